Source: an optimization exercise on an open RTL-to-GDS flow (aim: a short achievable clock period and few clock cycles). Production flows keep margins and buffers that such runs may drop. Where RTL was checked, it was by simulation tests only, not by an equivalence proof against the original. Order is by start time. A run may have started before the one above it ended, and the first run may already hold edits. Not every run is shown, and edits may drop behaviour that the tests do not exercise. Function not checked in run 1: the RTL went through the layout flow alone.

`design/flow/config.mk`:
```
export PLATFORM = sky130hd
export DESIGN_NAME = moldudp64_rx_top
export DESIGN_NICKNAME = moldudp64_rx_top
export VERILOG_FILES = /design/flow/design.v
export SDC_FILE = /design/flow/constraint.sdc
export NUM_CORES = 4
export LEC_CHECK = 0
export CAP_MARGIN = 20
export CORE_MARGIN = 2
export CORE_UTILIZATION = 40
export SLEW_MARGIN = 20
```
`design/flow/constraint.sdc`:
```
create_clock -name core_clock -period 6.5 [get_ports {clk}]
set_input_delay 1.3000 -clock core_clock [delete_from_list [all_inputs] [get_ports {clk}]]
set_output_delay 1.3000 -clock core_clock [all_outputs]
set_load 0.01 [all_outputs]
```
`design/flow/design.v`:
```
`default_nettype none
package mold_pkg;
	typedef struct packed {
		logic                    valid;
		logic                    last;
		logic [8-1:0] keep;
		logic [64-1:0] data;
	} axis_beat_t;
	typedef struct packed {
		logic [80-1:0] sid;
		logic [64-1:0] seq;
		logic [16-1:0]  msg_cnt;
	} mold_header_t;
	typedef struct packed {
		logic [4-1:0]  cnt;
		logic [64-1:0] data;
	} byte_push_t;
	typedef struct packed {
		logic                    valid;
		logic                    start;
		logic                    last;
		logic [8-1:0] mask;
		logic [64-1:0] data;
	} mold_word_t;
	typedef struct packed {
		logic [80-1:0] sid;
		logic [64-1:0] seq;
	} mold_id_t;
endpackage
`default_nettype wire
`timescale 1ns/1ps
`default_nettype none
module moldudp64_rx
(
	input  wire        clk,
	input  wire        nreset,
	input  mold_pkg::axis_beat_t udp_axis_i,
	output logic       udp_axis_tready_o,
	output mold_pkg::mold_word_t mold_msg_o,
	output mold_pkg::mold_id_t   mold_id_o
);
localparam int NB = 8;    
localparam int NP = 4;     
localparam int BCW = $clog2(NB + 1);
localparam int PCW = $clog2(NP + 1);
localparam logic [1:0] M_PKT  = 2'd0;
localparam logic [1:0] M_LEN  = 2'd1;
localparam logic [1:0] M_BODY = 2'd2;
localparam logic [1:0] M_ZERO = 2'd3;
logic        tready_q;
logic        in_v_q;
logic        in_last_q;
logic [63:0] in_d_q;
always_ff @(posedge clk) begin
	if (!nreset)
		in_v_q <= 1'b0;
	else
		in_v_q <= udp_axis_i.valid & tready_q;
	in_d_q    <= udp_axis_i.data;
	in_last_q <= udp_axis_i.last;
end
assign udp_axis_tready_o = tready_q;
logic [1:0]  bidx_q;
logic [63:0] sid_hi_q;
logic [15:0] sid_lo_q;
logic [47:0] seq_hi_q;
logic [15:0] hdr_cnt;
logic        hdr_hb;
logic        push_b;
logic        push_p;
function automatic logic [7:0] in_byte(input logic [63:0] d, input int i);
	in_byte = d[8*i +: 8];
endfunction
assign hdr_cnt = {in_byte(in_d_q, 2), in_byte(in_d_q, 3)};
assign hdr_hb  = (hdr_cnt == 16'h0000) | (hdr_cnt == 16'hffff);
assign push_p  = in_v_q & (bidx_q == 2'd2) & ~hdr_hb;
assign push_b  = in_v_q & ((bidx_q == 2'd3) | ((bidx_q == 2'd2) & ~hdr_hb));
always_ff @(posedge clk) begin
	if (!nreset) begin
		bidx_q <= 2'd0;
	end else if (in_v_q) begin
		if (in_last_q)
			bidx_q <= 2'd0;
		else if (bidx_q != 2'd3)
			bidx_q <= bidx_q + 2'd1;
	end
end
always_ff @(posedge clk) begin
	if (in_v_q && bidx_q == 2'd0)
		for (int i = 0; i < 8; i++) sid_hi_q[8*(7-i) +: 8] <= in_byte(in_d_q, i);
	if (in_v_q && bidx_q == 2'd1) begin
		sid_lo_q <= {in_byte(in_d_q, 0), in_byte(in_d_q, 1)};
		for (int i = 0; i < 6; i++) seq_hi_q[8*(5-i) +: 8] <= in_byte(in_d_q, 2 + i);
	end
end
logic [79:0] pq_sid [NP];
logic [63:0] pq_seq [NP];
logic [15:0] pq_cnt [NP];
logic        pq_one [NP];
logic [PCW-1:0] pc_q, pc_next, pc_wr;
logic        pop_p;
assign pc_wr   = pc_q - {{(PCW-1){1'b0}}, pop_p};
assign pc_next = pc_wr + {{(PCW-1){1'b0}}, push_p};
always_ff @(posedge clk) begin
	for (int i = 0; i < NP; i++) begin
		if (push_p && pc_wr == i[PCW-1:0]) begin
			pq_sid[i] <= {sid_hi_q, sid_lo_q};
			pq_seq[i] <= {seq_hi_q, in_byte(in_d_q, 0), in_byte(in_d_q, 1)};
			pq_cnt[i] <= hdr_cnt;
			pq_one[i] <= (hdr_cnt == 16'd1);
		end else if (pop_p && i + 1 < NP) begin
			pq_sid[i] <= pq_sid[i + 1];
			pq_seq[i] <= pq_seq[i + 1];
			pq_cnt[i] <= pq_cnt[i + 1];
			pq_one[i] <= pq_one[i + 1];
		end
	end
end
logic [63:0] bq [NB];
logic [BCW-1:0] bc_q, bc_next, bc_wr;
logic [1:0]  pop_b;
assign bc_wr   = bc_q - {{(BCW-2){1'b0}}, pop_b};
assign bc_next = bc_wr + {{(BCW-1){1'b0}}, push_b};
always_ff @(posedge clk) begin
	for (int i = 0; i < NB; i++) begin
		if (push_b && bc_wr == i[BCW-1:0])
			bq[i] <= in_d_q;
		else if (pop_b == 2'd1 && i + 1 < NB)
			bq[i] <= bq[i + 1];
		else if (pop_b == 2'd2 && i + 2 < NB)
			bq[i] <= bq[i + 2];
	end
end
always_ff @(posedge clk) begin
	if (!nreset) begin
		bc_q     <= '0;
		pc_q     <= '0;
		tready_q <= 1'b1;
	end else begin
		bc_q     <= bc_next;
		pc_q     <= pc_next;
		tready_q <= (bc_next <= BCW'(NB - 2)) && (pc_next <= PCW'(NP - 2));
	end
end
logic [191:0] win;
logic [2:0]   v;
logic [7:0]   wbyte [24];
assign win = {bq[2], bq[1], bq[0]};
assign v   = {bc_q >= BCW'(3), bc_q >= BCW'(2), bc_q >= BCW'(1)};
always_comb for (int i = 0; i < 24; i++) wbyte[i] = win[8*i +: 8];
logic [1:0]  mode_q, mode_n;
logic [2:0]  o_q, o_n;
logic [3:0]  e_q, e_n;
logic [15:0] rem_q, rem_n;
logic        last_q, last_n;
logic        first_q, first_n;
logic [7:0]  lmask_q, lmask_n;
logic [15:0] cnt_q, cnt_n;
logic        one_q, one_n;
logic [63:0] seq_q, seq_n;
logic [79:0] sid_q, sid_n;
logic        emit, step, ld, ldpkt;
logic [4:0]  lpos;
logic [15:0] lval;
logic [2:0]  lcnt;
logic [2:0]  kpk;
assign pop_p = ldpkt;
always_comb begin
	kpk = 3'(((e_q - 4'd1) >> 3) + 4'd1);
	emit  = 1'b0;
	step  = 1'b0;
	ld    = 1'b0;
	ldpkt = 1'b0;
	pop_b = 2'd0;
	lpos  = 5'd0;
	mode_n  = mode_q;
	o_n     = o_q;
	e_n     = e_q;
	rem_n   = rem_q;
	last_n  = last_q;
	first_n = first_q;
	lmask_n = lmask_q;
	cnt_n   = cnt_q;
	one_n   = one_q;
	seq_n   = seq_q;
	sid_n   = sid_q;
	case (mode_q)
		M_PKT: if (v[0] && pc_q != '0) begin
			ldpkt = 1'b1;
			ld    = 1'b1;
			lpos  = 5'd4;
		end
		M_LEN: if (o_q == 3'd7 ? v[1] : v[0]) begin
			ld    = 1'b1;
			lpos  = {2'b00, o_q};
			pop_b = (o_q >= 3'd6) ? 2'd1 : 2'd0;
		end
		M_ZERO: begin
			step = 1'b1;
			if (one_q) begin
				pop_b  = (o_q != 3'd0) ? 2'd1 : 2'd0;
				mode_n = M_PKT;
			end else begin
				mode_n = M_LEN;
			end
		end
		default: if (last_q ? (e_q > 4'd8 ? v[1] : v[0]) : (o_q != 3'd0 ? v[1] : v[0])) begin
			emit    = 1'b1;
			first_n = 1'b0;
			if (!last_q) begin
				pop_b  = 2'd1;
				rem_n  = rem_q - 16'd8;
				last_n = (rem_q <= 16'd16);
			end else begin
				step = 1'b1;
				if (one_q) begin
					pop_b = kpk[1:0];
					if (v[kpk] && pc_q != '0) begin
						ldpkt = 1'b1;
						ld    = 1'b1;
						lpos  = 5'd4 + {kpk[1:0], 3'b000};
					end else begin
						mode_n = M_PKT;
					end
				end else if (v[(5'(e_q) + 5'd1) >> 3]) begin
					ld    = 1'b1;
					lpos  = {1'b0, e_q};
					pop_b = 2'((5'(e_q) + 5'd2) >> 3);
				end else begin
					pop_b  = 2'(e_q >> 3);
					o_n    = e_q[2:0];
					mode_n = M_LEN;
				end
			end
		end
	endcase
	lval = {wbyte[lpos], wbyte[lpos + 5'd1]};
	lcnt = lval[2:0];
	if (step) begin
		seq_n = seq_q + 64'd1;
		cnt_n = cnt_q - 16'd1;
		one_n = (cnt_q == 16'd2);
	end
	if (ldpkt) begin
		sid_n = pq_sid[0];
		seq_n = pq_seq[0];
		cnt_n = pq_cnt[0];
		one_n = pq_one[0];
	end
	if (ld) begin
		o_n     = lpos[2:0] + 3'd2;
		e_n     = {1'b0, o_n} + ((lcnt == 3'd0) ? 4'd8 : {1'b0, lcnt});
		rem_n   = lval;
		last_n  = (lval <= 16'd8);
		first_n = 1'b1;
		for (int i = 0; i < 8; i++)
			lmask_n[i] = (lcnt == 3'd0) || (3'(i) < lcnt);
		mode_n  = (lval == 16'd0) ? M_ZERO : M_BODY;
	end
end
always_ff @(posedge clk) begin
	if (!nreset)
		mode_q <= M_PKT;
	else
		mode_q <= mode_n;
	o_q     <= o_n;
	e_q     <= e_n;
	rem_q   <= rem_n;
	last_q  <= last_n;
	first_q <= first_n;
	lmask_q <= lmask_n;
	cnt_q   <= cnt_n;
	one_q   <= one_n;
	seq_q   <= seq_n;
	sid_q   <= sid_n;
end
logic [63:0] word;
always_comb for (int j = 0; j < 8; j++) word[8*j +: 8] = wbyte[{2'b00, o_q} + 5'(j)];
always_ff @(posedge clk) begin
	if (!nreset)
		mold_msg_o.valid <= 1'b0;
	else
		mold_msg_o.valid <= emit;
	mold_msg_o.start <= first_q;
	mold_msg_o.last  <= last_q;
	mold_msg_o.mask  <= last_q ? lmask_q : 8'hff;
	mold_msg_o.data  <= word;
	mold_id_o.sid    <= sid_q;
	mold_id_o.seq    <= seq_q;
end
endmodule
`default_nettype wire
`timescale 1ns/1ps
`default_nettype none
module moldudp64_rx_top
(
	input  wire        clk,
	input  wire        nreset,
	input  wire        s_tvalid,
	input  wire        s_tlast,
	input  wire [7:0]  s_tkeep,
	input  wire [63:0] s_tdata,
	output logic       s_tready,
	output logic       msg_valid,
	output logic       msg_start,
	output logic       msg_last,
	output logic [7:0] msg_mask,
	output logic [63:0] msg_data,
	output logic [79:0] msg_sid,
	output logic [63:0] msg_seq
);
mold_pkg::axis_beat_t beat;
mold_pkg::mold_word_t word;
mold_pkg::mold_id_t   id;
assign beat.valid = s_tvalid;
assign beat.last  = s_tlast;
assign beat.keep  = s_tkeep;
assign beat.data  = s_tdata;
moldudp64_rx u_rx (
	.clk              (clk),
	.nreset           (nreset),
	.udp_axis_i       (beat),
	.udp_axis_tready_o(s_tready),
	.mold_msg_o       (word),
	.mold_id_o        (id)
);
assign msg_valid = word.valid;
assign msg_start = word.start;
assign msg_last  = word.last;
assign msg_mask  = word.mask;
assign msg_data  = word.data;
assign msg_sid   = id.sid;
assign msg_seq   = id.seq;
endmodule
`default_nettype wire
```
`design/flow/run.sh`:
```
#!/bin/bash
# synth_recipe.tcl (not shown) runs the flow's synth.tcl, then flattens the netlist and writes it again
# the make line also repeats each setting of config.mk as NAME=value (left out here)
make -C /OpenROAD-flow-scripts/flow DESIGN_CONFIG=/design/flow/config.mk WORK_HOME=/design/flow/orfs CLKGATE_MAP_FILE= SYNTH_SCRIPT=/design/flow/synth_recipe.tcl finish
```
==> impl_metrics.csv, run 1 <==
group,metric,value,unit
timing,finClkSkew,59.47,ps
yosys,avgSynthCellArea,13.22,sq um
run,drv_cap,0,
drt,vias,51620,
yosys,ys_ff_latch,1775,
status,status,"complete, no violations",
worst_setup_path,path_cells,"nand2_1 > inv_1 > ha_1 > nand2b_1 > nand2_1 > nand4_1 > nand2_1 > ha_1 > o2111ai_1 > or2_2 > a22oi_1 > a21oi_1 > buf_4 > a221oi_1 > o221ai_4 > buf_4 > o32ai_4 > inv_1 > ha_1 > a21oi_1 > xor2_1",
yosys,synth_warnings,7,
timing,setup_viol,0,
drt,wl,251400,um
cells_and_area,layout_commonest_cell,"edfxtp_1",
floorplanning,design.core.area,194800,sq um
place,detailed_place_hpwl,165100,um
global_routing,antenna_found_initial,28,
cells_and_area,area_growth,16.31,%
worst_setup_path,crit_type,"reg2reg",
floorplanning,dieWidth,446.4,um
floorplanning,num_io_pins,296,
place,pre_cts_ws,564.8,ps
cts,cts_resized,0,
yosys,synth_top_area_share,0.5666,
cells_and_area,fill_cells,17150,
yosys,synth_fp_nets,6030,
global_routing,grt_usage,0.2482,
cells_and_area,layout_common_cells,"edfxtp_1 (1477), nand2_1 (602), mux2_2 (580), mux2i_1 (474), o21ai_0 (459)",
yosys,async_flop_share,0,
floorplanning,rows,162,
cells_and_area,num-nets-final,6272,
global_routing,grt_pass1_wl,362100,um
yosys,synth_top_area_cell,"edfxtp_1",
worst_hold_path,hold_class,"reg2reg",
cts,path_clk_slew,70,ps
cts,cts_setup_buffers,0,
cells_and_area,drive_gt1_frac,0.1869,
cts,h-tree-depth,4,
worst_setup_path,crit_path_max_incr_delay,500,ps
drt,drc_errors,0,
drt,drtIter0Drc,6005,
worst_setup_path,critPathLaunchType,"flip-flop",
drt,vias_per_cell,5.772,
worst_setup_path,arrival,6670,ps
cts,ctsHoldBuffers,0,
yosys,synthCells,5920,
timing,drv_slew,0,
yosys,synth_edf_count,1477,
timing,fmax,163.7,MHz
drt,routedWlPerCell,28.11,um
cts,insertion_delay,860,ps
floorplanning,design.die.area,199300,sq um
drt,first_pass_iters,9,
timing,hold_viol,0,
cells_and_area,fin_util,0.4674,
floorplanning,initial_core_util,0.4019,
worst_setup_path,critical_path_required,7070,ps
global_routing,grt_max_degree,169,
cts,root_buffer,"clkbuf_16",
global_routing,overflow,0,
yosys,synthesis.area,78280,sq um
worst_setup_path,path_max_fanout,17,
timing,relSlewSlack,0.1563,
worst_setup_path,cpMaxStageDelayCell,"edfxtp_1",
timing,timing.final.ws_setup,392.3,ps
global_routing,grt_pass1_vias,49980,
yosys,netlist-cell-type-count,101,
place,io_buffer_count,287,
timing,rsz0062_at_grt,"false",
yosys,seq_area_frac_synth,0.6428,
cts,clk_path_buf_depth,3,
place,place.gp.congestion,0.9878,
yosys,synth_flop_cell,"edfxtp_1",
timing,post-route-min-period,6108,ps
timing,fin_setup_tns,0,ps
cts,cts_buffers,183,
timing,worst_pin_slew,1261,ps
timing,finalCritPeriodShare,0.9397,
yosys,synthTopCellsByArea,"edfxtp_1 (57%), mux2_2 (8.3%), dfxtp_1 (7.6%)",
drt,ant_nets,0,
floorplanning,dieHeight,446.4,um
worst_setup_path,end_kind,"flip-flop",
cts,clock-sinks,1775,
cts,cts_tree,"built",
==> stage by stage <==
step,hold slack [ps],instances,instance area [sq um]
after floorplan,323.3,5920,78440
after global placement,326.6,8601,85120
after detailed placement,326.9,8601,85120
after CTS,321.9,8938,91030
after global routing,338.3,8939,91040
final,329.1,8943,91050
==> flip-flops by register name, indices dropped and copies added (netlist names), 4 cells and up <==
| register | count |
|---|---|
| u_rx.mold_msg_o | 75 |
| u_rx.pq_seq | 256 |
| u_rx.seq_q | 64 |
| u_rx.mold_id_o | 144 |
| u_rx.cnt_q | 16 |
| u_rx.lmask_q | 8 |
| u_rx.pq_one | 4 |
| u_rx.rem_q | 16 |
| u_rx.e_q | 4 |
| u_rx.sid_q | 80 |
| u_rx.sid_hi_q | 64 |
| u_rx.bc_q | 4 |
| u_rx.pq_sid | 320 |
| u_rx.seq_hi_q | 48 |
| u_rx.pq_cnt | 64 |
| u_rx.in_d_q | 64 |
| u_rx.bq | 512 |
| u_rx.sid_lo_q | 16 |
==> cells in the mapped netlist (7+ instances only) <==
cell and number:
inv_1 49, nand4_1 29, or4_1 7, a222oi_1 28, a221o_1 10, a221oi_1 45, nand2_1 609, nor2b_1 11
o32a_1 7, nand3_1 117, o211ai_1 18, and2_1 24, and3_1 45, o21ai_0 460, nor4_1 23, nand2b_1 18
mux4_2 28, ha_1 32, a311oi_1 9, a32o_1 11, edfxtp_1 1477, xnor2_1 55, o22ai_1 24, nor3_1 54
a22oi_1 57, nor2_1 292, a21oi_1 279, buf_1 39, clkbuf_1 394, buf_2 21, o21a_1 9, a211oi_1 15
a22o_1 21, mux2i_1 474, xor2_1 41, dfxtp_1 298, a31oi_1 46, a32oi_1 20, mux2_2 580
==> final cells by class <==
| cell class | instances | area [sq um] | share of cell area |
|---|---|---|---|
| sequential | 1775 | 50320 | 0.5526 |
| multi-input combinational | 3630 | 26240 | 0.2882 |
| timing repair buffer | 521 | 5084 | 0.05583 |
| clock buffer | 241 | 4922 | 0.05406 |
| tap | 2624 | 3283 | 0.03606 |
| clock inverter | 96 | 989.7 | 0.01087 |
| inverter | 51 | 198.9 | 0.002185 |
| antenna | 5 | 12.51 | 0.0001374 |
==> logic make-up (layout without fill, tap and decap cells) <==
logic type,count (synthesis),in the layout,synth area share
other cells,1,6,0.00004790
compound gates,1150,1150,0.09205
fa+ha+maj,34,34,0.005626
xor+xnor,97,97,0.01109
buf+inv,515,909,0.02552
mux,1082,1082,0.1521
simple gates,1266,1266,0.07079
flops,1775,1775,0.6428
==> final timing paths <==
path	startpoint	end	slack, ps	depth (start not counted)
max	u_rx.o_q[1]	u_rx.e_q[3]	390	21
min	u_rx.sid_q[24]	u_rx.mold_id_o[88]	330	0
max reg2reg	u_rx.o_q[1]	u_rx.e_q[3]	390	21
min reg2reg	u_rx.sid_q[24]	u_rx.mold_id_o[88]	330	0
==> routing by layer <==
layer / up-vias / wire length, um / global-route usage
li1: 22870 / - / -
met1: 25950 / 111800 / 0.3577
met2: 2302 / 111200 / 0.3750
met3: 493 / 19840 / 0.04808
met4: 0 / 8532 / 0.08249
met5: - / 0 / 0
==> worst max-delay path, delay by kind of cell (launching register included) <==
family          cells  cell delay (ps)
buf+inv             4              770
compound gates      7             2010
simple gates        6             1620
flops               1              500
fa+ha+maj           3              860
xor+xnor            1               80
Power of run 1 is not shown: the default activity estimate is doubtful for this run.
==> inputs of run 2 (changes only) <==
--- a/design/flow/design.v
+++ b/design/flow/design.v
@@ -41,8 +41,8 @@
 );
 localparam int NB = 8;    
 localparam int NP = 4;     
-localparam int BCW = $clog2(NB + 1);
-localparam int PCW = $clog2(NP + 1);
+localparam int BCW = 4;   
+localparam int PCW = 3;   
 localparam logic [1:0] M_PKT  = 2'd0;
 localparam logic [1:0] M_LEN  = 2'd1;
 localparam logic [1:0] M_BODY = 2'd2;
==> run 2 against run 1 <==
Effect of this change:
- die area unchanged
- design area stayed put
- final cell count unchanged
==> impl_metrics.csv, run 2 <==
group,metric,value,unit
worst_hold_path,min_path_cells,0,
global_routing,antenna_found_initial,28,
yosys,synthesis.area,78280,sq um
floorplanning,initial_core_util,0.4019,
cells_and_area,layout_commonest_cell,"edfxtp_1",
cts,cts_buffers,183,
run,drv_cap,0,
place,place.gp.congestion,0.9878,
worst_hold_path,hold_class,"reg2reg",
cts,h-tree-depth,4,
worst_setup_path,rrSetupSlack,390,ps
drt,ant_nets,0,
cts,ctsHoldBuffers,0,
worst_setup_path,r2r-end,"u_rx.e_q[3]",
place,detailed_place_hpwl,165100,um
global_routing,grt_max_degree,169,
global_routing,grt_pass1_vias,49980,
cts,clock-sinks,1775,
global_routing,grt_pass1_wl,362100,um
cts,cts_tree,"built",
worst_setup_path,r2r_start,"u_rx.o_q[1]",
cts,root_buffer,"clkbuf_16",
drt,first_pass_iters,9,
yosys,synth_top_area_share,0.5666,
floorplanning,rows,162,
global_routing,grt_usage,0.2482,
cells_and_area,multi_input_area,26240,sq um
floorplanning,design.die.area,199300,sq um
worst_setup_path,critical_path_required,7070,ps
cells_and_area,area_growth,16.31,%
floorplanning,design.core.area,194800,sq um
worst_setup_path,crit_type,"reg2reg",
timing,post-route-min-period,6108,ps
cells_and_area,top_regs,"u_rx.bq x512, u_rx.pq_sid x320, u_rx.pq_seq x256",
cts,path_clk_slew,70,ps
timing,relSlewSlack,0.1563,
timing,whs,329.1,ps
yosys,synth_warnings,7,
yosys,avgSynthCellArea,13.22,sq um
drt,wl,251400,um
drt,vias_per_cell,5.772,
cells_and_area,layout_common_cells,"edfxtp_1 (1477), nand2_1 (602), mux2_2 (580), mux2i_1 (474), o21ai_0 (459)",
timing,setup_viol,0,
cells_and_area,drive_gt1_frac,0.1869,
timing,fmax,163.7,MHz
yosys,synthTopCellsByCount,"edfxtp_1 (1477), nand2_1 (609), mux2_2 (580)",
cells_and_area,fill_cells,17150,
yosys,yosys.area_share.simple,0.07079,
drt,drtIter0Drc,6005,
cells_and_area,num-nets-final,6272,
worst_setup_path,critPathLaunchType,"flip-flop",
yosys,seq_area_frac_synth,0.6428,
yosys,synthCells,5920,
worst_hold_path,whs_endpoint,"u_rx.mold_id_o[88]",
cells_and_area,top_register,"u_rx.bq",
global_routing,overflow,0,
yosys,synth-compound-area-share,0.09205,
drt,routedWlPerCell,28.11,um
timing,hold_viol,0,
yosys,synth_flop_cell,"edfxtp_1",
yosys,synth_edf_count,1477,
place,io_buffer_count,287,
yosys,ys_ff_latch,1775,
yosys,synthMuxAreaShare,0.1521,
yosys,synthTopCellsByArea,"edfxtp_1 (57%), mux2_2 (8.3%), dfxtp_1 (7.6%)",
cells_and_area,seq_area,50320,sq um
timing,worst_pin_slew,1261,ps
yosys,netlist-cell-type-count,101,
yosys,yosysMostFrequentCell,"edfxtp_1",
yosys,synthXorXnorAreaFrac,0.01109,
yosys,synth_comb_area_leader,"multiplexers",
cts,cts_resized,0,
cts,clk_path_buf_depth,3,
floorplanning,dieHeight,446.4,um
drt,vias,51620,
floorplanning,dieWidth,446.4,um
cts,cts_setup_buffers,0,
timing,finalCritPeriodShare,0.9397,
timing,rsz0062_at_grt,"false",
floorplanning,num_io_pins,296,
timing,drv_slew,0,
worst_setup_path,path_max_fanout,17,
timing,finClkSkew,59.47,ps
drt,drc_errors,0,
status,status,"complete, no violations",
worst_setup_path,arrival,6670,ps
yosys,synth_fp_nets,6030,
yosys,synth_top_area_cell,"edfxtp_1",
worst_hold_path,hold_start,"u_rx.sid_q[24]",
cts,insertion_delay,860,ps
cells_and_area,largest_register_ff_count,512,
worst_setup_path,end_kind,"flip-flop",
yosys,async_flop_share,0,
worst_setup_path,ff2ff_path_depth,21,
yosys,synthAdderAreaFrac,0.005626,
## run 2: logic make-up after synthesis
group,Yosys count
buf+inv,515
compound gates,1150
fa+ha+maj,34
xor+xnor,97
flops,1775
simple gates,1266
mux,1082
other cells,1
## run 2: metrics by stage
step	cell area [sq um]	TNS, ps	utilization	setup WS, ps	instances
final	91050	0	0.4674	392.3	8943
after global routing	91040	0	0.4674	46.07	8939
after CTS	91030	0	0.4673	511.1	8938
after detailed placement	85120	0	0.4370	564.8	8601
after global placement	85120	0	0.4370	648.0	8601
after floorplan	78440	-76040	-	-461.4	5920
## run 2: layer usage
metal | wire, um | part of all wire | vias up | GRT usage
met3 | 19840 | 0.079 | 493 | 0.04808
met1 | 111800 | 0.44 | 25950 | 0.3577
met5 | 0 | 0 | - | 0
li1 | - | - | 22870 | -
met2 | 111200 | 0.44 | 2302 | 0.3750
met4 | 8532 | 0.034 | 0 | 0.08249
## run 2: final cells by class
class	instances	area share
Sequential cell	1775	0.5526
Multi-Input combinational cell	3630	0.2882
Timing Repair Buffer	521	0.05583
Clock buffer	241	0.05406
Tap cell	2624	0.03606
Clock inverter	96	0.01087
Inverter	51	0.002185
Antenna cell	5	0.0001374
## run 2: how the worst max path moves through the flow
stage	startpoint	endpoint	slack [ps]	depth (start not counted)
floorplan	u_rx.bc_q[3]	u_rx.pq_cnt[3][0]	-460	13
global placement	u_rx.o_q[1]	u_rx.e_q[3]	650	21
detailed placement	u_rx.o_q[1]	u_rx.e_q[3]	560	21
CTS	u_rx.o_q[1]	u_rx.e_q[3]	510	21
global route	u_rx.o_q[1]	u_rx.e_q[3]	50	21
finish	u_rx.o_q[1]	u_rx.e_q[3]	390	21
## run 2: critical path: stages (launching register included)
cell and delay, ps:
edfxtp_1 500, nand2_1 140, inv_1 70, ha_1 190, nand2b_1 210, nand2_1 170
nand4_1 350, nand2_1 400, ha_1 320, o2111ai_1 170, or2_2 350, a22oi_1 440
a21oi_1 120, buf_4 240, a221oi_1 500, o221ai_4 300, buf_4 280, o32ai_4 320
inv_1 180, ha_1 350, a21oi_1 160, xor2_1 80
Testbench counts for the RTL of run 2, summed over its fixed seeds: cycles 14,978.
Power of run 2 is not shown: the default activity estimate is doubtful for this run.
==> inputs of run 3 (changes only) <==
==> design/flow/design.v (replaced) <==
`default_nettype none
package mold_pkg;
	typedef struct packed {
		logic                    valid;
		logic                    last;
		logic [8-1:0] keep;
		logic [64-1:0] data;
	} axis_beat_t;
	typedef struct packed {
		logic [80-1:0] sid;
		logic [64-1:0] seq;
		logic [16-1:0]  msg_cnt;
	} mold_header_t;
	typedef struct packed {
		logic [4-1:0]  cnt;
		logic [64-1:0] data;
	} byte_push_t;
	typedef struct packed {
		logic                    valid;
		logic                    start;
		logic                    last;
		logic [8-1:0] mask;
		logic [64-1:0] data;
	} mold_word_t;
	typedef struct packed {
		logic [80-1:0] sid;
		logic [64-1:0] seq;
	} mold_id_t;
endpackage
`default_nettype wire
`timescale 1ns/1ps
`default_nettype none
module moldudp64_rx
(
	input  wire        clk,
	input  wire        nreset,
	input  mold_pkg::axis_beat_t udp_axis_i,
	output logic       udp_axis_tready_o,
	output mold_pkg::mold_word_t mold_msg_o,
	output mold_pkg::mold_id_t   mold_id_o
);
localparam int NB = 8;    
localparam int NP = 3;     
logic        tready_q;
logic        in_v_q;
logic        in_last_q;
logic [63:0] in_d_q;
always_ff @(posedge clk) begin
	if (!nreset)
		in_v_q <= 1'b0;
	else
		in_v_q <= udp_axis_i.valid & tready_q;
	in_d_q    <= udp_axis_i.data;
	in_last_q <= udp_axis_i.last;
end
assign udp_axis_tready_o = tready_q;
logic [1:0]  bidx_q;
logic [63:0] sid_hi_q;
logic [15:0] sid_lo_q;
logic [47:0] seq_hi_q;
logic [15:0] hdr_cnt;
logic        hdr_hb;
logic        push_b;
logic        push_p;
function automatic logic [7:0] in_byte(input logic [63:0] d, input int i);
	in_byte = d[8*i +: 8];
endfunction
assign hdr_cnt = {in_byte(in_d_q, 2), in_byte(in_d_q, 3)};
assign hdr_hb  = (hdr_cnt == 16'h0000) | (hdr_cnt == 16'hffff);
assign push_p  = in_v_q & (bidx_q == 2'd2) & ~hdr_hb;
assign push_b  = in_v_q & ((bidx_q == 2'd3) | ((bidx_q == 2'd2) & ~hdr_hb));
always_ff @(posedge clk) begin
	if (!nreset) begin
		bidx_q <= 2'd0;
	end else if (in_v_q) begin
		if (in_last_q)
			bidx_q <= 2'd0;
		else if (bidx_q != 2'd3)
			bidx_q <= bidx_q + 2'd1;
	end
end
always_ff @(posedge clk) begin
	if (in_v_q && bidx_q == 2'd0)
		for (int i = 0; i < 8; i++) sid_hi_q[8*(7-i) +: 8] <= in_byte(in_d_q, i);
	if (in_v_q && bidx_q == 2'd1) begin
		sid_lo_q <= {in_byte(in_d_q, 0), in_byte(in_d_q, 1)};
		for (int i = 0; i < 6; i++) seq_hi_q[8*(5-i) +: 8] <= in_byte(in_d_q, 2 + i);
	end
end
logic [79:0] pq_sid [NP];
logic [63:0] pq_seq [NP];
logic [15:0] pq_cnt [NP];
logic        pq_one [NP];
logic [NP-1:0] pt_q, pt_s, pt_n;
logic [NP-1:0] prd_q, pwr_q;    
logic        pop_p;
logic [79:0] ph_sid;
logic [63:0] ph_seq;
logic [15:0] ph_cnt;
logic        ph_one;
always_comb begin
	pt_s = pop_p ? (pt_q >> 1) : pt_q;
	for (int i = 0; i < NP; i++)
		pt_n[i] = pt_s[i] | (push_p & ((i == 0) ? 1'b1 : pt_s[i-1]));
end
always_ff @(posedge clk) begin
	for (int i = 0; i < NP; i++) begin
		if (pwr_q[i] && !pt_q[NP-1]) begin
			pq_sid[i] <= {sid_hi_q, sid_lo_q};
			pq_seq[i] <= {seq_hi_q, in_byte(in_d_q, 0), in_byte(in_d_q, 1)};
			pq_cnt[i] <= hdr_cnt;
			pq_one[i] <= (hdr_cnt == 16'd1);
		end
	end
end
always_comb begin
	ph_sid = '0;
	ph_seq = '0;
	ph_cnt = '0;
	ph_one = 1'b0;
	for (int i = 0; i < NP; i++) begin
		ph_sid = ph_sid | ({80{prd_q[i]}} & pq_sid[i]);
		ph_seq = ph_seq | ({64{prd_q[i]}} & pq_seq[i]);
		ph_cnt = ph_cnt | ({16{prd_q[i]}} & pq_cnt[i]);
		ph_one = ph_one | (prd_q[i] & pq_one[i]);
	end
end
logic [63:0]   ring [NB];
logic [NB-1:0] rd_q, wr_q;       
logic [NB-1:0] bt_q, bt_s, bt_n;
logic [1:0]    pop_b;
logic [63:0]   win_q [3];
logic [63:0]   cand [5];
always_comb begin
	bt_s = bt_q >> pop_b;
	for (int i = 0; i < NB; i++)
		bt_n[i] = bt_s[i] | (push_b & ((i == 0) ? 1'b1 : bt_s[i-1]));
end
always_ff @(posedge clk) begin
	for (int i = 0; i < NB; i++)
		if (wr_q[i] && !bt_q[NB-1])
			ring[i] <= in_d_q;
end
always_comb begin
	for (int m = 0; m < 5; m++) begin
		cand[m] = '0;
		for (int i = 0; i < NB; i++)
			cand[m] = cand[m] | ({64{rd_q[i]}} & ring[(i + m) % NB]);
		if ((m == 0) ? ~bt_q[0] : (bt_q[m-1] & ~bt_q[m]))
			cand[m] = in_d_q;
	end
end
always_ff @(posedge clk) begin
	for (int i = 0; i < 3; i++)
		win_q[i] <= pop_b[1] ? cand[i + 2] : pop_b[0] ? cand[i + 1] : cand[i];
end
always_ff @(posedge clk) begin
	if (!nreset) begin
		bt_q     <= '0;
		pt_q     <= '0;
		rd_q     <= NB'(1);
		wr_q     <= NB'(1);
		prd_q    <= NP'(1);
		pwr_q    <= NP'(1);
		tready_q <= 1'b1;
	end else begin
		bt_q     <= bt_n;
		pt_q     <= pt_n;
		if (pop_b[1])
			rd_q <= {rd_q[NB-3:0], rd_q[NB-1:NB-2]};
		else if (pop_b[0])
			rd_q <= {rd_q[NB-2:0], rd_q[NB-1]};
		if (push_b)
			wr_q <= {wr_q[NB-2:0], wr_q[NB-1]};
		if (pop_p)
			prd_q <= {prd_q[NP-2:0], prd_q[NP-1]};
		if (push_p)
			pwr_q <= {pwr_q[NP-2:0], pwr_q[NP-1]};
		tready_q <= ~bt_n[NB-2] & ~pt_n[NP-2];
	end
end
logic [191:0] win;
logic [2:0]   v;
logic [7:0]   wbyte [24];
assign win = {win_q[2], win_q[1], win_q[0]};
assign v   = bt_q[2:0];
always_comb for (int i = 0; i < 24; i++) wbyte[i] = win[8*i +: 8];
localparam int NPOS = 21;
logic        m_pkt_q, m_len_q, m_body_q, m_zero_q;
logic        m_pkt_n, m_len_n, m_body_n, m_zero_n;
logic [7:0]  o_q, o_n;
logic [15:0] e_q, e_n;
logic [15:0] rem_q, rem_n;
logic        last_q, last_n;
logic        first_q, first_n;
logic [7:0]  lmask_q, lmask_n;
logic [15:0] cnt_q, cnt_n;
logic        one_q, one_n;
logic [63:0] seq_q, seq_n;
logic [79:0] sid_q, sid_n;
localparam int PLAN_W = 14;
typedef logic [PLAN_W-1:0] plan_t;
plan_t plan_q, plan_n;
function automatic logic [2:0] oh3(input int i);
	oh3 = 3'b001 << i;
endfunction
function automatic logic [1:0] pop_oh(input int k);
	pop_oh = (k == 1) ? 2'b01 : (k == 2) ? 2'b10 : 2'b00;
endfunction
function automatic plan_t mk_plan(input logic go, input logic [2:0] need, input logic needp,
	input logic alt, input logic [2:0] fast, input logic fastp, input logic [1:0] pa,
	input logic [1:0] pb);
	mk_plan = {go, need, needp, alt, fast, fastp, pa, pb};
endfunction
function automatic plan_t plan_body(input int o, input int e, input logic last, input logic one);
	if (!last)
		plan_body = mk_plan(1'b0, oh3(o != 0 ? 1 : 0), 1'b0, 1'b0, 3'b000, 1'b0, 2'b01, 2'b01);
	else if (one)
		plan_body = mk_plan(1'b0, oh3(e > 8 ? 1 : 0), 1'b0, 1'b1, oh3(e > 8 ? 2 : 1), 1'b1,
			pop_oh(e > 8 ? 2 : 1), pop_oh(e > 8 ? 2 : 1));
	else
		plan_body = mk_plan(1'b0, oh3(e > 8 ? 1 : 0), 1'b0, 1'b1, oh3((e + 1) / 8), 1'b0,
			pop_oh((e + 2) / 8), pop_oh(e / 8));
endfunction
function automatic plan_t plan_len(input int o);
	plan_len = mk_plan(1'b0, oh3(o == 7 ? 1 : 0), 1'b0, 1'b0, 3'b000, 1'b0,
		pop_oh(o >= 6 ? 1 : 0), pop_oh(o >= 6 ? 1 : 0));
endfunction
function automatic plan_t plan_zero(input int o, input logic one);
	plan_zero = mk_plan(1'b1, 3'b000, 1'b0, 1'b0, 3'b000, 1'b0,
		pop_oh((one && o != 0) ? 1 : 0), pop_oh((one && o != 0) ? 1 : 0));
endfunction
function automatic plan_t plan_pkt();
	plan_pkt = mk_plan(1'b0, 3'b001, 1'b1, 1'b0, 3'b000, 1'b0, 2'b00, 2'b00);
endfunction
logic       pl_go, pl_needp, pl_alt, pl_fastp;
logic [2:0] pl_need, pl_fast;
logic [1:0] pl_pa, pl_pb;
assign {pl_go, pl_need, pl_needp, pl_alt, pl_fast, pl_fastp, pl_pa, pl_pb} = plan_q;
logic [15:0] r_l    [NPOS];
logic        r_z    [NPOS];
logic        r_le8  [NPOS];
logic [15:0] r_e    [NPOS];
logic [7:0]  r_mask [NPOS];
plan_t       r_p0   [NPOS];   
plan_t       r_p1   [NPOS];   
function automatic int last_cnt(input logic [2:0] l);
	last_cnt = (l == 3'd0) ? 8 : int'(l);
endfunction
always_comb begin
	for (int p = 0; p < NPOS; p++) begin
		r_l[p]   = {wbyte[p], wbyte[p + 1]};
		r_z[p]   = (r_l[p] == 16'd0);
		r_le8[p] = (r_l[p] <= 16'd8);
		r_e[p]   = 16'd1 << (((p + 2) % 8) + last_cnt(r_l[p][2:0]));
		for (int i = 0; i < 8; i++) r_mask[p][i] = (i < last_cnt(r_l[p][2:0]));
		if (r_z[p]) begin
			r_p0[p] = plan_zero((p + 2) % 8, 1'b0);
			r_p1[p] = plan_zero((p + 2) % 8, 1'b1);
		end else begin
			r_p0[p] = plan_body((p + 2) % 8, ((p + 2) % 8) + last_cnt(r_l[p][2:0]), r_le8[p], 1'b0);
			r_p1[p] = plan_body((p + 2) % 8, ((p + 2) % 8) + last_cnt(r_l[p][2:0]), r_le8[p], 1'b1);
		end
	end
end
logic        proceed, fast, emit, step, ldpkt, ld, ld_o, ld_e, ld_k;
logic        slow;
logic [1:0]  pop_1h;
logic        one_ld;
logic [NPOS-1:0] sel;
logic [15:0] s_l;
logic        s_z;
logic        s_le8;
logic [15:0] s_e;
logic [7:0]  s_mask;
plan_t       s_p0, s_p1;
assign proceed = pl_go | (|(pl_need & v) & (~pl_needp | pt_q[0]));
assign fast    = |(pl_fast & v) & (~pl_fastp | pt_q[0]);
assign slow    = pl_alt & ~fast;
assign pop_1h  = proceed ? (slow ? pl_pb : pl_pa) : 2'b00;
assign pop_b   = {pop_1h[1], pop_1h[0]};
assign pop_p   = ldpkt;
assign emit  = m_body_q & proceed;
assign step  = m_zero_q | (emit & last_q);
assign ld_o  = m_len_q & proceed;
assign ld_e  = emit & last_q & ~one_q & fast;
assign ld_k  = (m_pkt_q & proceed) | (emit & last_q & one_q & fast);
assign ldpkt = ld_k;
assign ld    = ld_o | ld_e | ld_k;
assign one_ld = m_pkt_q ? ph_one : (emit & last_q & one_q) ? ph_one : m_len_q ? one_q : (cnt_q == 16'd2);
always_comb begin
	for (int p = 0; p < NPOS; p++) begin
		sel[p] = (ld_o & (p < 8 ? o_q[p % 8] : 1'b0)) |
		         (ld_e & (p < 16 ? e_q[p % 16] : 1'b0)) |
		         (ld_k & ((p == 4) ? m_pkt_q :
		                  (p == 12) ? (~m_pkt_q & ~(|e_q[15:9])) :
		                  (p == 20) ? (~m_pkt_q & (|e_q[15:9])) : 1'b0));
	end
	s_l    = '0;
	s_z    = 1'b0;
	s_le8  = 1'b0;
	s_e    = '0;
	s_mask = '0;
	s_p0   = '0;
	s_p1   = '0;
	for (int p = 0; p < NPOS; p++) begin
		s_l    = s_l    | ({16{sel[p]}} & r_l[p]);
		s_z    = s_z    | (sel[p] & r_z[p]);
		s_le8  = s_le8  | (sel[p] & r_le8[p]);
		s_e    = s_e    | ({16{sel[p]}} & r_e[p]);
		s_mask = s_mask | ({8{sel[p]}} & r_mask[p]);
		s_p0   = s_p0   | ({PLAN_W{sel[p]}} & r_p0[p]);
		s_p1   = s_p1   | ({PLAN_W{sel[p]}} & r_p1[p]);
	end
end
always_comb begin
	m_pkt_n  = m_pkt_q;
	m_len_n  = m_len_q;
	m_body_n = m_body_q;
	m_zero_n = m_zero_q;
	o_n     = o_q;
	e_n     = e_q;
	rem_n   = rem_q;
	last_n  = last_q;
	first_n = first_q;
	lmask_n = lmask_q;
	cnt_n   = cnt_q;
	one_n   = one_q;
	seq_n   = seq_q;
	sid_n   = sid_q;
	plan_n  = plan_q;
	if (m_zero_q) begin
		m_zero_n = 1'b0;
		if (one_q) begin
			m_pkt_n = 1'b1;
			plan_n = plan_pkt();
		end else begin
			m_len_n = 1'b1;
			plan_n = '0;
			for (int i = 0; i < 8; i++) if (o_q[i]) plan_n = plan_len(i);
		end
	end
	if (emit) begin
		first_n = 1'b0;
		if (!last_q) begin
			rem_n  = rem_q - 16'd8;
			last_n = (rem_q <= 16'd16);
			plan_n = '0;
			for (int i = 0; i < 8; i++)
				for (int j = 1; j < 16; j++)
					if (o_q[i] && e_q[j]) plan_n = plan_n | plan_body(i, j, rem_q <= 16'd16, one_q);
		end else if (slow) begin
			m_body_n = 1'b0;
			if (one_q) begin
				m_pkt_n = 1'b1;
				plan_n  = plan_pkt();
			end else begin
				m_len_n = 1'b1;
				for (int i = 0; i < 8; i++) o_n[i] = e_q[i] | e_q[i + 8];
				plan_n = '0;
				for (int j = 1; j < 16; j++) if (e_q[j]) plan_n = plan_n | plan_len(j % 8);
			end
		end
	end
	if (step) begin
		seq_n = seq_q + 64'd1;
		cnt_n = cnt_q - 16'd1;
		one_n = (cnt_q == 16'd2);
	end
	if (ldpkt) begin
		sid_n = ph_sid;
		seq_n = ph_seq;
		cnt_n = ph_cnt;
		one_n = ph_one;
	end
	if (ld) begin
		for (int i = 0; i < 8; i++) begin
			o_n[i] = 1'b0;
			for (int p = 0; p < NPOS; p++)
				if ((p + 2) % 8 == i) o_n[i] = o_n[i] | sel[p];
		end
		e_n     = s_e;
		rem_n   = s_l;
		last_n  = s_le8;
		first_n = 1'b1;
		lmask_n = s_mask;
		plan_n  = one_ld ? s_p1 : s_p0;
		m_pkt_n  = 1'b0;
		m_len_n  = 1'b0;
		m_body_n = ~s_z;
		m_zero_n = s_z;
	end
end
always_ff @(posedge clk) begin
	if (!nreset) begin
		m_pkt_q  <= 1'b1;
		m_len_q  <= 1'b0;
		m_body_q <= 1'b0;
		m_zero_q <= 1'b0;
		plan_q   <= plan_pkt();
	end else begin
		m_pkt_q  <= m_pkt_n;
		m_len_q  <= m_len_n;
		m_body_q <= m_body_n;
		m_zero_q <= m_zero_n;
		plan_q   <= plan_n;
	end
	o_q     <= o_n;
	e_q     <= e_n;
	rem_q   <= rem_n;
	last_q  <= last_n;
	first_q <= first_n;
	lmask_q <= lmask_n;
	cnt_q   <= cnt_n;
	one_q   <= one_n;
	seq_q   <= seq_n;
	sid_q   <= sid_n;
end
logic [63:0] word;
always_comb begin
	word = '0;
	for (int i = 0; i < 8; i++)
		if (o_q[i])
			for (int j = 0; j < 8; j++) word[8*j +: 8] = word[8*j +: 8] | wbyte[i + j];
end
always_ff @(posedge clk) begin
	if (!nreset)
		mold_msg_o.valid <= 1'b0;
	else
		mold_msg_o.valid <= emit;
	mold_msg_o.start <= first_q;
	mold_msg_o.last  <= last_q;
	mold_msg_o.mask  <= last_q ? lmask_q : 8'hff;
	mold_msg_o.data  <= word;
	mold_id_o.sid    <= sid_q;
	mold_id_o.seq    <= seq_q;
end
endmodule
`default_nettype wire
`timescale 1ns/1ps
`default_nettype none
module moldudp64_rx_top
(
	input  wire        clk,
	input  wire        nreset,
	input  wire        s_tvalid,
	input  wire        s_tlast,
	input  wire [7:0]  s_tkeep,
	input  wire [63:0] s_tdata,
	output logic       s_tready,
	output logic       msg_valid,
	output logic       msg_start,
	output logic       msg_last,
	output logic [7:0] msg_mask,
	output logic [63:0] msg_data,
	output logic [79:0] msg_sid,
	output logic [63:0] msg_seq
);
mold_pkg::axis_beat_t beat;
mold_pkg::mold_word_t word;
mold_pkg::mold_id_t   id;
assign beat.valid = s_tvalid;
assign beat.last  = s_tlast;
assign beat.keep  = s_tkeep;
assign beat.data  = s_tdata;
moldudp64_rx u_rx (
	.clk              (clk),
	.nreset           (nreset),
	.udp_axis_i       (beat),
	.udp_axis_tready_o(s_tready),
	.mold_msg_o       (word),
	.mold_id_o        (id)
);
assign msg_valid = word.valid;
assign msg_start = word.start;
assign msg_last  = word.last;
assign msg_mask  = word.mask;
assign msg_data  = word.data;
assign msg_sid   = id.sid;
assign msg_seq   = id.seq;
endmodule
`default_nettype wire
--- a/design/flow/config.mk
+++ b/design/flow/config.mk
@@ -8,4 +8,5 @@
 export CAP_MARGIN = 20
 export CORE_MARGIN = 2
 export CORE_UTILIZATION = 40
+export SETUP_SLACK_MARGIN = 3.5
 export SLEW_MARGIN = 20
==> run 3 against run 2 <==
Effect of this change:
- via count grew 43%
- synthesized cell count is 26% higher
- highest routed layer is now met5
- register-to-register slack improved by 2800 ps
- still clean
- critical path type unchanged
==> impl_metrics.csv, run 3 <==
group,metric,value,unit
global_routing,overflow,0,
global_routing,grt_max_degree,154,
drt,ant_nets,0,
timing,setup_viol,0,
yosys,yosysMostFrequentCell,"edfxtp_1",
drt,vias,73960,
worst_setup_path,critical_path_required,7020,ps
place,io_buffer_count,287,
floorplanning,rows,169,
floorplanning,dieHeight,465.4,um
worst_setup_path,end_kind,"flip-flop",
yosys,synth_top_area_cell,"edfxtp_1",
cts,ctsHoldBuffers,0,
yosys,synthCells,7488,
timing,hold_viol,0,
cells_and_area,area_growth,18.83,%
worst_setup_path,path_max_fanout,14,
floorplanning,design.die.area,216600,sq um
drt,first_pass_iters,10,
drt,wl,360300,um
yosys,synth_flop_cell,"edfxtp_1",
cts,cts_tree,"built",
timing,fin_setup_tns,0,ps
yosys,synthesis.area,85170,sq um
yosys,synth_top_area_share,0.4700,
yosys,synthTopCellsByArea,"edfxtp_1 (47%), dfxtp_1 (12%), a22oi_1 (7.3%)",
timing,rsz0062_at_grt,"true",
place,place.gp.congestion,1.030,
worst_setup_path,cpMostUsedCell,"nor4b_4",
cts,path_clk_slew,60,ps
yosys,synthTopCellsByCount,"edfxtp_1 (1333), a22oi_1 (825), clkbuf_1 (667)",
cts,clk_path_buf_depth,3,
cells_and_area,layout_common_cells,"edfxtp_1 (1333), a22oi_1 (817), dfxtp_1 (449), o21ai_0 (431), nor2_1 (415)",
yosys,ys_ff_latch,1825,
cells_and_area,num-nets-final,7764,
timing,drv_slew,0,
cts,root_buffer,"clkbuf_16",
floorplanning,num_io_pins,296,
yosys,netlist-cell-type-count,91,
cts,cts_buffers,188,
worst_setup_path,crit_path_max_incr_delay,470,ps
global_routing,grt_pass1_wl,505900,um
timing,fmax,303.4,MHz
cells_and_area,finalInstanceArea,101200,sq um
yosys,synth_warnings,16,
worst_setup_path,critPathLaunchType,"flip-flop",
cells_and_area,drive_gt1_frac,0.1440,
timing,post-route-min-period,3296,ps
worst_setup_path,crit_type,"reg2reg",
cts,insertion_delay,880,ps
yosys,seq_area_frac_synth,0.5856,
status,status,"complete, no violations",
worst_setup_path,arrival,3820,ps
floorplanning,design.core.area,211900,sq um
cts,h-tree-depth,4,
worst_setup_path,path_cells,"buf_4 > o21ai_1 > nand2_1 > a41oi_1 > nor4b_4 > nand4_1 > nor4b_4 > o211ai_1",
worst_setup_path,cpMaxStageDelayCell,"dfxtp_1",
global_routing,antenna_found_initial,30,
cts,clock-sinks,1825,
global_routing,grt_usage,0.3182,
yosys,avgSynthCellArea,11.37,sq um
timing,relSlewSlack,0.2363,
run,drv_cap,0,
drt,routedWlPerCell,33.92,um
cells_and_area,top_regs,"u_rx.ring x512, u_rx.pq_sid x240, u_rx.pq_seq x192",
worst_hold_path,hold_class,"reg2reg",
cells_and_area,layout_commonest_cell,"edfxtp_1",
drt,drtIter0Drc,13360,
yosys,synth_edf_count,1333,
floorplanning,initial_core_util,0.4020,
timing,worst_pin_slew,1146,ps
cells_and_area,largest_register_ff_count,512,
drt,vias_per_cell,6.964,
timing,finClkSkew,49.75,ps
timing,finalCritPeriodShare,0.5071,
yosys,synth_fp_nets,7631,
yosys,async_flop_share,0,
global_routing,grt_pass1_vias,68490,
drt,drc_errors,0,
cells_and_area,top_register,"u_rx.ring",
place,placed_cell_area,91030,sq um
floorplanning,dieWidth,465.4,um
place,detailed_place_hpwl,225100,um
[run 3: logic make-up after synthesis]
group	synth area share
AO/OA/AOI/OAI	0.2497
XOR/XNOR	0.01141
adder cells (fa/ha/maj)	0.01008
buffers and inverters	0.04103
flip-flops	0.5856
multiplexers	0.004260
AND/OR/NAND/NOR	0.09787
[run 3: layer usage]
metal,vias up,GRT usage,routed length [um]
met5,-,0,18
met4,4,0.1736,23500
met3,1132,0.07651,40910
met2,5506,0.4790,157100
met1,36540,0.4223,138800
li1,30780,-,-
[run 3: final cells by class]
class | instances | area, sq um
Inverter | 144 | 579.3
Tap cell | 2821 | 3530
Multi-Input combinational cell | 4752 | 34030
Antenna cell | 11 | 27.53
Clock inverter | 99 | 1040
Timing Repair Buffer | 709 | 6674
Sequential cell | 1825 | 49980
Clock buffer | 259 | 5339
Fill cell | 18940 | 110700
Timing Repair inverter | 1 | 7.507
[run 3: worst paths after layout]
| check | startpoint | end | slack (ps) | depth (start not counted) |
|---|---|---|---|---|
| worst max register to register | u_rx.win_q[1][16] | u_rx.lmask_q[3] | 3200 | 8 |
| worst max-delay path | u_rx.win_q[1][16] | u_rx.lmask_q[3] | 3200 | 8 |
| worst min-delay path | u_rx.sid_q[6] | u_rx.mold_id_o[70] | 340 | 0 |
| worst min register to register | u_rx.sid_q[6] | u_rx.mold_id_o[70] | 340 | 0 |
[run 3: through the flow]
step / util / hold slack (ps) / std cells / setup WS (ps)
finish: 0.4777 / 338.4 / 10620 / 3204
global route: 0.4776 / 343.3 / 10610 / 3174
CTS: 0.4708 / 341.2 / 10550 / 3295
detailed placement: 0.4296 / 326.9 / 10080 / 2277
global placement: 0.4296 / 326.4 / 10080 / 2229
floorplan: - / 323.3 / 7488 / 2650
[run 3: critical path, delay by kind of cell (launching register included)]
family	cells	cell delay (ps)
AND/OR/NAND/NOR	4	1120
AO/OA/AOI/OAI	3	930
buffers and inverters	1	420
flip-flops	1	470
[run 3: repair_timing]
action,4_1_cts,5_1_grt
gates resized for setup,574,193
pin swaps,86,65
setup buffers,100,55
endpoints found under the setup margin,669,189
cloned,14,3
Testbench counts for the RTL of run 3, summed over its fixed seeds: cycles 14,978.
Power of run 3 is not shown: the default activity estimate is doubtful for this run.
==> inputs of run 4 (changes only) <==
--- a/design/flow/design.v
+++ b/design/flow/design.v
@@ -40,7 +40,7 @@
 	output mold_pkg::mold_id_t   mold_id_o
 );
 localparam int NB = 8;    
-localparam int NP = 3;     
+localparam int NP = 2;     
 logic        tready_q;
 logic        in_v_q;
 logic        in_last_q;
@@ -91,6 +91,7 @@
 logic [63:0] pq_seq [NP];
 logic [15:0] pq_cnt [NP];
 logic        pq_one [NP];
+logic        pq_two [NP];
 logic [NP-1:0] pt_q, pt_s, pt_n;
 logic [NP-1:0] prd_q, pwr_q;    
 logic        pop_p;
@@ -98,6 +99,7 @@
 logic [63:0] ph_seq;
 logic [15:0] ph_cnt;
 logic        ph_one;
+logic        ph_two;
 always_comb begin
 	pt_s = pop_p ? (pt_q >> 1) : pt_q;
 	for (int i = 0; i < NP; i++)
@@ -110,6 +112,7 @@
 			pq_seq[i] <= {seq_hi_q, in_byte(in_d_q, 0), in_byte(in_d_q, 1)};
 			pq_cnt[i] <= hdr_cnt;
 			pq_one[i] <= (hdr_cnt == 16'd1);
+			pq_two[i] <= (hdr_cnt == 16'd2);
 		end
 	end
 end
@@ -118,11 +121,13 @@
 	ph_seq = '0;
 	ph_cnt = '0;
 	ph_one = 1'b0;
+	ph_two = 1'b0;
 	for (int i = 0; i < NP; i++) begin
 		ph_sid = ph_sid | ({80{prd_q[i]}} & pq_sid[i]);
 		ph_seq = ph_seq | ({64{prd_q[i]}} & pq_seq[i]);
 		ph_cnt = ph_cnt | ({16{prd_q[i]}} & pq_cnt[i]);
 		ph_one = ph_one | (prd_q[i] & pq_one[i]);
+		ph_two = ph_two | (prd_q[i] & pq_two[i]);
 	end
 end
 logic [63:0]   ring [NB];
@@ -131,6 +136,7 @@
 logic [1:0]    pop_b;
 logic [63:0]   win_q [3];
 logic [63:0]   cand [5];
+logic [4:0]    lvl_q;            
 always_comb begin
 	bt_s = bt_q >> pop_b;
 	for (int i = 0; i < NB; i++)
@@ -143,10 +149,14 @@
 end
 always_comb begin
 	for (int m = 0; m < 5; m++) begin
-		cand[m] = '0;
-		for (int i = 0; i < NB; i++)
-			cand[m] = cand[m] | ({64{rd_q[i]}} & ring[(i + m) % NB]);
-		if ((m == 0) ? ~bt_q[0] : (bt_q[m-1] & ~bt_q[m]))
+		if (m < 3) begin
+			cand[m] = win_q[m % 3];
+		end else begin
+			cand[m] = '0;
+			for (int i = 0; i < NB; i++)
+				cand[m] = cand[m] | ({64{rd_q[i]}} & ring[(i + m) % NB]);
+		end
+		if (lvl_q[m])
 			cand[m] = in_d_q;
 	end
 end
@@ -163,6 +173,7 @@
 		prd_q    <= NP'(1);
 		pwr_q    <= NP'(1);
 		tready_q <= 1'b1;
+		lvl_q    <= 5'b00001;
 	end else begin
 		bt_q     <= bt_n;
 		pt_q     <= pt_n;
@@ -176,7 +187,9 @@
 			prd_q <= {prd_q[NP-2:0], prd_q[NP-1]};
 		if (push_p)
 			pwr_q <= {pwr_q[NP-2:0], pwr_q[NP-1]};
-		tready_q <= ~bt_n[NB-2] & ~pt_n[NP-2];
+		tready_q <= ~bt_n[NB-2] & ~pt_n[NP-1];
+		for (int m = 0; m < 5; m++)
+			lvl_q[m] <= (m == 0) ? ~bt_n[0] : (bt_n[m-1] & ~bt_n[m]);
 	end
 end
 logic [191:0] win;
@@ -190,17 +203,20 @@
 logic        m_pkt_n, m_len_n, m_body_n, m_zero_n;
 logic [7:0]  o_q, o_n;
 logic [15:0] e_q, e_n;
+logic        egt8_q, egt8_n;   
 logic [15:0] rem_q, rem_n;
 logic        last_q, last_n;
 logic        first_q, first_n;
 logic [7:0]  lmask_q, lmask_n;
 logic [15:0] cnt_q, cnt_n;
 logic        one_q, one_n;
+logic        two_q, two_n;    
 logic [63:0] seq_q, seq_n;
 logic [79:0] sid_q, sid_n;
 localparam int PLAN_W = 14;
 typedef logic [PLAN_W-1:0] plan_t;
-plan_t plan_q, plan_n;
+plan_t pn_q, pn_n, pl_q, pl_n, pz_q, pz_n;
+plan_t plan_q;
 function automatic logic [2:0] oh3(input int i);
 	oh3 = 3'b001 << i;
 endfunction
@@ -236,14 +252,18 @@
 logic       pl_go, pl_needp, pl_alt, pl_fastp;
 logic [2:0] pl_need, pl_fast;
 logic [1:0] pl_pa, pl_pb;
+assign plan_q = m_zero_q ? pz_q : last_q ? pl_q : pn_q;
 assign {pl_go, pl_need, pl_needp, pl_alt, pl_fast, pl_fastp, pl_pa, pl_pb} = plan_q;
 logic [15:0] r_l    [NPOS];
 logic        r_z    [NPOS];
 logic        r_le8  [NPOS];
 logic [15:0] r_e    [NPOS];
 logic [7:0]  r_mask [NPOS];
-plan_t       r_p0   [NPOS];   
-plan_t       r_p1   [NPOS];   
+plan_t       r_pn   [NPOS];   
+plan_t       r_pl0  [NPOS];   
+plan_t       r_pl1  [NPOS];   
+plan_t       r_pz0  [NPOS];   
+plan_t       r_pz1  [NPOS];   
 function automatic int last_cnt(input logic [2:0] l);
 	last_cnt = (l == 3'd0) ? 8 : int'(l);
 endfunction
@@ -254,26 +274,16 @@
 		r_le8[p] = (r_l[p] <= 16'd8);
 		r_e[p]   = 16'd1 << (((p + 2) % 8) + last_cnt(r_l[p][2:0]));
 		for (int i = 0; i < 8; i++) r_mask[p][i] = (i < last_cnt(r_l[p][2:0]));
-		if (r_z[p]) begin
-			r_p0[p] = plan_zero((p + 2) % 8, 1'b0);
-			r_p1[p] = plan_zero((p + 2) % 8, 1'b1);
-		end else begin
-			r_p0[p] = plan_body((p + 2) % 8, ((p + 2) % 8) + last_cnt(r_l[p][2:0]), r_le8[p], 1'b0);
-			r_p1[p] = plan_body((p + 2) % 8, ((p + 2) % 8) + last_cnt(r_l[p][2:0]), r_le8[p], 1'b1);
-		end
+		r_pn[p]  = plan_body((p + 2) % 8, 0, 1'b0, 1'b0);
+		r_pl0[p] = plan_body((p + 2) % 8, ((p + 2) % 8) + last_cnt(r_l[p][2:0]), 1'b1, 1'b0);
+		r_pl1[p] = plan_body((p + 2) % 8, ((p + 2) % 8) + last_cnt(r_l[p][2:0]), 1'b1, 1'b1);
+		r_pz0[p] = plan_zero((p + 2) % 8, 1'b0);
+		r_pz1[p] = plan_zero((p + 2) % 8, 1'b1);
 	end
 end
-logic        proceed, fast, emit, step, ldpkt, ld, ld_o, ld_e, ld_k;
+logic        proceed, fast, emit, step, ldpkt, ld_o, ld_e, ld_k;
 logic        slow;
 logic [1:0]  pop_1h;
-logic        one_ld;
-logic [NPOS-1:0] sel;
-logic [15:0] s_l;
-logic        s_z;
-logic        s_le8;
-logic [15:0] s_e;
-logic [7:0]  s_mask;
-plan_t       s_p0, s_p1;
 assign proceed = pl_go | (|(pl_need & v) & (~pl_needp | pt_q[0]));
 assign fast    = |(pl_fast & v) & (~pl_fastp | pt_q[0]);
 assign slow    = pl_alt & ~fast;
@@ -286,109 +296,152 @@
 assign ld_e  = emit & last_q & ~one_q & fast;
 assign ld_k  = (m_pkt_q & proceed) | (emit & last_q & one_q & fast);
 assign ldpkt = ld_k;
-assign ld    = ld_o | ld_e | ld_k;
-assign one_ld = m_pkt_q ? ph_one : (emit & last_q & one_q) ? ph_one : m_len_q ? one_q : (cnt_q == 16'd2);
+logic [NPOS-1:0] tsel [3];
+logic        t_one  [3];
+logic [15:0] t_l    [3];
+logic        t_z    [3];
+logic        t_le8  [3];
+logic [15:0] t_e    [3];
+logic        t_egt8 [3];
+logic [7:0]  t_o    [3];
+logic [7:0]  t_mask [3];
+plan_t       t_pn   [3];
+plan_t       t_pl   [3];
+plan_t       t_pz   [3];
 always_comb begin
 	for (int p = 0; p < NPOS; p++) begin
-		sel[p] = (ld_o & (p < 8 ? o_q[p % 8] : 1'b0)) |
-		         (ld_e & (p < 16 ? e_q[p % 16] : 1'b0)) |
-		         (ld_k & ((p == 4) ? m_pkt_q :
-		                  (p == 12) ? (~m_pkt_q & ~(|e_q[15:9])) :
-		                  (p == 20) ? (~m_pkt_q & (|e_q[15:9])) : 1'b0));
-	end
-	s_l    = '0;
-	s_z    = 1'b0;
-	s_le8  = 1'b0;
-	s_e    = '0;
-	s_mask = '0;
-	s_p0   = '0;
-	s_p1   = '0;
-	for (int p = 0; p < NPOS; p++) begin
-		s_l    = s_l    | ({16{sel[p]}} & r_l[p]);
-		s_z    = s_z    | (sel[p] & r_z[p]);
-		s_le8  = s_le8  | (sel[p] & r_le8[p]);
-		s_e    = s_e    | ({16{sel[p]}} & r_e[p]);
-		s_mask = s_mask | ({8{sel[p]}} & r_mask[p]);
-		s_p0   = s_p0   | ({PLAN_W{sel[p]}} & r_p0[p]);
-		s_p1   = s_p1   | ({PLAN_W{sel[p]}} & r_p1[p]);
+		tsel[0][p] = (p < 8) ? o_q[p % 8] : 1'b0;
+		tsel[1][p] = (p < 16) ? e_q[p % 16] : 1'b0;
+		tsel[2][p] = (p == 4) ? m_pkt_q :
+		             (p == 12) ? (~m_pkt_q & ~egt8_q) :
+		             (p == 20) ? (~m_pkt_q & egt8_q) : 1'b0;
+	end
+	t_one[0] = one_q;
+	t_one[1] = two_q;
+	t_one[2] = ph_one;
+	for (int t = 0; t < 3; t++) begin
+		t_l[t]    = '0;
+		t_z[t]    = 1'b0;
+		t_le8[t]  = 1'b0;
+		t_e[t]    = '0;
+		t_egt8[t] = 1'b0;
+		t_o[t]    = '0;
+		t_mask[t] = '0;
+		t_pn[t]   = '0;
+		t_pl[t]   = '0;
+		t_pz[t]   = '0;
+		for (int p = 0; p < NPOS; p++) begin
+			t_l[t]    = t_l[t]    | ({16{tsel[t][p]}} & r_l[p]);
+			t_z[t]    = t_z[t]    | (tsel[t][p] & r_z[p]);
+			t_le8[t]  = t_le8[t]  | (tsel[t][p] & r_le8[p]);
+			t_e[t]    = t_e[t]    | ({16{tsel[t][p]}} & r_e[p]);
+			t_egt8[t] = t_egt8[t] | (tsel[t][p] & (|r_e[p][15:9]));
+			t_o[t][(p + 2) % 8] = t_o[t][(p + 2) % 8] | tsel[t][p];
+			t_mask[t] = t_mask[t] | ({8{tsel[t][p]}} & r_mask[p]);
+			t_pn[t]   = t_pn[t]   | ({PLAN_W{tsel[t][p]}} & r_pn[p]);
+			t_pl[t]   = t_pl[t]   | ({PLAN_W{tsel[t][p]}} & (t_one[t] ? r_pl1[p] : r_pl0[p]));
+			t_pz[t]   = t_pz[t]   | ({PLAN_W{tsel[t][p]}} & (t_one[t] ? r_pz1[p] : r_pz0[p]));
+		end
 	end
 end
+logic        nl_pkt, nl_len, nl_body, nl_zero;
+logic [7:0]  nl_o;
+logic [15:0] nl_rem;
+logic        nl_last;
+logic        nl_first;
+plan_t       nl_pn;
 always_comb begin
-	m_pkt_n  = m_pkt_q;
-	m_len_n  = m_len_q;
-	m_body_n = m_body_q;
-	m_zero_n = m_zero_q;
-	o_n     = o_q;
-	e_n     = e_q;
-	rem_n   = rem_q;
-	last_n  = last_q;
-	first_n = first_q;
-	lmask_n = lmask_q;
-	cnt_n   = cnt_q;
-	one_n   = one_q;
-	seq_n   = seq_q;
-	sid_n   = sid_q;
-	plan_n  = plan_q;
+	nl_pkt   = m_pkt_q;
+	nl_len   = m_len_q;
+	nl_body  = m_body_q;
+	nl_zero  = m_zero_q;
+	nl_o     = o_q;
+	nl_rem   = rem_q;
+	nl_last  = last_q;
+	nl_first = first_q;
+	nl_pn    = pn_q;
 	if (m_zero_q) begin
-		m_zero_n = 1'b0;
+		nl_zero = 1'b0;
+		nl_last = 1'b0;
 		if (one_q) begin
-			m_pkt_n = 1'b1;
-			plan_n = plan_pkt();
+			nl_pkt = 1'b1;
+			nl_pn  = plan_pkt();
 		end else begin
-			m_len_n = 1'b1;
-			plan_n = '0;
-			for (int i = 0; i < 8; i++) if (o_q[i]) plan_n = plan_len(i);
+			nl_len = 1'b1;
+			nl_pn  = '0;
+			for (int i = 0; i < 8; i++) if (o_q[i]) nl_pn = nl_pn | plan_len(i);
 		end
 	end
 	if (emit) begin
-		first_n = 1'b0;
+		nl_first = 1'b0;
 		if (!last_q) begin
-			rem_n  = rem_q - 16'd8;
-			last_n = (rem_q <= 16'd16);
-			plan_n = '0;
-			for (int i = 0; i < 8; i++)
-				for (int j = 1; j < 16; j++)
-					if (o_q[i] && e_q[j]) plan_n = plan_n | plan_body(i, j, rem_q <= 16'd16, one_q);
-		end else if (slow) begin
-			m_body_n = 1'b0;
+			nl_rem  = rem_q - 16'd8;
+			nl_last = (rem_q <= 16'd16);
+		end else begin
+			nl_body = 1'b0;
+			nl_last = 1'b0;
 			if (one_q) begin
-				m_pkt_n = 1'b1;
-				plan_n  = plan_pkt();
+				nl_pkt = 1'b1;
+				nl_pn  = plan_pkt();
 			end else begin
-				m_len_n = 1'b1;
-				for (int i = 0; i < 8; i++) o_n[i] = e_q[i] | e_q[i + 8];
-				plan_n = '0;
-				for (int j = 1; j < 16; j++) if (e_q[j]) plan_n = plan_n | plan_len(j % 8);
+				nl_len = 1'b1;
+				for (int i = 0; i < 8; i++) nl_o[i] = e_q[i] | e_q[i + 8];
+				nl_pn = '0;
+				for (int j = 1; j < 16; j++) if (e_q[j]) nl_pn = nl_pn | plan_len(j % 8);
 			end
 		end
 	end
+end
+always_comb begin
+	cnt_n = cnt_q;
+	one_n = one_q;
+	seq_n = seq_q;
+	sid_n = sid_q;
+	two_n = two_q;
 	if (step) begin
 		seq_n = seq_q + 64'd1;
 		cnt_n = cnt_q - 16'd1;
-		one_n = (cnt_q == 16'd2);
+		one_n = two_q;
+		two_n = (cnt_q == 16'd3);
 	end
 	if (ldpkt) begin
 		sid_n = ph_sid;
 		seq_n = ph_seq;
 		cnt_n = ph_cnt;
 		one_n = ph_one;
+		two_n = ph_two;
 	end
-	if (ld) begin
-		for (int i = 0; i < 8; i++) begin
-			o_n[i] = 1'b0;
-			for (int p = 0; p < NPOS; p++)
-				if ((p + 2) % 8 == i) o_n[i] = o_n[i] | sel[p];
+	m_pkt_n  = nl_pkt;
+	m_len_n  = nl_len;
+	m_body_n = nl_body;
+	m_zero_n = nl_zero;
+	o_n      = nl_o;
+	e_n      = e_q;
+	egt8_n   = egt8_q;
+	rem_n    = nl_rem;
+	last_n   = nl_last;
+	first_n  = nl_first;
+	lmask_n  = lmask_q;
+	pn_n     = nl_pn;
+	pl_n     = pl_q;
+	pz_n     = pz_q;
+	for (int t = 0; t < 3; t++) begin
+		if ((t == 0) ? ld_o : (t == 1) ? ld_e : ld_k) begin
+			m_pkt_n  = 1'b0;
+			m_len_n  = 1'b0;
+			m_body_n = ~t_z[t];
+			m_zero_n = t_z[t];
+			o_n      = t_o[t];
+			e_n      = t_e[t];
+			egt8_n   = t_egt8[t];
+			rem_n    = t_l[t];
+			last_n   = t_le8[t];
+			first_n  = 1'b1;
+			lmask_n  = t_mask[t];
+			pn_n     = t_pn[t];
+			pl_n     = t_pl[t];
+			pz_n     = t_pz[t];
 		end
-		e_n     = s_e;
-		rem_n   = s_l;
-		last_n  = s_le8;
-		first_n = 1'b1;
-		lmask_n = s_mask;
-		plan_n  = one_ld ? s_p1 : s_p0;
-		m_pkt_n  = 1'b0;
-		m_len_n  = 1'b0;
-		m_body_n = ~s_z;
-		m_zero_n = s_z;
 	end
 end
 always_ff @(posedge clk) begin
@@ -397,22 +450,27 @@
 		m_len_q  <= 1'b0;
 		m_body_q <= 1'b0;
 		m_zero_q <= 1'b0;
-		plan_q   <= plan_pkt();
+		pn_q     <= plan_pkt();
+		last_q   <= 1'b0;
 	end else begin
 		m_pkt_q  <= m_pkt_n;
 		m_len_q  <= m_len_n;
 		m_body_q <= m_body_n;
 		m_zero_q <= m_zero_n;
-		plan_q   <= plan_n;
+		pn_q     <= pn_n;
+		last_q   <= last_n;
 	end
 	o_q     <= o_n;
 	e_q     <= e_n;
+	egt8_q  <= egt8_n;
 	rem_q   <= rem_n;
-	last_q  <= last_n;
+	pl_q    <= pl_n;
+	pz_q    <= pz_n;
 	first_q <= first_n;
 	lmask_q <= lmask_n;
 	cnt_q   <= cnt_n;
 	one_q   <= one_n;
+	two_q   <= two_n;
 	seq_q   <= seq_n;
 	sid_q   <= sid_n;
 end
--- a/design/flow/config.mk
+++ b/design/flow/config.mk
@@ -7,6 +7,6 @@
 export LEC_CHECK = 0
 export CAP_MARGIN = 20
 export CORE_MARGIN = 2
-export CORE_UTILIZATION = 40
-export SETUP_SLACK_MARGIN = 3.5
+export CORE_UTILIZATION = 50
+export SETUP_SLACK_MARGIN = 3.6
 export SLEW_MARGIN = 20
==> run 4 against run 3 <==
Effect of this change:
- worst hold slack worse by 11 ps
- register-to-register slack better by 180 ps
- die area is 27% lower
- area after synthesis is 9.2% lower
- sequential cell count is 103 lower
- largest cell class unchanged
- sequential share of layout area is 1.5 points higher
- clock skew is 38 ps higher
- synthesized cell count is 10% lower
- routed wire length is 6.8% lower
- global-route usage is 8.5 points higher
- still clean on timing, DRC and antenna
- design area is 8.6% lower
- fmax is 5.9% higher
==> impl_metrics.csv, run 4 <==
group,metric,value,unit
timing,fin_setup_tns,0,ps
drt,routedWlPerCell,36.60,um
place,io_buffer_count,287,
yosys,netlist-cell-type-count,87,
global_routing,grt_pass1_vias,62070,
cells_and_area,layout_commonest_cell,"edfxtp_1",
worst_setup_path,cpMaxStageDelayCell,"nor2_1",
drt,met2_length,140800,um
drt,wl,335900,um
yosys,synth_flop_cell,"edfxtp_1",
cells_and_area,fill_cells,12440,
cts,clock-sinks,1722,
yosys,synth_top_area_share,0.4832,
worst_hold_path,hold_class,"reg2reg",
yosys,synthTopCellsByCount,"edfxtp_1 (1244), a22oi_1 (882), clkbuf_1 (550)",
floorplanning,design.die.area,157800,sq um
cells_and_area,num-nets-final,7085,
cells_and_area,largest_register_ff_count,512,
floorplanning,initial_core_util,0.5025,
yosys,async_flop_share,0,
global_routing,overflow,0,
timing,drv_slew,0,
drt,ant_nets,0,
drt,top_layer,"met5",
yosys,yosysMostFrequentCell,"edfxtp_1",
place,detailed_place_hpwl,199200,um
worst_setup_path,critPathTopFamily,"compound AO/OA/AOI/OAI gates",
yosys,seq_area_frac_synth,0.6069,
drt,first_pass_iters,15,
timing,post-route-min-period,3114,ps
cts,path_clk_slew,60,ps
cts,root_buffer,"clkbuf_16",
floorplanning,design.core.area,153900,sq um
drt,vias,66940,
cells_and_area,top_regs,"u_rx.ring x512, u_rx.win_q x192, u_rx.pq_sid x160",
cts,cts_tree,"built",
yosys,avgSynthCellArea,11.50,sq um
worst_setup_path,crit_path_max_incr_delay,520,ps
drt,drt-met1-wl,120700,um
worst_setup_path,path_cells,"buf_6 > buf_12 > nor2_1 > nor2_1 > a211oi_1 > o211ai_1 > a211oi_1 > nand4_1 > o41ai_2 > a21oi_1",
cts,h-tree-depth,4,
global_routing,grt_max_degree,163,
cts,ctsHoldBuffers,0,
cells_and_area,fin_util,0.6013,
timing,fmax,321.2,MHz
worst_setup_path,critPathLaunchType,"flip-flop",
floorplanning,num_io_pins,296,
cts,insertion_delay,890,ps
yosys,synthesis.area,77320,sq um
worst_setup_path,path_max_fanout,5,
yosys,synth_top_area_cell,"edfxtp_1",
worst_setup_path,end_kind,"flip-flop",
worst_setup_path,critical_path_required,7070,ps
global_routing,antenna_found_initial,38,
cells_and_area,area_growth,19.67,%
timing,rsz0062_at_grt,"true",
yosys,synth_fp_nets,6853,
place,place.gp.congestion,1.035,
floorplanning,rows,144,
status,status,"complete, no violations",
run,drv_cap,0,
cells_and_area,top_register,"u_rx.ring",
drt,vias_per_cell,7.295,
cells_and_area,drive_gt1_frac,0.1526,
global_routing,grt_pass1_wl,457200,um
drt,drc_errors,0,
timing,worst_pin_slew,1272,ps
drt,route.met3.wl,47720,um
timing,setup_viol,0,
timing,finClkSkew,88.05,ps
cts,cts_buffers,175,
floorplanning,dieHeight,397.2,um
drt,drtIter0Drc,11450,
timing,hold_viol,0,
global_routing,grt_usage,0.4036,
timing,finalCritPeriodShare,0.4790,
floorplanning,dieWidth,397.2,um
yosys,synthTopCellsByArea,"edfxtp_1 (48%), dfxtp_1 (12%), a22oi_1 (8.6%)",
cts,clk_path_buf_depth,3,
cells_and_area,layout_common_cells,"edfxtp_1 (1244), a22oi_1 (877), nor2_1 (463), dfxtp_1 (424), buf_4 (308)",
worst_setup_path,arrival,3680,ps
worst_setup_path,crit_type,"reg2reg",
worst_setup_path,path_buf_inv,2,
yosys,synthCells,6722,
timing,relSlewSlack,0.1462,
yosys,synth_edf_count,1244,
yosys,ys_ff_latch,1722,
yosys,synth_warnings,32,
==> run 4: cell types whose count changed in the layout (fill, tap and decap cells not counted), sizes merged, moves of 65 or more <==
cell    delta
a222oi   -176
nor2      +65
mux2i    +116
inv       -77
nand4    -163
a221oi   -228
a22o     -226
o22ai    +108
edfxtp    -89
o21ai     -74
==> run 4: cell families (layout without fill, tap and decap cells) <==
group / Yosys count / count (layout) / synth area share
buffers and inverters: 756 / 1120 / 0.03837
AO/OA/AOI/OAI: 2351 / 2351 / 0.2139
adder cells (fa/ha/maj): 56 / 56 / 0.009030
multiplexers: 153 / 153 / 0.02002
AND/OR/NAND/NOR: 1583 / 1606 / 0.1003
flip-flops: 1722 / 1722 / 0.6069
XOR/XNOR: 101 / 101 / 0.01144
other: 0 / 23 / 0
==> run 4: cell type report <==
cell class                 count  area (sq um)  area share
antenna                       23         57.56   0.0006221
clock buffer                 255          5090     0.05501
clock inverter                77         953.4     0.01030
inverter                      70         302.8    0.003273
multi-input combinational   4267         29400      0.3177
sequential                  1722         47060      0.5086
tap                         2044          2557     0.02764
timing repair buffer         717          7094     0.07668
timing repair inverter         1         8.758  0.00009466
==> run 4: final timing paths <==
check / from / end / slack (ps) / depth (start not counted)
worst max-delay path: u_rx.win_q[0][24] / u_rx.pl_q[6] / 3390 / 10
worst min-delay path: u_rx.sid_q[42] / u_rx.mold_id_o[106] / 330 / 0
worst max register to register: u_rx.win_q[0][24] / u_rx.pl_q[6] / 3390 / 10
worst min register to register: u_rx.sid_q[42] / u_rx.mold_id_o[106] / 330 / 0
==> run 4: per-layer routing <==
| layer | vias up | track usage |
|---|---|---|
| met5 | - | 0.004843 |
| met4 | 38 | 0.2466 |
| met3 | 1397 | 0.1383 |
| met2 | 5785 | 0.5900 |
| met1 | 32700 | 0.5162 |
| li1 | 27020 | - |
==> run 4: timing repair <==
item                       4_1_cts  5_1_grt
setup endpoints to repair      888      439
pin swaps                       42      104
cloned                          21       27
hold endpoints to repair         0        0
setup buffers                   84      103
gates resized for setup        498      342
==> run 4: per-stage QoR <==
| stage | setup slack, ps | cells | hold slack, ps | instance area (sq um) |
|---|---|---|---|---|
| after floorplan | 2642 | 6722 | 323.3 | 77360 |
| after global placement | 1998 | 8586 | 324.9 | 81980 |
| after detailed placement | 1903 | 8586 | 326.9 | 81980 |
| after CTS | 3544 | 9023 | 324.6 | 89890 |
| after global routing | 3348 | 9165 | 325.3 | 92490 |
| final | 3386 | 9176 | 327.6 | 92520 |
Testbench counts for the RTL of run 4, summed over its fixed seeds: cycles 14,978.
Power of run 4 is not shown: the default activity estimate is doubtful for this run.
==> inputs of run 5 (changes only) <==
--- a/design/flow/design.v
+++ b/design/flow/design.v
@@ -94,6 +94,7 @@
 logic        pq_two [NP];
 logic [NP-1:0] pt_q, pt_s, pt_n;
 logic [NP-1:0] prd_q, pwr_q;    
+logic [NP-1:0] pwe_q;           
 logic        pop_p;
 logic [79:0] ph_sid;
 logic [63:0] ph_seq;
@@ -107,7 +108,7 @@
 end
 always_ff @(posedge clk) begin
 	for (int i = 0; i < NP; i++) begin
-		if (pwr_q[i] && !pt_q[NP-1]) begin
+		if (pwe_q[i]) begin
 			pq_sid[i] <= {sid_hi_q, sid_lo_q};
 			pq_seq[i] <= {seq_hi_q, in_byte(in_d_q, 0), in_byte(in_d_q, 1)};
 			pq_cnt[i] <= hdr_cnt;
@@ -144,7 +145,7 @@
 end
 always_ff @(posedge clk) begin
 	for (int i = 0; i < NB; i++)
-		if (wr_q[i] && !bt_q[NB-1])
+		if (wr_q[i])
 			ring[i] <= in_d_q;
 end
 always_comb begin
@@ -160,9 +161,28 @@
 			cand[m] = in_d_q;
 	end
 end
+logic [23:0] wz_q, wle8_q;
+logic [7:0]  wlt_q [24];
+logic [39:0] cz, cle8;
+logic [7:0]  clt [40];
+always_comb begin
+	for (int m = 0; m < 5; m++) begin
+		for (int b = 0; b < 8; b++) begin
+			cz[8*m + b]   = (cand[m][8*b +: 8] == 8'd0);
+			cle8[8*m + b] = (cand[m][8*b +: 8] <= 8'd8);
+			for (int i = 0; i < 8; i++)
+				clt[8*m + b][i] = (cand[m][8*b +: 3] == 3'd0) || (cand[m][8*b +: 3] > 3'(i));
+		end
+	end
+end
 always_ff @(posedge clk) begin
 	for (int i = 0; i < 3; i++)
 		win_q[i] <= pop_b[1] ? cand[i + 2] : pop_b[0] ? cand[i + 1] : cand[i];
+	for (int j = 0; j < 24; j++) begin
+		wz_q[j]   <= pop_b[1] ? cz[j + 16]   : pop_b[0] ? cz[j + 8]   : cz[j];
+		wle8_q[j] <= pop_b[1] ? cle8[j + 16] : pop_b[0] ? cle8[j + 8] : cle8[j];
+		wlt_q[j]  <= pop_b[1] ? clt[j + 16]  : pop_b[0] ? clt[j + 8]  : clt[j];
+	end
 end
 always_ff @(posedge clk) begin
 	if (!nreset) begin
@@ -172,6 +192,7 @@
 		wr_q     <= NB'(1);
 		prd_q    <= NP'(1);
 		pwr_q    <= NP'(1);
+		pwe_q    <= NP'(1);
 		tready_q <= 1'b1;
 		lvl_q    <= 5'b00001;
 	end else begin
@@ -187,6 +208,7 @@
 			prd_q <= {prd_q[NP-2:0], prd_q[NP-1]};
 		if (push_p)
 			pwr_q <= {pwr_q[NP-2:0], pwr_q[NP-1]};
+		pwe_q <= (push_p ? {pwr_q[NP-2:0], pwr_q[NP-1]} : pwr_q) & {NP{~pt_n[NP-1]}};
 		tready_q <= ~bt_n[NB-2] & ~pt_n[NP-1];
 		for (int m = 0; m < 5; m++)
 			lvl_q[m] <= (m == 0) ? ~bt_n[0] : (bt_n[m-1] & ~bt_n[m]);
@@ -246,6 +268,29 @@
 	plan_zero = mk_plan(1'b1, 3'b000, 1'b0, 1'b0, 3'b000, 1'b0,
 		pop_oh((one && o != 0) ? 1 : 0), pop_oh((one && o != 0) ? 1 : 0));
 endfunction
+function automatic logic e_ge(input int o, input logic [7:0] t, input int k);
+	if (k - o <= 1)
+		e_ge = 1'b1;
+	else if (k - o - 1 >= 8)
+		e_ge = 1'b0;
+	else
+		e_ge = t[k - o - 1];
+endfunction
+function automatic plan_t plan_last(input int o, input logic [7:0] t, input logic one);
+	logic ge6, ge7, ge8, ge9, ge14, ge15;
+	ge6  = e_ge(o, t, 6);
+	ge7  = e_ge(o, t, 7);
+	ge8  = e_ge(o, t, 8);
+	ge9  = e_ge(o, t, 9);
+	ge14 = e_ge(o, t, 14);
+	ge15 = e_ge(o, t, 15);
+	if (one)
+		plan_last = mk_plan(1'b0, {1'b0, ge9, ~ge9}, 1'b0, 1'b1, {ge9, ~ge9, 1'b0}, 1'b1,
+			{ge9, ~ge9}, {ge9, ~ge9});
+	else
+		plan_last = mk_plan(1'b0, {1'b0, ge9, ~ge9}, 1'b0, 1'b1, {ge15, ge7 & ~ge15, ~ge7}, 1'b0,
+			{ge14, ge6 & ~ge14}, {1'b0, ge8});
+endfunction
 function automatic plan_t plan_pkt();
 	plan_pkt = mk_plan(1'b0, 3'b001, 1'b1, 1'b0, 3'b000, 1'b0, 2'b00, 2'b00);
 endfunction
@@ -264,19 +309,18 @@
 plan_t       r_pl1  [NPOS];   
 plan_t       r_pz0  [NPOS];   
 plan_t       r_pz1  [NPOS];   
-function automatic int last_cnt(input logic [2:0] l);
-	last_cnt = (l == 3'd0) ? 8 : int'(l);
-endfunction
 always_comb begin
 	for (int p = 0; p < NPOS; p++) begin
 		r_l[p]   = {wbyte[p], wbyte[p + 1]};
-		r_z[p]   = (r_l[p] == 16'd0);
-		r_le8[p] = (r_l[p] <= 16'd8);
-		r_e[p]   = 16'd1 << (((p + 2) % 8) + last_cnt(r_l[p][2:0]));
-		for (int i = 0; i < 8; i++) r_mask[p][i] = (i < last_cnt(r_l[p][2:0]));
+		r_z[p]   = wz_q[p] & wz_q[p + 1];
+		r_le8[p] = wz_q[p] & wle8_q[p + 1];
+		r_e[p]   = '0;
+		for (int c = 1; c <= 8; c++)
+			r_e[p][((p + 2) % 8) + c] = wlt_q[p + 1][c - 1] & ((c == 8) ? 1'b1 : ~wlt_q[p + 1][c % 8]);
+		r_mask[p] = wlt_q[p + 1];
+		r_pl0[p]  = plan_last((p + 2) % 8, wlt_q[p + 1], 1'b0);
+		r_pl1[p]  = plan_last((p + 2) % 8, wlt_q[p + 1], 1'b1);
 		r_pn[p]  = plan_body((p + 2) % 8, 0, 1'b0, 1'b0);
-		r_pl0[p] = plan_body((p + 2) % 8, ((p + 2) % 8) + last_cnt(r_l[p][2:0]), 1'b1, 1'b0);
-		r_pl1[p] = plan_body((p + 2) % 8, ((p + 2) % 8) + last_cnt(r_l[p][2:0]), 1'b1, 1'b1);
 		r_pz0[p] = plan_zero((p + 2) % 8, 1'b0);
 		r_pz1[p] = plan_zero((p + 2) % 8, 1'b1);
 	end
@@ -287,8 +331,16 @@
 assign proceed = pl_go | (|(pl_need & v) & (~pl_needp | pt_q[0]));
 assign fast    = |(pl_fast & v) & (~pl_fastp | pt_q[0]);
 assign slow    = pl_alt & ~fast;
-assign pop_1h  = proceed ? (slow ? pl_pb : pl_pa) : 2'b00;
-assign pop_b   = {pop_1h[1], pop_1h[0]};
+logic       go_n, go_l, fast_l;
+logic [1:0] pop_n, pop_l, pop_z;
+assign go_n   = |(pn_q[12:10] & v) & (~pn_q[9] | pt_q[0]);
+assign go_l   = |(pl_q[12:10] & v);
+assign fast_l = |(pl_q[7:5] & v) & (~pl_q[4] | pt_q[0]);
+assign pop_n  = go_n ? pn_q[3:2] : 2'b00;
+assign pop_l  = go_l ? (fast_l ? pl_q[3:2] : pl_q[1:0]) : 2'b00;
+assign pop_z  = pz_q[3:2];
+assign pop_1h = m_zero_q ? pop_z : last_q ? pop_l : pop_n;
+assign pop_b  = {pop_1h[1], pop_1h[0]};
 assign pop_p   = ldpkt;
 assign emit  = m_body_q & proceed;
 assign step  = m_zero_q | (emit & last_q);
--- a/design/flow/config.mk
+++ b/design/flow/config.mk
@@ -8,5 +8,5 @@
 export CAP_MARGIN = 20
 export CORE_MARGIN = 2
 export CORE_UTILIZATION = 50
-export SETUP_SLACK_MARGIN = 3.6
+export SETUP_SLACK_MARGIN = 3.7
 export SLEW_MARGIN = 20
==> run 5 against run 4 <==
Effect of this change:
- still clean on timing, DRC and antenna
- setup slack better by 210 ps
- count of clock-buffer cells in the layout is 17 higher
- register-to-register slack gained 210 ps
- die area is 6.5% higher
- global-route usage decreased by 0.95 points
- routed wire length up 2.4%
- sequential cell count is 149 higher
- synthesized cell count increased by 7.5%
- fmax is 7.1% higher
- sequential share of layout area up 0.78 points
- core utilization down 1.5 points
- critical path type unchanged
==> impl_metrics.csv, run 5 <==
group,metric,value,unit
worst_setup_path,rrSetupSlack,3590,ps
timing,fin_setup_tns,0,ps
yosys,ys_ff_latch,1871,
floorplanning,design.core.area,163100,sq um
yosys,synth_warnings,34,
timing,post-route-min-period,2906,ps
timing,rsz0062_at_grt,"true",
worst_setup_path,crit_type,"reg2reg",
drt,ant_nets,0,
worst_setup_path,arrival,3620,ps
timing,worst_pin_slew,1270,ps
cts,h-tree-depth,4,
yosys,synth_top_area_cell,"edfxtp_1",
drt,drtIter0Drc,11990,
place,detailed_place_hpwl,214700,um
place,pre_cts_ws,2418,ps
drt,first_pass_iters,14,
cts,ctsHoldBuffers,0,
cts,cts_tree,"built",
global_routing,grt_usage,0.3940,
run,drv_cap,0,
yosys,synth_flop_cell,"edfxtp_1",
yosys,yosysMostFrequentCell,"edfxtp_1",
timing,fmax,344.1,MHz
cells_and_area,top_regs,"u_rx.ring x512, u_rx.win_q x192, u_rx.pq_sid x160",
yosys,seq_area_frac_synth,0.5979,
worst_setup_path,critPathLaunchType,"flip-flop",
global_routing,grt_max_degree,157,
global_routing,antenna_found_initial,35,
worst_setup_path,critical_path_required,7210,ps
cells_and_area,num-nets-final,7465,
place,place.gp.congestion,1.038,
cells_and_area,fill_cells,13470,
floorplanning,design.die.area,168000,sq um
timing,setup_viol,0,
cells_and_area,layout_commonest_cell,"edfxtp_1",
yosys,synth_fp_nets,7318,
yosys,netlist-cell-type-count,88,
cells_and_area,top_register,"u_rx.ring",
yosys,synthTopCellsByCount,"edfxtp_1 (1179), a22oi_1 (883), dfxtp_1 (692)",
cells_and_area,finalNonFillerCells,9729,
cts,root_buffer,"clkbuf_16",
global_routing,grt_pass1_vias,63670,
worst_setup_path,ff2ff_path_depth,6,
timing,drv_slew,0,
drt,drc_errors,0,
timing,finalCritPeriodShare,0.4471,
place,dp.cells,9259,
floorplanning,dieWidth,409.9,um
cts,insertion_delay,870,ps
drt,vias_per_cell,7.032,
timing,timing.final.ws_setup,3594,ps
status,status,"complete, no violations",
cts,clk_path_buf_depth,3,
worst_hold_path,hold_class,"reg2reg",
timing,whs,334.3,ps
yosys,synth_edf_count,1179,
yosys,synthTopCellsByArea,"edfxtp_1 (43%), dfxtp_1 (17%), a22oi_1 (8.0%)",
yosys,synthCells,7228,
worst_setup_path,critical_path.endpoint,"u_rx.e_q[8]",
worst_setup_path,path_max_fanout,32,
drt,routedWlPerCell,35.36,um
timing,relSlewSlack,0.1519,
yosys,avgSynthCellArea,11.40,sq um
drt,wl,344000,um
place,io_buffer_count,287,
drt,vias,68410,
cells_and_area,layout_common_cells,"edfxtp_1 (1179), a22oi_1 (881), dfxtp_1 (634), nand2_1 (566), a21oi_1 (399)",
floorplanning,rows,148,
cts,path_clk_slew,70,ps
worst_setup_path,end_kind,"flip-flop",
worst_setup_path,r2r_start,"u_rx.e_q[3]",
cts,clock-sinks,1871,
floorplanning,initial_core_util,0.5049,
global_routing,overflow,0,
floorplanning,num_io_pins,296,
yosys,synthesis.area,82380,sq um
timing,hold_viol,0,
timing,finClkSkew,46.25,ps
worst_setup_path,crit_start,"u_rx.e_q[3]",
cells_and_area,largest_register_ff_count,512,
cells_and_area,drive_gt1_frac,0.1218,
cts,cts_buffers,191,
yosys,synth_top_area_share,0.4298,
yosys,async_flop_share,0,
cells_and_area,area_growth,16.12,%
worst_setup_path,r2r-end,"u_rx.e_q[8]",
global_routing,grt_pass1_wl,474500,um
floorplanning,dieHeight,409.9,um
## run 5: changes by cell type in the layout (fill, tap and decap cells not counted), moves of 82 or more
cell	delta
a21oi_1	+112
buf_4	-109
dfxtp_1	+210
mux2_2	+89
mux2i_1	+116
nand2_1	+267
nor2_1	-154
o211ai_1	+89
o22ai_1	-82
## run 5: how the worst min path moves through the flow
| stage | from | to | slack, ps | cells past startpoint |
|---|---|---|---|---|
| floorplan | u_rx.sid_q[36] | u_rx.mold_id_o[100] | 320 | 0 |
| global placement | u_rx.sid_q[66] | u_rx.mold_id_o[130] | 320 | 0 |
| detailed placement | u_rx.sid_q[77] | u_rx.mold_id_o[141] | 330 | 0 |
| CTS | u_rx.sid_q[43] | u_rx.mold_id_o[107] | 340 | 0 |
| global route | u_rx.sid_q[43] | u_rx.mold_id_o[107] | 340 | 0 |
| finish | u_rx.sid_q[43] | u_rx.mold_id_o[107] | 330 | 0 |
## run 5: timing repair
| item | 4_1_cts | 5_1_grt |
|---|---|---|
| pin swaps | 15 | 11 |
| cloned | 18 | 5 |
| gates resized for setup | 455 | 111 |
| setup endpoints to repair | 959 | 382 |
| endpoints found under the hold margin | 0 | 0 |
| setup buffers | 47 | 27 |
## run 5: cell families (layout without fill, tap and decap cells)
group / count (synthesis) / after routing / synth area share
other: 0 / 14 / 0
multiplexers: 408 / 408 / 0.05112
XOR/XNOR: 126 / 126 / 0.01340
buffers and inverters: 715 / 1014 / 0.03697
flip-flops: 1871 / 1871 / 0.5979
AO/OA/AOI/OAI: 2333 / 2333 / 0.1946
AND/OR/NAND/NOR: 1761 / 1774 / 0.1038
adder cells (fa/ha/maj): 14 / 14 / 0.002126
## run 5: worst max-delay path, stage by stage (launching register included)
cell and delay [ps]:
edfxtp_1 330, buf_4 560, clkinvlp_4 410, o311ai_0 700
nor2_1 130, a311oi_2 470, a21o_1 130
## run 5: area by class of cell
| type | count | area [sq um] | area share |
|---|---|---|---|
| timing repair buffer | 566 | 5713 | 0.05972 |
| tap | 2175 | 2721 | 0.02845 |
| sequential | 1871 | 49400 | 0.5165 |
| timing repair inverter | 2 | 13.76 | 0.0001439 |
| antenna | 14 | 35.03 | 0.0003662 |
| multi-input combinational | 4655 | 31020 | 0.3242 |
| inverter | 88 | 361.6 | 0.003780 |
| clock inverter | 86 | 897.1 | 0.009378 |
| clock buffer | 272 | 5497 | 0.05746 |
## run 5: metal layers
| layer | global-route usage | wire (um) | vias up | part of all wire |
|---|---|---|---|---|
| li1 | - | - | 28570 | - |
| met5 | 0 | 83 | - | 0.00024 |
| met1 | 0.4963 | 125900 | 33450 | 0.37 |
| met3 | 0.1318 | 45020 | 1208 | 0.13 |
| met2 | 0.5812 | 146300 | 5170 | 0.43 |
| met4 | 0.2524 | 26770 | 12 | 0.078 |
## run 5: through the flow
stage | util | cell area, sq um
2_1_floorplan | - | 82390
6_report | 0.5863 | 95660
4_1_cts | 0.5809 | 94770
5_1_grt | 0.5862 | 95630
3_3_place_gp | 0.5339 | 87090
3_5_place_dp | 0.5339 | 87100
Testbench counts for the RTL of run 5, summed over its fixed seeds: cycles 14,978.
Power of run 5 is not shown: the default activity estimate is doubtful for this run.

==> separate check: timing with driven ports <==
No port has a modelled driver above. Below, the same layouts with a new extraction and two added sets of constraints. Step 1: set_driving_cell puts a clkbuf_16 on clk and a buf_2 on each other input, an assumption about the parent block. Step 2 adds t to the input delays and takes it off the output delays; t is the mean of the earliest and latest rising clock arrival at the registers after step 1. Input paths then give back, and output paths get back, about the clock's delay inside the block. Slacks: no drivers / after step 1 / after step 2; pairs: no drivers / after step 1.
run | t, ns | setup WS [ns] | clock arrival spread, ns
run 1 | 0.914 | 0.392 / 0.392 / 0.392 | 0.060 / 0.060
run 2 | 0.914 | 0.392 / 0.392 / 0.392 | 0.060 / 0.060
run 3 | 0.935 | 3.204 / 3.204 / 2.762 | 0.053 / 0.053
run 4 | 0.939 | 3.386 / 3.386 / 3.386 | 0.089 / 0.088
run 5 | 0.936 | 3.594 / 3.594 / 3.343 | 0.051 / 0.051
After both steps every run listed still meets setup and hold. The setup slack of run 3, which loses most, moves by 0.000 ns with the drivers and by -0.442 ns with both steps.
